Context: an optimization exercise on an open-source flow, tuned for a short achievable clock period and few clock cycles. The choices shown serve that exercise and are no tape-out recipe. RTL that was checked went through simulation tests only; none was proved equivalent to the original. Order is by start time. A run may have started before the one above it ended, and the first run may already hold edits. Not every run is shown, and edits may drop behaviour that the tests do not exercise. The RTL of run 2 was laid out without a check of its function.

## run.sh

```bash
#!/bin/bash
# synth_recipe.tcl (not shown) runs the flow's synth.tcl, then flattens the netlist and writes it again
# the make line also repeats each setting of config.mk as NAME=value (left out here)
make -C /OpenROAD-flow-scripts/flow DESIGN_CONFIG=/design/flow/config.mk WORK_HOME=/design/flow/orfs CLKGATE_MAP_FILE= SYNTH_SCRIPT=/design/flow/synth_recipe.tcl finish
```

## config.mk

```make
export PLATFORM = sky130hd
export DESIGN_NAME = tomasuloCore
export DESIGN_NICKNAME = tomasuloCore
export VERILOG_FILES = /design/flow/design.v
export SDC_FILE = /design/flow/constraint.sdc
export NUM_CORES = 4
export LEC_CHECK = 0
export CAP_MARGIN = 20
export CORE_MARGIN = 2
export CORE_UTILIZATION = 40
export SLEW_MARGIN = 20
```

## constraint.sdc

```tcl
create_clock -name core_clock -period 30.0 [get_ports {Clock}]
set_input_delay 6.0000 -clock core_clock [delete_from_list [all_inputs] [get_ports {Clock}]]
set_output_delay 6.0000 -clock core_clock [all_outputs]
set_load 0.01 [all_outputs]
```

## design.v

```verilog
module issueUnit
(
   input  logic        Clock,
   input  logic        rst,
   input  logic        progWrite,
   input  logic [5:0]  progAddr,
   input  logic [15:0] progWord,
   input  logic        start,
   input  logic [6:0]  progLength,
   input  logic        robFree,
   input  logic        addFree,
   input  logic        mulFree,
   output logic [3:0]  srcJ,
   output logic [3:0]  srcK,
   output logic [3:0]  dest,
   output logic        dispValid,
   output logic [3:0]  dispOp,
   input  logic        robEmpty,
   output logic        done
);
   logic [15:0] progMem [0:63];   
   logic [6:0]  pc;               
   logic [6:0]  progLen;          
   logic        running;
   logic [15:0] instr;
   logic        pending;          
   logic        isAdd;
   logic        isMul;
   logic        stationFree;
   logic        canIssue;
   logic        advance;
   always_ff @(posedge Clock)
   begin
      if (progWrite)
         progMem[progAddr] <= progWord;           
   end
   assign instr       = progMem[pc[5:0]];
   assign dispOp      = instr[15:12];
   assign dest        = instr[11:8];
   assign srcJ        = instr[7:4];
   assign srcK        = instr[3:0];
   assign pending     = running && (pc < progLen);
   assign isAdd       = (dispOp == 4'd1) || (dispOp == 4'd2);
   assign isMul       = (dispOp == 4'd3) || (dispOp == 4'd4);
   assign stationFree = isMul ? mulFree : addFree;    
   assign canIssue    = pending && (isAdd || isMul) && robFree && stationFree;
   assign advance     = canIssue || (pending && !isAdd && !isMul);   
   assign dispValid   = canIssue;
   always_ff @(posedge Clock)
   begin
      if (rst)
      begin
         pc      <= 7'd0;
         progLen <= 7'd0;
         running <= 1'b0;
         done    <= 1'b0;
      end
      else if (start)
      begin
         pc      <= 7'd0;                 
         progLen <= progLength;
         running <= 1'b1;
         done    <= 1'b0;
      end
      else
      begin
         if (advance)
            pc <= pc + 7'd1;
         done <= running && (pc == progLen) && robEmpty;   
      end
   end
endmodule
module registerStatus
(
   input  logic        Clock,
   input  logic        rst,
   input  logic [3:0]  srcJ,
   input  logic [3:0]  srcK,
   input  logic [3:0]  dest,
   input  logic        dispValid,
   input  logic [1:0]  robTag,
   input  logic [3:0]  peekReady,
   input  logic [63:0] peekValue,
   input  logic        commitValid,
   input  logic [3:0]  commitDest,
   input  logic [1:0]  commitTag,
   input  logic [15:0] commitValue,
   input  logic [3:0]  regAddr,
   output logic [15:0] regData,
   output logic        opJReady,
   output logic [15:0] opJValue,
   output logic [1:0]  opJTag,
   output logic        opKReady,
   output logic [15:0] opKValue,
   output logic [1:0]  opKTag
);
   logic [15:0] regs [0:15];         
   logic [1:0]  tags [0:15];         
   logic [15:0] pendingMark;
   always_comb
   begin
      opJTag   = tags[srcJ];
      opJReady = 1'b1;
      opJValue = regs[srcJ];
      if (pendingMark[srcJ])
      begin
         opJReady = peekReady[opJTag];       
         opJValue = peekValue[opJTag*16 +: 16];
      end
      opKTag   = tags[srcK];
      opKReady = 1'b1;
      opKValue = regs[srcK];
      if (pendingMark[srcK])
      begin
         opKReady = peekReady[opKTag];
         opKValue = peekValue[opKTag*16 +: 16];
      end
   end
   assign regData = regs[regAddr];        
   always_ff @(posedge Clock)
   begin
      if (rst)
      begin
         for (int i = 0; i < 16; i++)
         begin
            regs[i]        <= 16'(i);    
            pendingMark[i] <= 1'b0;
         end
      end
      else
      begin
         if (commitValid)
         begin
            regs[commitDest] <= commitValue;
            if (tags[commitDest] == commitTag)
               pendingMark[commitDest] <= 1'b0;   
         end
         if (dispValid)
         begin
            pendingMark[dest] <= 1'b1;    
            tags[dest]        <= robTag;
         end
      end
   end
endmodule
module reservationStation
#(
   parameter bit AcceptMul = 1'b0          
)
(
   input  logic        Clock,
   input  logic        rst,
   input  logic        dispValid,
   input  logic [3:0]  dispOp,
   input  logic [1:0]  dispTag,
   input  logic        opJReady,
   input  logic [15:0] opJValue,
   input  logic [1:0]  opJTag,
   input  logic        opKReady,
   input  logic [15:0] opKValue,
   input  logic [1:0]  opKTag,
   input  logic        cdbValid,
   input  logic [1:0]  cdbTag,
   input  logic [15:0] cdbValue,
   input  logic        unitIdle,
   input  logic        grantMine,
   output logic        reqValid,
   output logic [3:0]  reqOp,
   output logic [15:0] reqA,
   output logic [15:0] reqB,
   output logic [1:0]  reqTag,
   output logic        free
);
   logic        eValid   [0:1];
   logic [3:0]  eOp      [0:1];
   logic [1:0]  eTag     [0:1];
   logic        eJReady  [0:1];
   logic [15:0] eJValue  [0:1];
   logic [1:0]  eJTag    [0:1];
   logic        eKReady  [0:1];
   logic [15:0] eKValue  [0:1];
   logic [1:0]  eKTag    [0:1];
   logic        started  [0:1];    
   logic        runIdx;            
   logic        freeIdx;
   logic        reqIdx;
   logic        reqHit;
   logic        mine;
   logic        inJReady, inKReady;
   logic [15:0] inJValue, inKValue;
   logic        isMulOp;
   assign isMulOp = (dispOp == 4'd3) || (dispOp == 4'd4);
   assign mine    = dispValid && (isMulOp == AcceptMul);
   always_comb
   begin
      inJReady = opJReady;
      inJValue = opJValue;
      if (!opJReady && cdbValid && (cdbTag == opJTag))
      begin
         inJReady = 1'b1;
         inJValue = cdbValue;
      end
      inKReady = opKReady;
      inKValue = opKValue;
      if (!opKReady && cdbValid && (cdbTag == opKTag))
      begin
         inKReady = 1'b1;
         inKValue = cdbValue;
      end
   end
   always_comb
   begin
      free    = 1'b0;
      freeIdx = 1'b0;
      reqHit  = 1'b0;
      reqIdx  = 1'b0;
      for (int i = 1; i >= 0; i--)
      begin
         if (!eValid[i])
         begin
            free    = 1'b1;
            freeIdx = 1'(i);
         end
         if (eValid[i] && !started[i] && eJReady[i] && eKReady[i])
         begin
            reqHit = 1'b1;
            reqIdx = 1'(i);
         end
      end
   end
   assign reqValid = reqHit && unitIdle;     
   assign reqOp    = eOp[reqIdx];
   assign reqA     = eJValue[reqIdx];
   assign reqB     = eKValue[reqIdx];
   assign reqTag   = eTag[reqIdx];
   always_ff @(posedge Clock)
   begin
      if (rst)
      begin
         for (int i = 0; i < 2; i++)
         begin
            eValid[i]  <= 1'b0;
            started[i] <= 1'b0;
         end
         runIdx <= 1'b0;
      end
      else
      begin
         for (int i = 0; i < 2; i++)
         begin
            if (!eJReady[i] && cdbValid && (cdbTag == eJTag[i]))
            begin
               eJReady[i] <= 1'b1;
               eJValue[i] <= cdbValue;
            end
            if (!eKReady[i] && cdbValid && (cdbTag == eKTag[i]))
            begin
               eKReady[i] <= 1'b1;
               eKValue[i] <= cdbValue;
            end
         end
         if (reqValid)
         begin
            started[reqIdx] <= 1'b1;
            runIdx          <= reqIdx;
         end
         if (grantMine)
         begin
            eValid[runIdx]  <= 1'b0;    
            started[runIdx] <= 1'b0;
         end
         if (mine)
         begin
            eValid[freeIdx]  <= 1'b1;
            eOp[freeIdx]     <= dispOp;
            eTag[freeIdx]    <= dispTag;
            eJReady[freeIdx] <= inJReady;
            eJValue[freeIdx] <= inJValue;
            eJTag[freeIdx]   <= opJTag;
            eKReady[freeIdx] <= inKReady;
            eKValue[freeIdx] <= inKValue;
            eKTag[freeIdx]   <= opKTag;
            started[freeIdx] <= 1'b0;
         end
      end
   end
endmodule
module addSubUnit
(
   input  logic        Clock,
   input  logic        rst,
   input  logic        reqValid,
   input  logic [3:0]  reqOp,
   input  logic [15:0] reqA,
   input  logic [15:0] reqB,
   input  logic [1:0]  reqTag,
   input  logic        grant,
   output logic        idle,
   output logic        resValid,
   output logic [1:0]  resTag,
   output logic [15:0] resValue
);
   logic        busy;
   logic [2:0]  cnt;        
   logic [3:0]  jobOp;      
   logic [15:0] jobA;
   logic [15:0] jobB;
   logic [1:0]  jobTag;
   always_ff @(posedge Clock)
   begin
      if (rst)
      begin
         busy <= 1'b0;
         cnt  <= 3'd0;
      end
      else if (reqValid)
      begin
         busy   <= 1'b1;
         cnt    <= 3'd1;                 
         jobOp  <= reqOp;
         jobA   <= reqA;
         jobB   <= reqB;
         jobTag <= reqTag;
      end
      else if (grant)
         busy <= 1'b0;                   
      else if (busy && (cnt != 3'd0))
         cnt <= cnt - 3'd1;
   end
   assign idle     = !busy;
   assign resValid = busy && (cnt == 3'd0);    
   assign resTag   = jobTag;
   assign resValue = (jobOp == 4'd2) ? jobA - jobB : jobA + jobB;
endmodule
module mulDivUnit
(
   input  logic        Clock,
   input  logic        rst,
   input  logic        reqValid,
   input  logic [3:0]  reqOp,
   input  logic [15:0] reqA,
   input  logic [15:0] reqB,
   input  logic [1:0]  reqTag,
   input  logic        grant,
   output logic        idle,
   output logic        resValid,
   output logic [1:0]  resTag,
   output logic [15:0] resValue
);
   logic        busy;
   logic [2:0]  cnt;        
   logic [3:0]  jobOp;
   logic [15:0] jobA;
   logic [15:0] jobB;
   logic [1:0]  jobTag;
   logic [15:0] quotient;
   always_ff @(posedge Clock)
   begin
      if (rst)
      begin
         busy <= 1'b0;
         cnt  <= 3'd0;
      end
      else if (reqValid)
      begin
         busy   <= 1'b1;
         cnt    <= (reqOp == 4'd4) ? 3'd3 : 3'd2;    
         jobOp  <= reqOp;
         jobA   <= reqA;
         jobB   <= reqB;
         jobTag <= reqTag;
      end
      else if (grant)
         busy <= 1'b0;
      else if (busy && (cnt != 3'd0))
         cnt <= cnt - 3'd1;
   end
   assign quotient = (jobB == 16'd0) ? 16'hffff : jobA / jobB;
   assign idle     = !busy;
   assign resValid = busy && (cnt == 3'd0);
   assign resTag   = jobTag;
   assign resValue = (jobOp == 4'd4) ? quotient : 16'(jobA * jobB);   
endmodule
module reorderBuffer
(
   input  logic        Clock,
   input  logic        rst,
   input  logic        dispValid,
   input  logic [3:0]  dest,
   input  logic        cdbValid,
   input  logic [1:0]  cdbTag,
   input  logic [15:0] cdbValue,
   output logic        robFree,
   output logic [1:0]  robTag,
   output logic        robEmpty,
   output logic [3:0]  peekReady,
   output logic [63:0] peekValue,
   output logic        commitValid,
   output logic [3:0]  commitDest,
   output logic [1:0]  commitTag,
   output logic [15:0] commitValue
);
   logic [3:0]  present;               
   logic [3:0]  destReg [0:3];
   logic [15:0] value   [0:3];
   logic [1:0]  head;                  
   logic [1:0]  tail;                  
   logic [2:0]  count;
   assign robFree  = (count != 3'd4);
   assign robEmpty = (count == 3'd0);
   assign robTag   = tail;
   assign peekReady = present;
   assign peekValue = {value[3], value[2], value[1], value[0]};
   assign commitValid = !robEmpty && present[head];
   assign commitDest  = destReg[head];
   assign commitTag   = head;
   assign commitValue = value[head];
   always_ff @(posedge Clock)
   begin
      if (rst)
      begin
         present <= 4'd0;
         head    <= 2'd0;
         tail    <= 2'd0;
         count   <= 3'd0;
      end
      else
      begin
         if (cdbValid)
         begin
            present[cdbTag] <= 1'b1;    
            value[cdbTag]   <= cdbValue;
         end
         if (commitValid)
         begin
            present[head] <= 1'b0;
            head          <= head + 2'd1;
         end
         if (dispValid)
         begin
            present[tail] <= 1'b0;
            destReg[tail] <= dest;
            tail          <= tail + 2'd1;
         end
         count <= count + (dispValid ? 3'd1 : 3'd0) - (commitValid ? 3'd1 : 3'd0);
      end
   end
endmodule
module tomasuloCore
(
   input  logic        Clock,
   input  logic        rst,
   input  logic        progWrite,
   input  logic [5:0]  progAddr,
   input  logic [15:0] progWord,
   input  logic        start,
   input  logic [6:0]  progLength,
   input  logic [3:0]  regAddr,
   output logic [15:0] regData,
   output logic        done
);
   logic        robFree;
   logic        robEmpty;
   logic        addFree;
   logic        mulFree;
   logic [1:0]  robTag;
   logic        opJReady, opKReady;
   logic [15:0] opJValue, opKValue;
   logic [1:0]  opJTag, opKTag;
   logic [3:0]  srcJ, srcK, dest;
   logic        dispValid;
   logic [3:0]  dispOp;
   logic [3:0]  peekReady;
   logic [63:0] peekValue;
   logic        commitValid;
   logic [3:0]  commitDest;
   logic [1:0]  commitTag;
   logic [15:0] commitValue;
   logic        addReqValid, mulReqValid;
   logic [3:0]  addReqOp, mulReqOp;
   logic [15:0] addReqA, addReqB, mulReqA, mulReqB;
   logic [1:0]  addReqTag, mulReqTag;
   logic        addIdle, mulIdle;
   logic        addResValid, mulResValid;
   logic [1:0]  addResTag, mulResTag;
   logic [15:0] addResValue, mulResValue;
   logic        grantAdd, grantMul;
   logic        cdbValid;
   logic [1:0]  cdbTag;
   logic [15:0] cdbValue;
   assign grantMul = mulResValid;
   assign grantAdd = addResValid && !mulResValid;
   assign cdbValid = grantMul || grantAdd;
   assign cdbTag   = grantMul ? mulResTag   : (grantAdd ? addResTag   : 2'd0);
   assign cdbValue = grantMul ? mulResValue : (grantAdd ? addResValue : 16'd0);
   issueUnit u_issue (
      .Clock(Clock), .rst(rst), .progWrite(progWrite), .progAddr(progAddr),
      .progWord(progWord), .start(start), .progLength(progLength),
      .robFree(robFree), .addFree(addFree), .mulFree(mulFree),
      .srcJ(srcJ), .srcK(srcK), .dest(dest),
      .dispValid(dispValid), .dispOp(dispOp), .robEmpty(robEmpty), .done(done)
   );
   registerStatus u_regs (
      .Clock(Clock), .rst(rst), .srcJ(srcJ), .srcK(srcK), .dest(dest),
      .dispValid(dispValid), .robTag(robTag), .peekReady(peekReady), .peekValue(peekValue),
      .commitValid(commitValid), .commitDest(commitDest), .commitTag(commitTag),
      .commitValue(commitValue), .regAddr(regAddr), .regData(regData),
      .opJReady(opJReady), .opJValue(opJValue), .opJTag(opJTag),
      .opKReady(opKReady), .opKValue(opKValue), .opKTag(opKTag)
   );
   reservationStation #(.AcceptMul(1'b0)) addStation (
      .Clock(Clock), .rst(rst), .dispValid(dispValid), .dispOp(dispOp), .dispTag(robTag),
      .opJReady(opJReady), .opJValue(opJValue), .opJTag(opJTag),
      .opKReady(opKReady), .opKValue(opKValue), .opKTag(opKTag),
      .cdbValid(cdbValid), .cdbTag(cdbTag), .cdbValue(cdbValue),
      .unitIdle(addIdle), .grantMine(grantAdd),
      .reqValid(addReqValid), .reqOp(addReqOp), .reqA(addReqA), .reqB(addReqB),
      .reqTag(addReqTag), .free(addFree)
   );
   reservationStation #(.AcceptMul(1'b1)) mulStation (
      .Clock(Clock), .rst(rst), .dispValid(dispValid), .dispOp(dispOp), .dispTag(robTag),
      .opJReady(opJReady), .opJValue(opJValue), .opJTag(opJTag),
      .opKReady(opKReady), .opKValue(opKValue), .opKTag(opKTag),
      .cdbValid(cdbValid), .cdbTag(cdbTag), .cdbValue(cdbValue),
      .unitIdle(mulIdle), .grantMine(grantMul),
      .reqValid(mulReqValid), .reqOp(mulReqOp), .reqA(mulReqA), .reqB(mulReqB),
      .reqTag(mulReqTag), .free(mulFree)
   );
   addSubUnit u_addSub (
      .Clock(Clock), .rst(rst), .reqValid(addReqValid), .reqOp(addReqOp), .reqA(addReqA),
      .reqB(addReqB), .reqTag(addReqTag), .grant(grantAdd), .idle(addIdle),
      .resValid(addResValid), .resTag(addResTag), .resValue(addResValue)
   );
   mulDivUnit u_mulDiv (
      .Clock(Clock), .rst(rst), .reqValid(mulReqValid), .reqOp(mulReqOp), .reqA(mulReqA),
      .reqB(mulReqB), .reqTag(mulReqTag), .grant(grantMul), .idle(mulIdle),
      .resValid(mulResValid), .resTag(mulResTag), .resValue(mulResValue)
   );
   reorderBuffer u_rob (
      .Clock(Clock), .rst(rst), .dispValid(dispValid), .dest(dest),
      .cdbValid(cdbValid), .cdbTag(cdbTag), .cdbValue(cdbValue),
      .robFree(robFree), .robTag(robTag), .robEmpty(robEmpty),
      .peekReady(peekReady), .peekValue(peekValue),
      .commitValid(commitValid), .commitDest(commitDest), .commitTag(commitTag),
      .commitValue(commitValue)
   );
endmodule
```

==> impl_results.html, run 1 <==
<table>
<tr><th>Metric</th><th>Value</th></tr>
<tr><th colspan="2">Status</th></tr>
<tr><td>Status</td><td>no timing/DRC/antenna violations</td></tr>
<tr><th colspan="2">Route</th></tr>
<tr><td>Vias post-DR</td><td>54830</td></tr>
<tr><td>Post-detailed-route via-to-cell ratio</td><td>5.915</td></tr>
<tr><td>1st-iter DRT viols</td><td>5477</td></tr>
<tr><td>Routed wire length</td><td>248.7 mm</td></tr>
<tr><td>First-pass iteration count of the detailed router</td><td>6</td></tr>
<tr><td>Routed wire length per instance</td><td>26.83 um</td></tr>
<tr><td>Total DRC errors in the routed layout</td><td>0</td></tr>
<tr><td>Number of nets with antenna violations after detailed routing</td><td>0</td></tr>
<tr><th colspan="2">CTS</th></tr>
<tr><td>Number of buffers between clock root and the deepest sink</td><td>3</td></tr>
<tr><td>CTS tree</td><td>done</td></tr>
<tr><td>Master cell of the clock root buffer</td><td>clkbuf_16</td></tr>
<tr><td>Total clock sinks</td><td>1713</td></tr>
<tr><td>Clock latency on the worst-skew pair</td><td>0.84 ns</td></tr>
<tr><td>Clock buffers created by TritonCTS</td><td>171</td></tr>
<tr><td>H-Tree Level Count</td><td>4</td></tr>
<tr><td>Clock transition at path regs</td><td>0.06 ns</td></tr>
<tr><th colspan="2">Die</th></tr>
<tr><td>Floorplan die width</td><td>470.6 um</td></tr>
<tr><td>Number of core rows</td><td>171</td></tr>
<tr><td># IOs</td><td>54</td></tr>
<tr><td>Height of the die</td><td>470.6 um</td></tr>
<tr><td>Initial Util</td><td>40.19%</td></tr>
<tr><td>CORE AREA</td><td>216700 sq um</td></tr>
<tr><td>Area of the die</td><td>221500 sq um</td></tr>
<tr><th colspan="2">Layout</th></tr>
<tr><td>Post-Layout Cell Count</td><td>9270</td></tr>
<tr><td>Fraction of layout instances using a drive strength above 1</td><td>20.79%</td></tr>
<tr><td>Filler Cells Inserted</td><td>19090</td></tr>
<tr><td>Area added between synthesis and finish</td><td>11.61%</td></tr>
<tr><td>Net count of the finished layout</td><td>6636</td></tr>
<tr><td>Most used cells in the layout excluding fill and tap cells</td><td>edfxtp_1 (1636), nand2_1 (554), nor2_1 (475)</td></tr>
<tr><td>Most common library cell in the layout ignoring fill and taps</td><td>edfxtp_1</td></tr>
<tr><td>Total non-filler cell area in the finished layout</td><td>97210 sq um</td></tr>
<tr><th colspan="2">Worst setup path</th></tr>
<tr><td>Slowest-stage cell, CP</td><td>or4b_2</td></tr>
<tr><td>Required time at the worst-slack endpoint</td><td>30.57 ns</td></tr>
<tr><td>Endpoint type of the worst setup path</td><td>flip-flop</td></tr>
<tr><td>Critical Path Source Type</td><td>flip-flop</td></tr>
<tr><td>CP max stage delay</td><td>0.66 ns</td></tr>
<tr><td>Maximum fanout encountered on the critical timing path</td><td>16</td></tr>
<tr><td>Most frequent CP cell</td><td>ha_1</td></tr>
<tr><td>Arrival time of the worst setup path</td><td>28.91 ns</td></tr>
<tr><td>Class of the most critical setup path</td><td>reg -&gt; reg</td></tr>
<tr><th colspan="2">Global route</th></tr>
<tr><td>Antenna violations before repair</td><td>12</td></tr>
<tr><td>Global-route usage over all layers</td><td>21.99%</td></tr>
<tr><td>Total grt overflow</td><td>0</td></tr>
<tr><td>Pin count of the biggest net entering global routing</td><td>94</td></tr>
<tr><td>First-pass GRT wire length</td><td>362.9 mm</td></tr>
<tr><td>Vias in the first global route</td><td>53850</td></tr>
<tr><th colspan="2">Logic synthesis</th></tr>
<tr><td>Seq/Total Area, Yosys</td><td>58.18%</td></tr>
<tr><td>Number of warning messages in the yosys log</td><td>7</td></tr>
<tr><td>Primary flip-flop cell chosen by synthesis mapping</td><td>edfxtp_1</td></tr>
<tr><td>Count of flip-flops with a built-in enable after synthesis</td><td>1636</td></tr>
<tr><td>Mean instance size in the synthesized netlist</td><td>14.10 sq um</td></tr>
<tr><td>Share of synthesized registers carrying an async set or reset</td><td>0%</td></tr>
<tr><td>Area of the mapped netlist</td><td>87100 sq um</td></tr>
<tr><td>Gate count after technology mapping</td><td>6178</td></tr>
<tr><td>Post-synthesis sequential element count</td><td>1713</td></tr>
<tr><td>Post-synth cell types</td><td>107</td></tr>
<tr><th colspan="2">Placed design</th></tr>
<tr><td>Post-placement cell area</td><td>91300 sq um</td></tr>
<tr><td>Weighted congestion at the end of routability-driven global placement</td><td>0.8839</td></tr>
<tr><td>Count of buffers inserted at the top-level ports</td><td>53</td></tr>
<tr><td>Place WS</td><td>-0.6070 ns</td></tr>
<tr><td>Total instance count after detailed placement</td><td>8936</td></tr>
<tr><td>HPWL after detailed placement</td><td>158.5 mm</td></tr>
<tr><th colspan="2">Timing</th></tr>
<tr><td>Worst slew pin tran</td><td>1.190 ns</td></tr>
<tr><td>Final setup fails</td><td>0</td></tr>
<tr><td>Total Negative Setup Slacks</td><td>0 ns</td></tr>
<tr><td>Maximum clock frequency</td><td>0.03528 GHz</td></tr>
<tr><td>Final WS setup</td><td>1.655 ns</td></tr>
<tr><td>Headroom to the max-slew limit</td><td>20.51%</td></tr>
<tr><td>Final Hold Vio Count</td><td>0</td></tr>
<tr><td>Final Critical Period</td><td>28.34 ns</td></tr>
<tr><td>Slew Viols, Final</td><td>0</td></tr>
<tr><td>Maximum clock skew at final layout</td><td>0.04344 ns</td></tr>
<tr><td>Final cycle utilization of the critical path</td><td>94.48%</td></tr>
<tr><th colspan="2">Hold path</th></tr>
<tr><td>Hold crit path type</td><td>reg -&gt; reg</td></tr>
<tr><th colspan="2">Flow run</th></tr>
<tr><td>Number of max-capacitance violations reported</td><td>0</td></tr>
</table>
critical path, delay by kind of cell, from the launching register on:
family / cells / cell delay, ns
AOI/OAI and AO/OA: 71 / 14.91
muxes: 7 / 2.09
DFF: 1 / 0.46
adders and majority gates: 15 / 4.36
and+or+nand+nor: 23 / 4.26
buffers and inverters: 12 / 1.91
layer usage:
| layer | global-route usage, % | vias to the layer above | share of wire, % |
|---|---|---|---|
| met1 | 30.99 | 28290 | 43 |
| met2 | 35.11 | 2280 | 47 |
| met5 | 0 | - | 0.013 |
| met4 | 6.716 | 6 | 3.1 |
| li1 | - | 23830 | - |
| met3 | 3.381 | 421 | 7.1 |
path summary, 6_finish.rpt:
kind | cells after the start | start | end | slack [ns]
worst max-delay path | 128 | u_mulDiv.jobB[14] | addStation.eKValue[0][0] | 1.66
worst min-delay path | 2 | u_addSub.cnt[1] | u_addSub.cnt[1] | 0.47
worst max register to register | 128 | u_mulDiv.jobB[14] | addStation.eKValue[0][0] | 1.66
worst min register to register | 2 | u_addSub.cnt[1] | u_addSub.cnt[1] | 0.47
cell usage after synthesis, types with 18 or more instances:
cell type | n | area share [%]
edfxtp_1 | 1636 | 56
nand2_1 | 563 | 2.4
nor2_1 | 525 | 2.3
mux4_2 | 399 | 10
mux2i_1 | 294 | 3.4
ha_1 | 239 | 3.4
mux2_2 | 235 | 3.0
inv_1 | 225 | 0.97
clkbuf_1 | 218 | 0.94
a21oi_1 | 209 | 1.2
nand3_1 | 153 | 0.88
o21ai_0 | 122 | 0.70
xnor2_1 | 113 | 1.1
nor3_1 | 94 | 0.54
fa_1 | 82 | 1.9
dfxtp_1 | 77 | 1.8
o21a_1 | 69 | 0.59
nor2b_1 | 60 | 0.43
buf_2 | 54 | 0.31
and2_1 | 50 | 0.36
and3_1 | 50 | 0.36
a211oi_1 | 46 | 0.40
a21o_1 | 37 | 0.32
buf_1 | 37 | 0.16
o211ai_1 | 33 | 0.28
a22oi_1 | 30 | 0.26
nand4_1 | 30 | 0.22
buf_6 | 25 | 0.32
mux2_1 | 25 | 0.32
or3_1 | 24 | 0.17
xor2_1 | 23 | 0.23
a31oi_1 | 22 | 0.16
o221ai_1 | 21 | 0.21
buf_4 | 20 | 0.17
a311o_1 | 19 | 0.22
o21ai_1 | 19 | 0.11
a221oi_1 | 18 | 0.18
a311oi_1 | 18 | 0.18
nand2b_1 | 18 | 0.13
area by class of cell:
class	instances	area [sq um]	area share, %
multi-input combinational	3876	34420	35.41
tap	2854	3571	3.673
clock buffer	210	4499	4.629
sequential	1713	50690	52.14
timing repair buffer	286	2245	2.309
inverter	230	869.6	0.8946
clock inverter	97	905.9	0.9319
antenna	4	10.01	0.01030
stage by stage:
step                      hold slack [ns]  util [%]
final                              0.4681     44.85
after global routing               0.5023     44.85
after CTS                          0.4720     44.65
after detailed placement           0.4636     42.13
after global placement             0.4531     42.11
after floorplan                    0.4379         -
what timing repair did:
action,CTS,global route
hold endpoints to repair,0,0
gates resized for setup,9,57
setup buffers,0,20
cloned,1,0
setup endpoints to repair,12,24
hold buffers,0,0
pin swaps,1,26
sequential cells by signal (all words and copies together) (netlist names), 32 cells and up, named ones only:
name                flops
addStation.eJValue     32
u_regs.regs           256
u_rob.value            64
u_issue.progMem      1024
mulStation.eJValue     32
mulStation.eKValue     32
addStation.eKValue     32
u_regs.tags            32
logic make-up after synthesis:
kind of cell / count (synthesis) / synth area share [%]
compound gates: 798 / 6.299
xor+xnor: 137 / 1.386
fa+ha+maj: 321 / 5.318
buf+inv: 590 / 3.018
flops: 1713 / 58.18
mux: 962 / 17.22
simple gates: 1657 / 8.581
Testbench counts, summed over its fixed seeds: cycles 78,490.
Power of run 1 is not shown: the default activity estimate is doubtful for this run.
==> run 2, diff against run 1 <==
==> design.v (replaced) <==
module addSubUnit
(
   input  logic [3:0]  op,
   input  logic [15:0] a,
   input  logic [15:0] b,
   output logic [15:0] res
);
   always_comb
   begin
      case (op[1:0])
         2'd1:    res = a + b;
         2'd2:    res = a - b;
         default: res = 16'(a * b);
      endcase
   end
endmodule
module divRows
#(
   parameter int First = 0,
   parameter int Last  = 16
)
(
   input  logic [15:0] remIn,     
   input  logic [15:0] quoIn,     
   input  logic [15:0] a,         
   input  logic [15:0] b,         
   output logic [15:0] remOut,
   output logic [15:0] quoOut
);
   always_comb
   begin
      logic [16:0] r;
      logic [16:0] rs;
      logic [16:0] mask;
      logic        ge;
      r      = {1'b0, remIn};
      quoOut = quoIn;
      for (int k = First; k < Last; k++)
      begin
         mask = 17'((32'd1 << (k + 1)) - 1);
         rs   = {r[15:0], a[15 - k]} & mask;
         ge   = (rs >= {1'b0, b});
         r    = (ge ? (rs - {1'b0, b}) : rs) & mask;
         quoOut[15 - k] = ge;
      end
      remOut = r[15:0];
   end
endmodule
module tomasuloCore
(
   input  logic        Clock,
   input  logic        rst,
   input  logic        progWrite,
   input  logic [5:0]  progAddr,
   input  logic [15:0] progWord,
   input  logic        start,
   input  logic [6:0]  progLength,
   input  logic [3:0]  regAddr,
   output logic [15:0] regData,
   output logic        done
);
   localparam int DivSplit = 8;         
   logic [15:0] progMem [0:63];         
   logic [15:0] arch    [0:15];         
   logic [15:0] work    [0:15];         
   logic [15:0] workNext [0:15];
   logic [6:0]  pc;                     
   logic [6:0]  wrPtr;                  
   logic [6:0]  progLen;                
   logic        inOrder;                
   logic        running;
   logic        divBusy;
   logic [3:0]  divDest;
   logic [15:0] divRem;
   logic [15:0] divQuo;
   logic [15:0] divA;
   logic [15:0] divB;
   logic [15:0] instr;
   logic [3:0]  op, dest, srcJ, srcK;
   logic        isReal, isDiv;
   logic        avail, hazard, issue;
   logic [15:0] opA, opB;
   logic [15:0] aluRes;
   logic        aluWrite, divStart;
   logic [15:0] div1Rem, div1Quo;
   logic [15:0] div2Rem, divRes;
   logic [6:0]  pcNext;
   logic        finish;
   logic        rollback;
   assign instr  = progMem[pc[5:0]];
   assign op     = instr[15:12];
   assign dest   = instr[11:8];
   assign srcJ   = instr[7:4];
   assign srcK   = instr[3:0];
   assign isReal = (op >= 4'd1) && (op <= 4'd4);
   assign isDiv  = (op == 4'd4);
   assign avail  = running ? (pc < progLen) : (inOrder && (pc < wrPtr));
   assign hazard = isReal && divBusy &&
                   ((divDest == srcJ) || (divDest == srcK) || (divDest == dest));
   assign issue  = avail && !hazard;
   assign pcNext = pc + (issue ? 7'd1 : 7'd0);
   assign opA = work[srcJ];
   assign opB = work[srcK];
   addSubUnit u_alu (.op(op), .a(opA), .b(opB), .res(aluRes));
   assign aluWrite = issue && isReal && !isDiv;
   assign divStart = issue && isDiv;
   divRows #(.First(0), .Last(DivSplit)) u_div1 (
      .remIn(16'd0), .quoIn(16'd0), .a(opA), .b(opB),
      .remOut(div1Rem), .quoOut(div1Quo)
   );
   divRows #(.First(DivSplit), .Last(16)) u_div2 (
      .remIn(divRem), .quoIn(divQuo), .a(divA), .b(divB),
      .remOut(div2Rem), .quoOut(divRes)
   );
   always_comb
   begin
      for (int i = 0; i < 16; i++)
      begin
         workNext[i] = work[i];
         if (divBusy && (divDest == 4'(i)))
            workNext[i] = divRes;
         if (aluWrite && (dest == 4'(i)))
            workNext[i] = aluRes;
      end
   end
   assign finish   = running && (pcNext == progLen) && !divStart;
   assign rollback = start && (!inOrder || (pcNext > progLength));
   assign regData = arch[regAddr];
   always_ff @(posedge Clock)
   begin
      if (progWrite)
         progMem[progAddr] <= progWord;
   end
   always_ff @(posedge Clock)
   begin
      if (rst)
      begin
         for (int i = 0; i < 16; i++)
         begin
            arch[i] <= 16'(i);
            work[i] <= 16'(i);
         end
         pc      <= 7'd0;
         wrPtr   <= 7'd0;
         progLen <= 7'd0;
         inOrder <= 1'b1;
         running <= 1'b0;
         done    <= 1'b0;
         divBusy <= 1'b0;
      end
      else
      begin
         if (running)
            for (int i = 0; i < 16; i++)
               arch[i] <= workNext[i];
         if (rollback)
         begin
            for (int i = 0; i < 16; i++)
               work[i] <= arch[i];
            pc      <= 7'd0;
            divBusy <= 1'b0;
         end
         else
         begin
            for (int i = 0; i < 16; i++)
               work[i] <= workNext[i];
            pc      <= pcNext;
            divBusy <= divStart;
         end
         if (divStart)
         begin
            divDest <= dest;
            divRem  <= div1Rem;
            divQuo  <= div1Quo;
            divA    <= opA;
            divB    <= opB;
         end
         if (progWrite)
         begin
            if ({1'b0, progAddr} == wrPtr)
               wrPtr <= wrPtr + 7'd1;
            else
               inOrder <= 1'b0;
         end
         if (start)
         begin
            running <= 1'b1;
            progLen <= progLength;
            done    <= 1'b0;
         end
         else if (finish)
         begin
            running <= 1'b0;
            done    <= 1'b1;
            pc      <= 7'd0;
            wrPtr   <= 7'd0;
            inOrder <= 1'b1;
         end
      end
   end
endmodule
==> run 2 against run 1 <==
Compared with the run above:
- still clean on timing, DRC and antenna
- register-to-register slack improved by 2.7 ns
- die area decreased by 4.1%
- via count increased by 16%
- critical path depth decreased by 18
- final cell count increased by 11%
- fmax increased by 11%
- largest cell class unchanged
==> impl_results.html, run 2 <==
<table>
<tr><th>Metric</th><th>Value</th></tr>
<tr><th colspan="2">CTS</th></tr>
<tr><td>CTS tree</td><td>done</td></tr>
<tr><td>H-Tree Level Count</td><td>4</td></tr>
<tr><td>Number of gates resized after cts</td><td>0</td></tr>
<tr><td>Total clock sinks</td><td>1605</td></tr>
<tr><td>Number of buffers between clock root and the deepest sink</td><td>3</td></tr>
<tr><td>Clock latency on the worst-skew pair</td><td>0.85 ns</td></tr>
<tr><td>Master cell of the clock root buffer</td><td>clkbuf_16</td></tr>
<tr><td>Post-CTS Repair Setup Buffers</td><td>0</td></tr>
<tr><td>CTS hold repair buffers</td><td>0</td></tr>
<tr><td>Clock buffers created by TritonCTS</td><td>166</td></tr>
<tr><td>Clock transition at path regs</td><td>0.07 ns</td></tr>
<tr><th colspan="2">Global route</th></tr>
<tr><td>Vias in the first global route</td><td>59880</td></tr>
<tr><td>Pin count of the biggest net entering global routing</td><td>175</td></tr>
<tr><td>Met3 GRT Util</td><td>5.814%</td></tr>
<tr><td>Met2 track demand over resource</td><td>44.36%</td></tr>
<tr><td>First-pass GRT wire length</td><td>436.7 mm</td></tr>
<tr><td>Met1 capacity usage during global routing</td><td>37.21%</td></tr>
<tr><td>Global route hottest layer</td><td>met2</td></tr>
<tr><td>Total grt overflow</td><td>0</td></tr>
<tr><td>Global-route usage over all layers</td><td>28.46%</td></tr>
<tr><td>Antenna violations before repair</td><td>19</td></tr>
<tr><th colspan="2">Route</th></tr>
<tr><td>Post-detailed-route via-to-cell ratio</td><td>6.133</td></tr>
<tr><td>Routed wire length</td><td>309.5 mm</td></tr>
<tr><td>Number of nets with antenna violations after detailed routing</td><td>0</td></tr>
<tr><td>Routed wire length per instance</td><td>29.96 um</td></tr>
<tr><td>Vias post-DR</td><td>63350</td></tr>
<tr><td>1st-iter DRT viols</td><td>8371</td></tr>
<tr><td>Total DRC errors in the routed layout</td><td>0</td></tr>
<tr><td>First-pass iteration count of the detailed router</td><td>8</td></tr>
<tr><th colspan="2">Timing</th></tr>
<tr><td>Maximum clock skew at final layout</td><td>0.05795 ns</td></tr>
<tr><td>Worst slew pin tran</td><td>1.352 ns</td></tr>
<tr><td>Total Negative Setup Slacks</td><td>0 ns</td></tr>
<tr><td>Maximum clock frequency</td><td>0.03900 GHz</td></tr>
<tr><td>Slew Viols, Final</td><td>0</td></tr>
<tr><td>Final setup fails</td><td>0</td></tr>
<tr><td>Final cycle utilization of the critical path</td><td>85.47%</td></tr>
<tr><td>Headroom to the max-slew limit</td><td>9.353%</td></tr>
<tr><td>Final Hold Vio Count</td><td>0</td></tr>
<tr><td>RSZ-0062 raised after global routing</td><td>false</td></tr>
<tr><td>Final Critical Period</td><td>25.64 ns</td></tr>
<tr><td>Final WS setup</td><td>4.358 ns</td></tr>
<tr><th colspan="2">Die</th></tr>
<tr><td>Height of the die</td><td>461.0 um</td></tr>
<tr><td>Number of core rows</td><td>167</td></tr>
<tr><td>Area of the die</td><td>212500 sq um</td></tr>
<tr><td># IOs</td><td>54</td></tr>
<tr><td>Floorplan die width</td><td>461.0 um</td></tr>
<tr><td>CORE AREA</td><td>207300 sq um</td></tr>
<tr><td>Initial Util</td><td>40.30%</td></tr>
<tr><th colspan="2">Worst setup path</th></tr>
<tr><td>Required time at the worst-slack endpoint</td><td>30.64 ns</td></tr>
<tr><td>Critical Path Source Type</td><td>flip-flop</td></tr>
<tr><td>Setup slack of the worst register-to-register path</td><td>4.36 ns</td></tr>
<tr><td>Arrival time of the worst setup path</td><td>26.28 ns</td></tr>
<tr><td>Most frequent CP cell</td><td>o21ai_0</td></tr>
<tr><td>Class of the most critical setup path</td><td>reg -&gt; reg</td></tr>
<tr><td>Endpoint type of the worst setup path</td><td>flip-flop</td></tr>
<tr><td>CP max stage delay</td><td>0.74 ns</td></tr>
<tr><td>Slowest-stage cell, CP</td><td>a21oi_1</td></tr>
<tr><td>Maximum fanout encountered on the critical timing path</td><td>35</td></tr>
<tr><th colspan="2">Layout</th></tr>
<tr><td>Area taken by multi-input logic gates</td><td>37770 sq um</td></tr>
<tr><td>Most used cells in the layout excluding fill and tap cells</td><td>edfxtp_1 (1068), nand2_1 (938), nor2_1 (553)</td></tr>
<tr><td>Filler Cells Inserted</td><td>19050</td></tr>
<tr><td>Register with the most flip-flops</td><td>progMem</td></tr>
<tr><td>Fraction of layout instances using a drive strength above 1</td><td>13.59%</td></tr>
<tr><td>Sequential cell area</td><td>42830 sq um</td></tr>
<tr><td>Leading registers by flop count</td><td>progMem (1024), arch (256), work (256)</td></tr>
<tr><td>Most common library cell in the layout ignoring fill and taps</td><td>edfxtp_1</td></tr>
<tr><td>Net count of the finished layout</td><td>7766</td></tr>
<tr><td>Post-Layout Cell Count</td><td>10330</td></tr>
<tr><td>Area added between synthesis and finish</td><td>11.26%</td></tr>
<tr><td>Flip-flop count of the largest register, all copies and words added</td><td>1024</td></tr>
<tr><th colspan="2">Logic synthesis</th></tr>
<tr><td>Mean instance size in the synthesized netlist</td><td>11.20 sq um</td></tr>
<tr><td>Most common library cells after synthesis</td><td>edfxtp_1 (1068), nand2_1 (948), nor2_1 (584)</td></tr>
<tr><td>Primary flip-flop cell chosen by synthesis mapping</td><td>edfxtp_1</td></tr>
<tr><td>Seq/Total Area, Yosys</td><td>51.26%</td></tr>
<tr><td>Share of the synthesized area in compound gates (AO/OA/AOI/OAI)</td><td>12.78%</td></tr>
<tr><td>Area of the mapped netlist</td><td>83540 sq um</td></tr>
<tr><td>Number of warning messages in the yosys log</td><td>7</td></tr>
<tr><td>Area share of fa/ha/maj cells after synthesis</td><td>5.811%</td></tr>
<tr><td>Most repeated cell in the gate-level netlist after synthesis</td><td>edfxtp_1</td></tr>
<tr><td>XOR/XNOR Fraction of Synth Area</td><td>1.733%</td></tr>
<tr><td>Post-synth top area cell</td><td>edfxtp_1</td></tr>
<tr><td>Cell types with the largest area share after synthesis</td><td>edfxtp_1 (38%), dfxtp_1 (13%), mux4_2 (5.6%)</td></tr>
<tr><td>Portion of synthesized cell area occupied by the leading cell type</td><td>38.39%</td></tr>
<tr><td>Largest family of logic cells by synthesized area</td><td>multiplexers</td></tr>
<tr><td>Simple-gate portion of the synthesized area</td><td>11.23%</td></tr>
<tr><td>Gate count after technology mapping</td><td>7456</td></tr>
<tr><td>Post-synth cell types</td><td>106</td></tr>
<tr><td>Proportion of synthesized area in mux cells</td><td>13.06%</td></tr>
<tr><td>Count of flip-flops with a built-in enable after synthesis</td><td>1068</td></tr>
<tr><td>Share of synthesized registers carrying an async set or reset</td><td>0%</td></tr>
<tr><td>Post-synthesis sequential element count</td><td>1605</td></tr>
<tr><th colspan="2">Placed design</th></tr>
<tr><td>Weighted congestion at the end of routability-driven global placement</td><td>0.9871</td></tr>
<tr><td>Total instance count after detailed placement</td><td>10020</td></tr>
<tr><td>Place WS</td><td>4.662 ns</td></tr>
<tr><td>HPWL after detailed placement</td><td>191.7 mm</td></tr>
<tr><td>Count of buffers inserted at the top-level ports</td><td>53</td></tr>
<tr><th colspan="2">Status</th></tr>
<tr><td>Status</td><td>no timing/DRC/antenna violations</td></tr>
<tr><th colspan="2">Hold path</th></tr>
<tr><td>Hold crit path type</td><td>reg -&gt; reg</td></tr>
<tr><th colspan="2">Flow run</th></tr>
<tr><td>Number of max-capacitance violations reported</td><td>0</td></tr>
</table>
==> run 2: metal layers <==
metal	part of all wire [%]	routed length, um	vias up
met5	0.032	99	-
met4	6.2	19200	16
met3	9.5	29300	907
met2	45	139200	3513
met1	39	121700	31590
li1	-	-	27330
==> run 2: per-stage QoR <==
stage	util [%]	hold WS (ns)	instance area, sq um
6_report	44.84	0.4531	92940
5_1_grt	44.83	0.4837	92930
4_1_cts	44.80	0.4508	92850
3_5_place_dp	42.18	0.4591	87430
3_3_place_gp	42.17	0.4516	87420
2_1_floorplan	-	0.4435	83540
==> run 2: critical path: cells and delay by family, from the launching register on <==
family	cells	cell delay, ns
fa+ha+maj	8	3.01
simple gates	17	2.24
mux	6	2.11
compound gates	71	14.43
flops	1	0.67
buf+inv	8	2.93
==> run 2: cells by family after synthesis <==
group / Yosys count
and+or+nand+nor: 2113
AOI/OAI and AO/OA: 1630
DFF: 1605
buffers and inverters: 810
muxes: 808
adders and majority gates: 331
xor gates and xnor gates: 159
==> run 2: final cells by class <==
type	count	share of cell area [%]
multi-input cells	5041	40.63
clock inverters	79	0.8993
flip-flops and latches	1605	46.09
diodes	8	0.02154
clock buffers	224	4.935
repair buffers	290	2.482
inverters	294	1.189
well taps	2788	3.753
==> run 2: path summary, 6_finish.rpt <==
kind / cells after the start / to / start
max reg2reg: 110 / arch[2][0] / divB[1]
max: 110 / arch[2][0] / divB[1]
min: 2 / work[13][13] / arch[13][13]
min reg2reg: 2 / work[13][13] / arch[13][13]
Power of run 2 is not shown: the default activity estimate is doubtful for this run.
==> run 3, diff against run 2 <==
==> design.v (replaced) <==
module addSubUnit
(
   input  logic [3:0]  op,
   input  logic [15:0] a,
   input  logic [15:0] b,
   output logic [15:0] res
);
   logic [15:0] quo;
   divFast u_div (.a(a), .b(b), .q(quo));
   always_comb
   begin
      case (op[2:0])
         3'd1:    res = a + b;
         3'd2:    res = a - b;
         3'd3:    res = 16'(a * b);
         default: res = quo;
      endcase
   end
endmodule
module divFast
(
   input  logic [15:0] a,
   input  logic [15:0] b,
   output logic [15:0] q
);
   function automatic logic [19:0] add20(input logic [19:0] x, input logic [19:0] y,
                                         input logic cin);
      logic [19:0] g, p, gg, pp, c;
      g  = x & y;
      p  = x | y;
      gg = g;
      pp = p;
      for (int span = 1; span < 20; span = span * 2)
         for (int i = 19; i >= span; i--)
         begin
            gg[i] = gg[i] | (pp[i] & gg[i - span]);
            pp[i] = pp[i] & pp[i - span];
         end
      c[0] = cin;
      for (int i = 1; i < 20; i++)
         c[i] = gg[i - 1] | (pp[i - 1] & cin);
      add20 = x ^ y ^ c;
   endfunction
   logic [15:1][19:0] mult;            
   logic [3:0]        q0, q1, q2, q3;
   logic [3:0]        r0;
   logic [7:0]        r1;
   logic [11:0]       r2;
   logic [19:0]       b1, b2, b4, b8, b16;
   always_comb
   begin
      b1  = {4'd0, b};
      b2  = {3'd0, b, 1'b0};
      b4  = {2'd0, b, 2'd0};
      b8  = {1'd0, b, 3'd0};
      b16 = {b, 4'd0};
      mult[1]  = b1;
      mult[2]  = b2;
      mult[4]  = b4;
      mult[8]  = b8;
      mult[3]  = add20(b2, b1, 1'b0);
      mult[5]  = add20(b4, b1, 1'b0);
      mult[6]  = {mult[3][18:0], 1'b0};
      mult[7]  = add20(b8, ~b1, 1'b1);
      mult[9]  = add20(b8, b1, 1'b0);
      mult[10] = {mult[5][18:0], 1'b0};
      mult[11] = add20(b8, mult[3], 1'b0);
      mult[12] = {mult[3][17:0], 2'd0};
      mult[13] = add20(b8, mult[5], 1'b0);
      mult[14] = {mult[7][18:0], 1'b0};
      mult[15] = add20(b16, ~b1, 1'b1);
   end
   always_comb
   begin
      logic [7:0] prod;
      q0 = 4'd15;
      if (b != 16'd0)
      begin
         q0 = 4'd0;
         if (b[15:4] == 12'd0)
            for (int m = 1; m < 16; m++)
               if (8'(4'(m) * b[3:0]) <= {4'd0, a[15:12]})
                  q0 = 4'(m);
      end
      prod = 8'(q0 * b[3:0]);
      r0   = a[15:12] - prod[3:0];
   end
   divDigit #(.RW(4))  u_d1 (.rIn(r0), .nib(a[11:8]), .mult(mult), .q(q1), .rOut(r1));
   divDigit #(.RW(8))  u_d2 (.rIn(r1), .nib(a[7:4]),  .mult(mult), .q(q2), .rOut(r2));
   divDigit #(.RW(12)) u_d3 (.rIn(r2), .nib(a[3:0]),  .mult(mult), .q(q3), .rOut());
   assign q = {q0, q1, q2, q3};
endmodule
module divDigit
#(
   parameter int RW = 4
)
(
   input  logic [RW-1:0]      rIn,
   input  logic [3:0]         nib,
   input  logic [15:1][19:0]  mult,
   output logic [3:0]         q,
   output logic [RW+3:0]      rOut
);
   localparam int W = RW + 4;          
   function automatic logic geq(input logic [W-1:0] x, input logic [W-1:0] y);
      logic [W-1:0] gt, ge;
      gt = x & ~y;
      ge = x | ~y;
      for (int span = 1; span < W; span = span * 2)
         for (int i = 0; i < W; i += 2 * span)
            if (i + span < W)
            begin
               gt[i] = gt[i + span] | (ge[i + span] & gt[i]);
               ge[i] = gt[i + span] | (ge[i + span] & ge[i]);
            end
      geq = ge[0];
   endfunction
   function automatic logic [W-1:0] sub(input logic [W-1:0] x, input logic [W-1:0] y);
      logic [W-1:0] g, p, gg, pp, c;
      g  = x & ~y;
      p  = x | ~y;
      gg = g;
      pp = p;
      for (int span = 1; span < W; span = span * 2)
         for (int i = W - 1; i >= span; i--)
         begin
            gg[i] = gg[i] | (pp[i] & gg[i - span]);
            pp[i] = pp[i] & pp[i - span];
         end
      c[0] = 1'b1;
      for (int i = 1; i < W; i++)
         c[i] = gg[i - 1] | pp[i - 1];
      sub = x ^ ~y ^ c;
   endfunction
   logic [W-1:0] rs;
   logic [W-1:0] diff [1:15];
   logic [15:1]  ge;
   logic [15:0]  oh;                   
   assign rs = {rIn, nib};
   always_comb
   begin
      for (int m = 1; m < 16; m++)
      begin
         diff[m] = sub(rs, mult[m][W-1:0]);
         ge[m]   = (mult[m][19:W] == '0) && geq(rs, mult[m][W-1:0]);
      end
      oh[0]  = !ge[1];
      oh[15] = ge[15];
      for (int m = 1; m < 15; m++)
         oh[m] = ge[m] && !ge[m + 1];
      q    = 4'd0;
      rOut = oh[0] ? rs : '0;
      for (int m = 1; m < 16; m++)
      begin
         q    = q | (oh[m] ? 4'(m) : 4'd0);
         rOut = rOut | (oh[m] ? diff[m] : '0);
      end
   end
endmodule
module tomasuloCore
(
   input  logic        Clock,
   input  logic        rst,
   input  logic        progWrite,
   input  logic [5:0]  progAddr,
   input  logic [15:0] progWord,
   input  logic        start,
   input  logic [6:0]  progLength,
   input  logic [3:0]  regAddr,
   output logic [15:0] regData,
   output logic        done
);
   logic [63:0][15:0] progMem;          
   logic [15:0] arch    [0:15];         
   logic [15:0] work    [0:15];         
   logic [15:0] workNext [0:15];
   logic [7:0]  ir;                     
   logic [15:0] opA, opB;               
   logic [15:0] nextWord;               
   logic [3:0]  nextJ, nextK;
   logic        irValid;
   logic [6:0]  pc;                     
   logic [6:0]  progLen;                
   logic        inOrder;                
   logic        running;
   logic [3:0]  op, dest;
   logic        writes;
   logic [15:0] result;
   logic [15:0] baseA, baseB;
   logic        inOrderWrite;
   logic        rollback;
   logic        more;                   
   logic        finish;
   assign op     = ir[7:4];
   assign dest   = ir[3:0];
   assign writes = irValid && (op >= 4'd1) && (op <= 4'd4);
   addSubUnit u_exec (.op(op), .a(opA), .b(opB), .res(result));
   always_comb
   begin
      for (int i = 0; i < 16; i++)
         workNext[i] = (writes && (dest == 4'(i))) ? result : work[i];
   end
   assign inOrderWrite = progWrite && inOrder && ({1'b0, progAddr} == pc);
   assign rollback     = start && (!inOrder || (pc > progLength));
   assign more         = (pc < progLen);
   assign finish       = running && !more;
   assign regData = arch[regAddr];
   always_ff @(posedge Clock)
   begin
      if (progWrite)
         progMem[progAddr] <= progWord;
   end
   always_comb
   begin
      if (start)
         nextWord = rollback ? progMem[0] : progMem[pc[5:0]];
      else if (running)
         nextWord = progMem[pc[5:0]];
      else
         nextWord = progWord;
   end
   assign nextJ = nextWord[7:4];
   assign nextK = nextWord[3:0];
   assign baseA = rollback ? arch[nextJ] : work[nextJ];
   assign baseB = rollback ? arch[nextK] : work[nextK];
   always_ff @(posedge Clock)
   begin
      ir  <= nextWord[15:8];
      opA <= (!rollback && writes && (dest == nextJ)) ? result : baseA;
      opB <= (!rollback && writes && (dest == nextK)) ? result : baseB;
   end
   always_ff @(posedge Clock)
   begin
      if (rst)
      begin
         for (int i = 0; i < 16; i++)
         begin
            arch[i] <= 16'(i);
            work[i] <= 16'(i);
         end
         irValid <= 1'b0;
         pc      <= 7'd0;
         progLen <= 7'd0;
         inOrder <= 1'b1;
         running <= 1'b0;
         done    <= 1'b0;
      end
      else
      begin
         if (running)
            for (int i = 0; i < 16; i++)
               arch[i] <= workNext[i];
         for (int i = 0; i < 16; i++)
            work[i] <= rollback ? arch[i] : workNext[i];
         if (start)
         begin
            running <= 1'b1;
            progLen <= progLength;
            done    <= 1'b0;
            if (rollback)
            begin
               irValid <= (progLength != 7'd0);
               pc      <= (progLength != 7'd0) ? 7'd1 : 7'd0;
            end
            else
            begin
               irValid <= (pc < progLength);
               pc      <= (pc < progLength) ? pc + 7'd1 : pc;
            end
         end
         else if (running)
         begin
            irValid <= more;
            if (more)
               pc <= pc + 7'd1;
            if (finish)
            begin
               running <= 1'b0;
               done    <= 1'b1;
               pc      <= 7'd0;
               inOrder <= 1'b1;
            end
         end
         else
         begin
            irValid <= inOrderWrite;
            if (inOrderWrite)
               pc <= pc + 7'd1;
            else if (progWrite)
               inOrder <= 1'b0;
         end
      end
   end
endmodule
==> flow/run.sh (new file) <==
#!/bin/bash
# Layout: the standard flow, with these changes to how it is made:
#  - synthesis skips the full-adder extraction (ADDER_MAP_FILE empty), so ABC
#    maps the adders and compares itself and sees whole register-to-register
#    paths when it optimises for delay;
#  - timing repair aims for setup slack SETUP_SLACK_MARGIN ns beyond the
#    clock, so paths are made faster than the 30 ns clock needs;
#  - timing repair may resize cells to other footprints;
#  - the regAddr and regData pins are kept together (io.tcl).
# make's full output goes to flow_make.log; each ORFS step keeps its own log
# under orfs/logs/.
set -euo pipefail
here=$(cd "$(dirname "${BASH_SOURCE[0]}")" && pwd)
bash standard.sh ADDER_MAP_FILE= SETUP_SLACK_MARGIN=17.5 MATCH_CELL_FOOTPRINT=0 \
   IO_CONSTRAINTS="$here/io.tcl" finish > flow_make.log 2>&1
==> flow/io.tcl (new file) <==
# Keep the register read port's pins (regAddr in, regData out) together on
# the die edge, so its combinational path is short.
set_io_pin_constraint -group -pin_names {regAddr[0] regAddr[1] regAddr[2] regAddr[3] regData[0] regData[1] regData[2] regData[3] regData[4] regData[5] regData[6] regData[7] regData[8] regData[9] regData[10] regData[11] regData[12] regData[13] regData[14] regData[15]}
==> standard.sh (new file) <==
#!/bin/bash
# synth_recipe.tcl (not shown) runs the flow's synth.tcl, then flattens the netlist and writes it again
# the make line also repeats each setting of config.mk as NAME=value (left out here)
make -C /OpenROAD-flow-scripts/flow DESIGN_CONFIG=/design/flow/config.mk WORK_HOME=/design/flow/orfs CLKGATE_MAP_FILE= SYNTH_SCRIPT=/design/flow/synth_recipe.tcl "${@:-finish}"
--- a/config.mk
+++ b/config.mk
@@ -5,7 +5,7 @@
 export SDC_FILE = /design/flow/constraint.sdc
 export NUM_CORES = 4
 export LEC_CHECK = 0
-export CAP_MARGIN = 20
+export CAP_MARGIN = 40
 export CORE_MARGIN = 2
-export CORE_UTILIZATION = 40
-export SLEW_MARGIN = 20
+export CORE_UTILIZATION = 55
+export SLEW_MARGIN = 40
removed: run.sh
==> run 3 against run 2 <==
Compared with the run above:
- wire length is 44% higher
- global-route usage is 15 points higher
- critical endpoint is now regData[15]
- sequential cell count is 11 lower
- worst setup slack better by 12 ns
- critical path depth is 100 lower
- still clean
- worst hold slack better by 0.049 ns
- cell area is 29% higher
==> impl_results.html, run 3 <==
<table>
<tr><th>Metric</th><th>Value</th></tr>
<tr><th colspan="2">Status</th></tr>
<tr><td>Status</td><td>no timing/DRC/antenna violations</td></tr>
<tr><th colspan="2">Logic synthesis</th></tr>
<tr><td>Primary flip-flop cell chosen by synthesis mapping</td><td>edfxtp_1</td></tr>
<tr><td>Simple-gate portion of the synthesized area</td><td>10.89%</td></tr>
<tr><td>Area of the mapped netlist</td><td>108200 sq um</td></tr>
<tr><td>Count of flip-flops with a built-in enable after synthesis</td><td>1024</td></tr>
<tr><td>Number of warning messages in the yosys log</td><td>12</td></tr>
<tr><td>Post-synthesis sequential element count</td><td>1594</td></tr>
<tr><td>Share of the synthesized area in compound gates (AO/OA/AOI/OAI)</td><td>18.94%</td></tr>
<tr><td>Largest family of logic cells by synthesized area</td><td>compound AO/OA/AOI/OAI gates</td></tr>
<tr><td>Seq/Total Area, Yosys</td><td>38.97%</td></tr>
<tr><td>Most common library cells after synthesis</td><td>edfxtp_1 (1024), nor2_1 (974), mux2_2 (921)</td></tr>
<tr><td>Post-synth top area cell</td><td>edfxtp_1</td></tr>
<tr><td>Proportion of synthesized area in mux cells</td><td>18.82%</td></tr>
<tr><td>Share of synthesized registers carrying an async set or reset</td><td>0%</td></tr>
<tr><td>Post-synth cell types</td><td>126</td></tr>
<tr><td>XOR/XNOR Fraction of Synth Area</td><td>5.481%</td></tr>
<tr><td>Area share of fa/ha/maj cells after synthesis</td><td>2.699%</td></tr>
<tr><td>Mean instance size in the synthesized netlist</td><td>10.13 sq um</td></tr>
<tr><td>Portion of synthesized cell area occupied by the leading cell type</td><td>28.42%</td></tr>
<tr><td>Gate count after technology mapping</td><td>10680</td></tr>
<tr><td>Cell types with the largest area share after synthesis</td><td>edfxtp_1 (28%), dfxtp_1 (11%), mux2_2 (9.6%)</td></tr>
<tr><td>Most repeated cell in the gate-level netlist after synthesis</td><td>edfxtp_1</td></tr>
<tr><th colspan="2">Worst setup path</th></tr>
<tr><td>Crit path buf inv count</td><td>4</td></tr>
<tr><td>Worst path top cell family by delay</td><td>compound AO/OA/AOI/OAI gates</td></tr>
<tr><td>Slowest-stage cell, CP</td><td>o22a_2</td></tr>
<tr><td>Arrival time of the worst setup path</td><td>7.56 ns</td></tr>
<tr><td>Class of the most critical setup path</td><td>in -&gt; out</td></tr>
<tr><td>Maximum fanout encountered on the critical timing path</td><td>7</td></tr>
<tr><td>Chain of cells forming the critical path</td><td>buf_12 &gt; nand2b_4 &gt; buf_4 &gt; nor2_4 &gt; buf_12 &gt; a22o_1 &gt; a221oi_2 &gt; nand3_1 &gt; o22a_2 &gt; buf_6</td></tr>
<tr><td>Most frequent CP cell</td><td>buf_12</td></tr>
<tr><td>Critical Path Source Type</td><td>primary input</td></tr>
<tr><td>Required time at the worst-slack endpoint</td><td>24.00 ns</td></tr>
<tr><td>Setup slack of the worst register-to-register path</td><td>17.62 ns</td></tr>
<tr><td>CP max stage delay</td><td>0.29 ns</td></tr>
<tr><td>Endpoint type of the worst setup path</td><td>primary output</td></tr>
<tr><th colspan="2">Die</th></tr>
<tr><td>Height of the die</td><td>447.5 um</td></tr>
<tr><td>Floorplan die width</td><td>447.5 um</td></tr>
<tr><td>Initial Util</td><td>55.43%</td></tr>
<tr><td># IOs</td><td>54</td></tr>
<tr><td>Number of core rows</td><td>162</td></tr>
<tr><td>CORE AREA</td><td>195200 sq um</td></tr>
<tr><td>Area of the die</td><td>200300 sq um</td></tr>
<tr><th colspan="2">Placed design</th></tr>
<tr><td>Count of buffers inserted at the top-level ports</td><td>53</td></tr>
<tr><td>Weighted congestion at the end of routability-driven global placement</td><td>1.051</td></tr>
<tr><td>Place WS</td><td>14.77 ns</td></tr>
<tr><td>HPWL after detailed placement</td><td>288.7 mm</td></tr>
<tr><th colspan="2">Layout</th></tr>
<tr><td>Most used cells in the layout excluding fill and tap cells</td><td>edfxtp_1 (1024), mux2_2 (921), nor2_1 (901)</td></tr>
<tr><td>Flip-flop count of the largest register, all copies and words added</td><td>1024</td></tr>
<tr><td>Register with the most flip-flops</td><td>progMem</td></tr>
<tr><td>Leading registers by flop count</td><td>progMem (1024), arch (256), work (256)</td></tr>
<tr><td>Net count of the finished layout</td><td>10420</td></tr>
<tr><td>Fraction of layout instances using a drive strength above 1</td><td>23.83%</td></tr>
<tr><td>Area added between synthesis and finish</td><td>11.07%</td></tr>
<tr><td>Most common library cell in the layout ignoring fill and taps</td><td>edfxtp_1</td></tr>
<tr><th colspan="2">Global route</th></tr>
<tr><td>Total grt overflow</td><td>0</td></tr>
<tr><td>Pin count of the biggest net entering global routing</td><td>195</td></tr>
<tr><td>Vias in the first global route</td><td>91140</td></tr>
<tr><td>First-pass GRT wire length</td><td>638.4 mm</td></tr>
<tr><td>Global-route usage over all layers</td><td>43.15%</td></tr>
<tr><td>Antenna violations before repair</td><td>21</td></tr>
<tr><th colspan="2">Hold path</th></tr>
<tr><td>Hold crit path type</td><td>reg -&gt; reg</td></tr>
<tr><th colspan="2">Timing</th></tr>
<tr><td>Final cycle utilization of the critical path</td><td>45.20%</td></tr>
<tr><td>RSZ-0062 raised after global routing</td><td>true</td></tr>
<tr><td>Final Hold Vio Count</td><td>0</td></tr>
<tr><td>Headroom to the max-slew limit</td><td>34.29%</td></tr>
<tr><td>Total Negative Setup Slacks</td><td>0 ns</td></tr>
<tr><td>Slew Viols, Final</td><td>0</td></tr>
<tr><td>Final Critical Period</td><td>13.56 ns</td></tr>
<tr><td>Maximum clock skew at final layout</td><td>0.08309 ns</td></tr>
<tr><td>Final setup fails</td><td>0</td></tr>
<tr><td>Final WS setup</td><td>16.44 ns</td></tr>
<tr><td>Maximum clock frequency</td><td>0.07375 GHz</td></tr>
<tr><td>Worst slew pin tran</td><td>0.9754 ns</td></tr>
<tr><th colspan="2">CTS</th></tr>
<tr><td>Clock latency on the worst-skew pair</td><td>0.85 ns</td></tr>
<tr><td>CTS tree</td><td>done</td></tr>
<tr><td>CTS hold repair buffers</td><td>0</td></tr>
<tr><td>Number of buffers between clock root and the deepest sink</td><td>3</td></tr>
<tr><td>Master cell of the clock root buffer</td><td>clkbuf_16</td></tr>
<tr><td>H-Tree Level Count</td><td>4</td></tr>
<tr><td>Clock transition at path regs</td><td>0.06 ns</td></tr>
<tr><td>Total clock sinks</td><td>1594</td></tr>
<tr><td>Clock buffers created by TritonCTS</td><td>172</td></tr>
<tr><th colspan="2">Route</th></tr>
<tr><td>Routed wire length per instance</td><td>33.97 um</td></tr>
<tr><td>Post-detailed-route via-to-cell ratio</td><td>7.425</td></tr>
<tr><td>Total DRC errors in the routed layout</td><td>0</td></tr>
<tr><td>1st-iter DRT viols</td><td>16250</td></tr>
<tr><td>Vias post-DR</td><td>97710</td></tr>
<tr><td>Routed wire length</td><td>447.0 mm</td></tr>
<tr><td>First-pass iteration count of the detailed router</td><td>13</td></tr>
<tr><td>Number of nets with antenna violations after detailed routing</td><td>0</td></tr>
<tr><th colspan="2">Flow run</th></tr>
<tr><td>Number of max-capacitance violations reported</td><td>0</td></tr>
</table>
run 3: changes by cell type in the layout (fill, tap and decap cells not counted), moves of 140 or more:
cell,previous run,this run
a211oi_1,87,330
nor2_1,553,901
maj3_1,0,276
mux2_2,159,921
inv_1,289,92
xnor2_1,111,511
a22oi_1,185,452
buf_4,233,373
ha_1,236,0
mux2i_1,438,238
run 3: area by class of cell:
cell class	count	area, sq um
Clock inverter	81	838.3
Clock buffer	238	4753
Sequential cell	1594	42220
Multi-Input combinational cell	7952	63270
Fill cell	16090	75030
Timing Repair Buffer	553	5365
Inverter	107	410.4
Antenna cell	10	25.02
Tap cell	2624	3283
run 3: path summary, 6_finish.rpt:
kind                               endpoint  startpoint  depth (start not counted)
worst min-delay path                   done        done                          2
worst max register to register   arch[7][2]      opB[2]                         43
worst min register to register         done        done                          2
worst max-delay path            regData[15]  regAddr[2]                         10
run 3: logic make-up after synthesis:
logic type | after synthesis
AO/OA/AOI/OAI | 2850
XOR/XNOR | 672
adder cells (fa/ha/maj) | 290
buffers and inverters | 1134
flip-flops | 1594
multiplexers | 1498
AND/OR/NAND/NOR | 2642
run 3: tightest hold or removal path: cells and delay by family, from the launching register on:
family             cells  cell delay (ns)
AOI/OAI and AO/OA      1             0.06
DFF                    1             0.33
and+or+nand+nor        1             0.07
run 3: per-stage QoR:
stage / instances / area (sq um) / util, % / hold WS, ns
2_1_floorplan: 10680 / 108500 / - / 0.4457
4_1_cts: 13100 / 119100 / 61.03 / 0.5047
5_1_grt: 13150 / 120200 / 61.56 / 0.5333
3_5_place_dp: 12670 / 111800 / 57.30 / 0.4863
3_3_place_gp: 12660 / 111200 / 56.96 / 0.4770
6_report: 13160 / 120200 / 61.56 / 0.5022
run 3: layer usage:
metal	GRT usage [%]	routed length (um)	up-vias
met4	27.36	35270	16
li1	-	-	40370
met2	60.60	182500	7322
met3	13.07	60050	2010
met5	0.3663	146	-
met1	57.73	169100	47990
run 3: repair_timing:
action	in CTS	in global routing
setup buffers	105	41
pin swaps	61	36
resized for setup	212	93
gates cloned	1	1
setup endpoints to repair	153	159
Testbench counts for the RTL of run 3, summed over its fixed seeds: cycles 21,288.
Power of run 3 is not shown: the default activity estimate is doubtful for this run.
==> run 4, diff against run 3 <==
==> run.sh (new file) <==
#!/bin/bash
# synth_recipe.tcl (not shown) runs the flow's synth.tcl, then flattens the netlist and writes it again
# the make line also repeats each setting of config.mk as NAME=value (left out here)
make -C /OpenROAD-flow-scripts/flow DESIGN_CONFIG=/design/flow/config.mk WORK_HOME=/design/flow/orfs CLKGATE_MAP_FILE= SYNTH_SCRIPT=/design/flow/synth_recipe.tcl finish
--- a/config.mk
+++ b/config.mk
@@ -7,5 +7,6 @@
 export LEC_CHECK = 0
 export CAP_MARGIN = 40
 export CORE_MARGIN = 2
-export CORE_UTILIZATION = 55
+export CORE_UTILIZATION = 40
+export SETUP_SLACK_MARGIN = 5
 export SLEW_MARGIN = 40
removed: flow/run.sh
removed: flow/io.tcl
removed: standard.sh
==> run 4 against run 3 <==
Compared with the run above:
- still clean
- critical path depth increased by 50
- sequential share of layout area decreased by 2.2 points
- non-clock buffer count decreased by 109
- register-to-register slack got worse by 7.2 ns
- clock skew increased by 0.040 ns
- global-route usage decreased by 9.9 points
- via count increased by 1.6%
- worst setup slack got worse by 6.0 ns
- sequential cell count unchanged
- critical endpoint is now arch[5][2]
==> impl_results.html, run 4 <==
<table>
<tr><th>Metric</th><th>Value</th></tr>
<tr><th colspan="2">Status</th></tr>
<tr><td>Status</td><td>no timing/DRC/antenna violations</td></tr>
<tr><th colspan="2">Global route</th></tr>
<tr><td>Global route hottest layer</td><td>met2</td></tr>
<tr><td>Met1 capacity usage during global routing</td><td>44.62%</td></tr>
<tr><td>Global-route usage over all layers</td><td>33.25%</td></tr>
<tr><td>Vias in the first global route</td><td>95190</td></tr>
<tr><td>Pin count of the biggest net entering global routing</td><td>181</td></tr>
<tr><td>Met2 track demand over resource</td><td>50.30%</td></tr>
<tr><td>First-pass GRT wire length</td><td>712.0 mm</td></tr>
<tr><td>Met3 GRT Util</td><td>7.184%</td></tr>
<tr><td>Antenna violations before repair</td><td>28</td></tr>
<tr><td>Total grt overflow</td><td>0</td></tr>
<tr><th colspan="2">Logic synthesis</th></tr>
<tr><td>Post-synth cell types</td><td>112</td></tr>
<tr><td>Primary flip-flop cell chosen by synthesis mapping</td><td>edfxtp_1</td></tr>
<tr><td>Most repeated cell in the gate-level netlist after synthesis</td><td>mux2_2</td></tr>
<tr><td>Most common library cells after synthesis</td><td>mux2_2 (1040), edfxtp_1 (1024), nor2_1 (910)</td></tr>
<tr><td>Share of synthesized registers carrying an async set or reset</td><td>0%</td></tr>
<tr><td>Count of flip-flops with a built-in enable after synthesis</td><td>1024</td></tr>
<tr><td>Portion of synthesized cell area occupied by the leading cell type</td><td>26.54%</td></tr>
<tr><td>Seq/Total Area, Yosys</td><td>36.38%</td></tr>
<tr><td>Area of the mapped netlist</td><td>115900 sq um</td></tr>
<tr><td>Post-synthesis sequential element count</td><td>1594</td></tr>
<tr><td>Number of warning messages in the yosys log</td><td>12</td></tr>
<tr><td>Post-synth top area cell</td><td>edfxtp_1</td></tr>
<tr><td>Mean instance size in the synthesized netlist</td><td>10.45 sq um</td></tr>
<tr><td>Gate count after technology mapping</td><td>11090</td></tr>
<tr><td>Cell types with the largest area share after synthesis</td><td>edfxtp_1 (27%), mux2_2 (10%), dfxtp_1 (9.8%)</td></tr>
<tr><th colspan="2">Layout</th></tr>
<tr><td>Flip-flop count of the largest register, all copies and words added</td><td>1024</td></tr>
<tr><td>Leading registers by flop count</td><td>progMem (1024), arch (256), work (256)</td></tr>
<tr><td>Most used cells in the layout excluding fill and tap cells</td><td>mux2_2 (1040), edfxtp_1 (1024), nor2_1 (850)</td></tr>
<tr><td>Filler Cells Inserted</td><td>26700</td></tr>
<tr><td>Register with the most flip-flops</td><td>progMem</td></tr>
<tr><td>Fraction of layout instances using a drive strength above 1</td><td>20.63%</td></tr>
<tr><td>Most common library cell in the layout ignoring fill and taps</td><td>mux2_2</td></tr>
<tr><td>Post-Layout Cell Count</td><td>14900</td></tr>
<tr><td>Net count of the finished layout</td><td>11940</td></tr>
<tr><td>Area added between synthesis and finish</td><td>10.53%</td></tr>
<tr><th colspan="2">Route</th></tr>
<tr><td>Vias post-DR</td><td>99250</td></tr>
<tr><td>Total DRC errors in the routed layout</td><td>0</td></tr>
<tr><td>Post-detailed-route via-to-cell ratio</td><td>6.663</td></tr>
<tr><td>Routed wire length</td><td>505.7 mm</td></tr>
<tr><td>Routed wire length per instance</td><td>33.95 um</td></tr>
<tr><td>First-pass iteration count of the detailed router</td><td>13</td></tr>
<tr><td>1st-iter DRT viols</td><td>14200</td></tr>
<tr><td>Number of nets with antenna violations after detailed routing</td><td>0</td></tr>
<tr><th colspan="2">Timing</th></tr>
<tr><td>RSZ-0062 raised after global routing</td><td>false</td></tr>
<tr><td>Final Hold Vio Count</td><td>0</td></tr>
<tr><td>Headroom to the max-slew limit</td><td>34.99%</td></tr>
<tr><td>Total Negative Setup Slacks</td><td>0 ns</td></tr>
<tr><td>Slew Viols, Final</td><td>0</td></tr>
<tr><td>Maximum clock skew at final layout</td><td>0.1233 ns</td></tr>
<tr><td>Final setup fails</td><td>0</td></tr>
<tr><td>Final cycle utilization of the critical path</td><td>65.18%</td></tr>
<tr><td>Maximum clock frequency</td><td>0.05114 GHz</td></tr>
<tr><td>Final Critical Period</td><td>19.55 ns</td></tr>
<tr><td>Worst slew pin tran</td><td>0.9692 ns</td></tr>
<tr><td>Hold slack final</td><td>0.4674 ns</td></tr>
<tr><th colspan="2">Die</th></tr>
<tr><td>CORE AREA</td><td>288100 sq um</td></tr>
<tr><td># IOs</td><td>54</td></tr>
<tr><td>Initial Util</td><td>40.22%</td></tr>
<tr><td>Area of the die</td><td>294000 sq um</td></tr>
<tr><td>Floorplan die width</td><td>542.2 um</td></tr>
<tr><td>Number of core rows</td><td>197</td></tr>
<tr><td>Height of the die</td><td>542.2 um</td></tr>
<tr><th colspan="2">CTS</th></tr>
<tr><td>Clock transition at path regs</td><td>0.06 ns</td></tr>
<tr><td>CTS hold repair buffers</td><td>0</td></tr>
<tr><td>Clock buffers created by TritonCTS</td><td>175</td></tr>
<tr><td>Master cell of the clock root buffer</td><td>clkbuf_16</td></tr>
<tr><td>Post-CTS Repair Setup Buffers</td><td>0</td></tr>
<tr><td>H-Tree Level Count</td><td>4</td></tr>
<tr><td>CTS tree</td><td>done</td></tr>
<tr><td>Number of buffers between clock root and the deepest sink</td><td>4</td></tr>
<tr><td>Clock latency on the worst-skew pair</td><td>0.89 ns</td></tr>
<tr><td>Total clock sinks</td><td>1594</td></tr>
<tr><td>Number of gates resized after cts</td><td>0</td></tr>
<tr><th colspan="2">Placed design</th></tr>
<tr><td>Weighted congestion at the end of routability-driven global placement</td><td>1.048</td></tr>
<tr><td>Count of buffers inserted at the top-level ports</td><td>53</td></tr>
<tr><td>Total instance count after detailed placement</td><td>14570</td></tr>
<tr><td>HPWL after detailed placement</td><td>344.4 mm</td></tr>
<tr><th colspan="2">Worst setup path</th></tr>
<tr><td>Required time at the worst-slack endpoint</td><td>30.68 ns</td></tr>
<tr><td>Endpoint type of the worst setup path</td><td>flip-flop</td></tr>
<tr><td>Slowest-stage cell, CP</td><td>or4_1</td></tr>
<tr><td>Arrival time of the worst setup path</td><td>20.23 ns</td></tr>
<tr><td>CP max stage delay</td><td>0.81 ns</td></tr>
<tr><td>Most frequent CP cell</td><td>buf_4</td></tr>
<tr><td>Critical Path Source Type</td><td>flip-flop</td></tr>
<tr><td>Maximum fanout encountered on the critical timing path</td><td>29</td></tr>
<tr><td>Class of the most critical setup path</td><td>reg -&gt; reg</td></tr>
<tr><th colspan="2">Hold path</th></tr>
<tr><td>Hold crit path type</td><td>reg -&gt; reg</td></tr>
<tr><th colspan="2">Flow run</th></tr>
<tr><td>Number of max-capacitance violations reported</td><td>0</td></tr>
</table>
run 4: cell types whose count changed after synthesis, sizes merged, moves of 39 or more:
cell | previous run | this run
nor2 | 978 | 910
mux2 | 922 | 1040
clkbuf | 783 | 637
buf | 244 | 97
a211oi | 345 | 249
a32o | 123 | 2
nand2 | 852 | 692
inv | 99 | 509
o21ai | 389 | 336
nor2b | 48 | 87
fa | 0 | 105
xnor2 | 534 | 251
maj3 | 290 | 42
ha | 0 | 827
run 4: logic make-up after synthesis:
family / synth area share [%]
AO/OA/AOI/OAI: 16.29
XOR/XNOR: 2.950
adder cells (fa/ha/maj): 11.11
buffers and inverters: 4.099
flip-flops: 36.38
multiplexers: 18.65
AND/OR/NAND/NOR: 10.52
run 4: area by class of cell:
| cell class | count | area [sq um] | area share, % |
|---|---|---|---|
| Timing Repair Buffer | 444 | 3782 | 2.953 |
| Multi-Input combinational cell | 8241 | 69860 | 54.54 |
| Tap cell | 3781 | 4731 | 3.694 |
| Clock inverter | 75 | 737.0 | 0.5754 |
| Clock buffer | 223 | 4785 | 3.736 |
| Sequential cell | 1594 | 42190 | 32.94 |
| Inverter | 519 | 1948 | 1.521 |
| Antenna cell | 19 | 47.55 | 0.03712 |
run 4: worst paths after layout:
check	from	to	slack, ns	depth (start not counted)
max	opB[1]	arch[5][2]	10.45	60
min reg2reg	done	done	0.47	2
max reg2reg	opB[1]	arch[5][2]	10.45	60
min	done	done	0.47	2
run 4: metrics by stage:
stage	utilization [%]	setup slack, ns	cell area [sq um]
after detailed placement	42.44	10.89	122300
final	44.45	10.45	128100
after global placement	42.27	10.44	121800
after CTS	44.36	10.77	127800
after floorplan	-	12.95	115900
after global routing	44.44	9.375	128000
run 4: critical path: cells and delay by family (launching register included):
kind	cells	cell delay [ns]
compound gates	23	6.97
buf+inv	12	3.40
xor+xnor	4	1.04
simple gates	14	4.83
flops	1	0.31
fa+ha+maj	7	2.71
run 4: layer usage:
metal / share of wire (%) / up-vias
li1: - / 41940
met2: 43 / 5952
met5: 0.034 / -
met1: 41 / 49850
met4: 6.2 / 20
met3: 9.7 / 1485
Power of run 4 is not shown: default switching activity piles up to over one toggle a cycle in this logic, so the estimate is an artifact.
==> run 5, diff against run 4 <==
==> flow/run.sh (new file) <==
#!/bin/bash
# Layout: the standard flow, with these changes to how it is made:
#  - synthesis skips the full-adder extraction (ADDER_MAP_FILE empty), so ABC
#    maps the adders and compares itself and sees whole register-to-register
#    paths when it optimises for delay;
#  - timing repair aims for setup slack SETUP_SLACK_MARGIN ns beyond the
#    clock, so paths are made faster than the 30 ns clock needs;
#  - timing repair may resize cells to other footprints;
#  - the regAddr and regData pins are kept together (io.tcl);
set -euo pipefail
here=$(cd "$(dirname "${BASH_SOURCE[0]}")" && pwd)
bash standard.sh ADDER_MAP_FILE= SETUP_SLACK_MARGIN=17.5 MATCH_CELL_FOOTPRINT=0 \
   IO_CONSTRAINTS="$here/io.tcl" finish > flow_make.log 2>&1
==> flow/io.tcl (new file) <==
# Keep the register read port's pins (regAddr in, regData out) together on
# the die edge, so its combinational path is short.
set_io_pin_constraint -group -pin_names {regAddr[0] regAddr[1] regAddr[2] regAddr[3] regData[0] regData[1] regData[2] regData[3] regData[4] regData[5] regData[6] regData[7] regData[8] regData[9] regData[10] regData[11] regData[12] regData[13] regData[14] regData[15]}
==> standard.sh (new file) <==
#!/bin/bash
# synth_recipe.tcl (not shown) runs the flow's synth.tcl, then flattens the netlist and writes it again
# the make line also repeats each setting of config.mk as NAME=value (left out here)
make -C /OpenROAD-flow-scripts/flow DESIGN_CONFIG=/design/flow/config.mk WORK_HOME=/design/flow/orfs CLKGATE_MAP_FILE= SYNTH_SCRIPT=/design/flow/synth_recipe.tcl "${@:-finish}"
--- a/config.mk
+++ b/config.mk
@@ -8,5 +8,5 @@
 export CAP_MARGIN = 40
 export CORE_MARGIN = 2
 export CORE_UTILIZATION = 40
-export SETUP_SLACK_MARGIN = 5
 export SLEW_MARGIN = 40
+export SYNTH_HIERARCHICAL = 1
removed: run.sh
==> run 5 against run 4 <==
Compared with the run above:
- via count rose by 11%
- die area up 1.4%
- first-iteration DRC count is 10% higher
- non-clock buffer count is 452 higher
- fmax increased by 44%
- register-to-register slack gained 6.3 ns
- global-route usage is 2.4 points higher
- highest routed layer unchanged
==> impl_results.html, run 5 <==
<table>
<tr><th>Metric</th><th>Value</th></tr>
<tr><th colspan="2">Logic synthesis</th></tr>
<tr><td>Area of the mapped netlist</td><td>117500 sq um</td></tr>
<tr><td>Number of warning messages in the yosys log</td><td>18</td></tr>
<tr><td>Gate count after technology mapping</td><td>11970</td></tr>
<tr><td>Mean instance size in the synthesized netlist</td><td>9.820 sq um</td></tr>
<tr><th colspan="2">CTS</th></tr>
<tr><td>CTS hold repair buffers</td><td>0</td></tr>
<tr><td>Clock latency on the worst-skew pair</td><td>0.89 ns</td></tr>
<tr><td>Total clock sinks</td><td>1594</td></tr>
<tr><td>CTS tree</td><td>done</td></tr>
<tr><td>Clock buffers created by TritonCTS</td><td>180</td></tr>
<tr><td>Clock transition at path regs</td><td>0.06 ns</td></tr>
<tr><td>H-Tree Level Count</td><td>4</td></tr>
<tr><td>Master cell of the clock root buffer</td><td>clkbuf_16</td></tr>
<tr><td>Number of buffers between clock root and the deepest sink</td><td>4</td></tr>
<tr><th colspan="2">Global route</th></tr>
<tr><td>Total grt overflow</td><td>0</td></tr>
<tr><td>Antenna violations before repair</td><td>37</td></tr>
<tr><td>First-pass GRT wire length</td><td>780.3 mm</td></tr>
<tr><td>Global-route usage over all layers</td><td>35.61%</td></tr>
<tr><td>Pin count of the biggest net entering global routing</td><td>203</td></tr>
<tr><td>Vias in the first global route</td><td>103500</td></tr>
<tr><th colspan="2">Worst setup path</th></tr>
<tr><td>Required time at the worst-slack endpoint</td><td>24.00 ns</td></tr>
<tr><td>Class of the most critical setup path</td><td>in -&gt; out</td></tr>
<tr><td>Endpoint type of the worst setup path</td><td>primary output</td></tr>
<tr><td>Maximum fanout encountered on the critical timing path</td><td>12</td></tr>
<tr><td>Critical Path Source Type</td><td>primary input</td></tr>
<tr><td>Arrival time of the worst setup path</td><td>7.57 ns</td></tr>
<tr><th colspan="2">Layout</th></tr>
<tr><td>Net count of the finished layout</td><td>12180</td></tr>
<tr><td>Register with the most flip-flops</td><td>progMem</td></tr>
<tr><td>Most used cells in the layout excluding fill and tap cells</td><td>edfxtp_1 (1024), nor2_1 (1017), mux2_2 (943)</td></tr>
<tr><td>Fraction of layout instances using a drive strength above 1</td><td>27.90%</td></tr>
<tr><td>Sequential cell area</td><td>42240 sq um</td></tr>
<tr><td>Area added between synthesis and finish</td><td>18.20%</td></tr>
<tr><td>Leading registers by flop count</td><td>progMem (1024), arch (256), work (256)</td></tr>
<tr><td>Filler Cells Inserted</td><td>26800</td></tr>
<tr><td>Area taken by multi-input logic gates</td><td>75580 sq um</td></tr>
<tr><td>Flip-flop count of the largest register, all copies and words added</td><td>1024</td></tr>
<tr><td>Most common library cell in the layout ignoring fill and taps</td><td>edfxtp_1</td></tr>
<tr><th colspan="2">Timing</th></tr>
<tr><td>Total Negative Setup Slacks</td><td>0 ns</td></tr>
<tr><td>Final cycle utilization of the critical path</td><td>45.25%</td></tr>
<tr><td>Worst slew pin tran</td><td>1.041 ns</td></tr>
<tr><td>Maximum clock frequency</td><td>0.07366 GHz</td></tr>
<tr><td>Final setup fails</td><td>0</td></tr>
<tr><td>Maximum clock skew at final layout</td><td>0.08148 ns</td></tr>
<tr><td>Slew Viols, Final</td><td>0</td></tr>
<tr><td>Headroom to the max-slew limit</td><td>30.13%</td></tr>
<tr><td>RSZ-0062 raised after global routing</td><td>true</td></tr>
<tr><td>Final Hold Vio Count</td><td>0</td></tr>
<tr><td>Final Critical Period</td><td>13.58 ns</td></tr>
<tr><th colspan="2">Die</th></tr>
<tr><td>Number of core rows</td><td>198</td></tr>
<tr><td>Floorplan die width</td><td>546.0 um</td></tr>
<tr><td>Area of the die</td><td>298100 sq um</td></tr>
<tr><td>Height of the die</td><td>546.0 um</td></tr>
<tr><td># IOs</td><td>54</td></tr>
<tr><td>Initial Util</td><td>40.29%</td></tr>
<tr><td>CORE AREA</td><td>291600 sq um</td></tr>
<tr><th colspan="2">Placed design</th></tr>
<tr><td>Weighted congestion at the end of routability-driven global placement</td><td>0.9883</td></tr>
<tr><td>HPWL after detailed placement</td><td>353.1 mm</td></tr>
<tr><td>Count of buffers inserted at the top-level ports</td><td>53</td></tr>
<tr><th colspan="2">Hold path</th></tr>
<tr><td>Hold crit path type</td><td>reg -&gt; reg</td></tr>
<tr><th colspan="2">Route</th></tr>
<tr><td>Routed wire length</td><td>557.2 mm</td></tr>
<tr><td>First-pass iteration count of the detailed router</td><td>10</td></tr>
<tr><td>Total DRC errors in the routed layout</td><td>0</td></tr>
<tr><td>Post-detailed-route via-to-cell ratio</td><td>6.798</td></tr>
<tr><td>Number of nets with antenna violations after detailed routing</td><td>0</td></tr>
<tr><td>Routed wire length per instance</td><td>34.40 um</td></tr>
<tr><td>1st-iter DRT viols</td><td>15630</td></tr>
<tr><td>Vias post-DR</td><td>110100</td></tr>
<tr><th colspan="2">Flow run</th></tr>
<tr><td>Number of max-capacitance violations reported</td><td>0</td></tr>
<tr><th colspan="2">Status</th></tr>
<tr><td>Status</td><td>no timing/DRC/antenna violations</td></tr>
</table>
## run 5: changes by cell type in the layout (fill, tap and decap cells not counted), sizes merged, moves of 134 or more
cell | before | now
ha | 827 | 0
nor2 | 910 | 1087
buf | 406 | 841
a22oi | 457 | 323
nor2b | 87 | 270
mux2i | 233 | 390
inv | 513 | 244
a32o | 2 | 140
nand2b | 90 | 282
xnor2 | 251 | 550
conb | 0 | 134
maj3 | 42 | 347
a211oi | 249 | 532
## run 5: area by class of cell
type,count,area share (%)
inverters,267,0.8199
flip-flops and latches,1594,30.42
diodes,23,0.04144
repair buffers,896,6.700
clock inverters,69,0.4658
well taps,3900,3.514
clock buffers,247,3.616
multi-input cells,9201,54.43
## run 5: stage by stage
| step | instance area (sq um) | hold WS, ns | setup slack (ns) | utilization (%) | cells |
|---|---|---|---|---|---|
| floorplan | 118300 | 0.4520 | 16.99 | - | 12100 |
| global placement | 122900 | 0.4710 | 12.92 | 42.16 | 15410 |
| detailed placement | 123700 | 0.4932 | 13.32 | 42.41 | 15420 |
| CTS | 136500 | 0.5087 | 16.46 | 46.80 | 16120 |
| global route | 138800 | 0.5249 | 16.42 | 47.61 | 16180 |
| finish | 138900 | 0.5102 | 16.43 | 47.63 | 16200 |
## run 5: worst max-delay path, stage by stage
cell      delay [ns]
buf_12          0.13
nand2b_4        0.18
nor3_4          0.22
buf_12          0.23
buf_4           0.18
a22oi_1         0.06
nand4_1         0.12
o22a_4          0.28
buf_6           0.16
## run 5: routing by layer
layer  vias up  wire length [um]  track usage [%]
met4        36             39450            20.61
met2      7257            235600            52.44
met1     55100            219700            46.90
met3      1899             61860            9.492
li1      45810                 -                -
met5         -               513                0
## run 5: path summary, 6_finish.rpt
check        startpoint          to  slack (ns)  cells after the start
max          regAddr[3]  regData[1]       16.43                      9
min          progLen[6]  progLen[6]        0.51                      2
max reg2reg      opB[0]  arch[5][0]       16.74                     56
min reg2reg  progLen[6]  progLen[6]        0.51                      2
## run 5: timing repair
| item | 4_1_cts | 5_1_grt |
|---|---|---|
| cloned | 32 | 4 |
| setup endpoints to repair | 288 | 152 |
| pin swaps | 299 | 195 |
| setup buffers | 347 | 47 |
| gates resized for setup | 907 | 334 |
Power of run 5 is not shown: the default activity estimate is doubtful for this run.
==> run 6, diff against run 5 <==
==> flow/run.sh (replaced) <==
#!/bin/bash
# Layout: the standard flow (standard synthesis unchanged), with these
# changes to how the layout is made:
#  - timing repair aims for setup slack SETUP_SLACK_MARGIN ns beyond the
#    clock, so paths are made faster than the 30 ns clock needs;
#  - timing repair may resize cells to other footprints;
#  - the regAddr and regData pins are kept together (io.tcl).
# make's full output goes to flow_make.log; each ORFS step keeps its own log
# under orfs/logs/.
set -euo pipefail
here=$(cd "$(dirname "${BASH_SOURCE[0]}")" && pwd)
bash standard.sh SETUP_SLACK_MARGIN=17.5 MATCH_CELL_FOOTPRINT=0 \
   IO_CONSTRAINTS="$here/io.tcl" finish > flow_make.log 2>&1
--- a/config.mk
+++ b/config.mk
@@ -9,4 +9,3 @@
 export CORE_MARGIN = 2
 export CORE_UTILIZATION = 40
 export SLEW_MARGIN = 40
-export SYNTH_HIERARCHICAL = 1
==> run 6 against run 5 <==
Compared with the run above:
- critical path depth grew 55
- count of clock-buffer cells in the layout shrank 16
- non-clock buffer count shrank 84
- first-iteration DRC count shrank 6.9%
- utilization shrank 0.11 points
- register-to-register slack lost 1.8 ns
- die area shrank 1.4%
- via count shrank 7.4%
- fmax shrank 9.8%
==> impl_results.html, run 6 <==
<table>
<tr><th>Metric</th><th>Value</th></tr>
<tr><th colspan="2">Route</th></tr>
<tr><td>Post-detailed-route via-to-cell ratio</td><td>6.675</td></tr>
<tr><td>First-pass iteration count of the detailed router</td><td>10</td></tr>
<tr><td>Routed wire length</td><td>523.1 mm</td></tr>
<tr><td>1st-iter DRT viols</td><td>14550</td></tr>
<tr><td>Routed wire length per instance</td><td>34.26 um</td></tr>
<tr><td>Number of nets with antenna violations after detailed routing</td><td>0</td></tr>
<tr><td>Total DRC errors in the routed layout</td><td>0</td></tr>
<tr><td>Vias post-DR</td><td>101900</td></tr>
<tr><th colspan="2">Worst setup path</th></tr>
<tr><td>CP max stage delay</td><td>0.62 ns</td></tr>
<tr><td>Class of the most critical setup path</td><td>reg -&gt; reg</td></tr>
<tr><td>Arrival time of the worst setup path</td><td>15.73 ns</td></tr>
<tr><td>Slowest-stage cell, CP</td><td>or4_4</td></tr>
<tr><td>Endpoint type of the worst setup path</td><td>flip-flop</td></tr>
<tr><td>Most frequent CP cell</td><td>ha_4</td></tr>
<tr><td>Critical Path Source Type</td><td>flip-flop</td></tr>
<tr><td>Required time at the worst-slack endpoint</td><td>30.68 ns</td></tr>
<tr><td>Maximum fanout encountered on the critical timing path</td><td>11</td></tr>
<tr><th colspan="2">Timing</th></tr>
<tr><td>Final Critical Period</td><td>15.05 ns</td></tr>
<tr><td>Final cycle utilization of the critical path</td><td>50.17%</td></tr>
<tr><td>Headroom to the max-slew limit</td><td>24.34%</td></tr>
<tr><td>Worst slew pin tran</td><td>1.126 ns</td></tr>
<tr><td>Maximum clock frequency</td><td>0.06644 GHz</td></tr>
<tr><td>RSZ-0062 raised after global routing</td><td>true</td></tr>
<tr><td>Maximum clock skew at final layout</td><td>0.09930 ns</td></tr>
<tr><td>Final setup fails</td><td>0</td></tr>
<tr><td>Total Negative Setup Slacks</td><td>0 ns</td></tr>
<tr><td>Final Hold Vio Count</td><td>0</td></tr>
<tr><td>Slew Viols, Final</td><td>0</td></tr>
<tr><th colspan="2">CTS</th></tr>
<tr><td>Total clock sinks</td><td>1594</td></tr>
<tr><td>Master cell of the clock root buffer</td><td>clkbuf_16</td></tr>
<tr><td>CTS tree</td><td>done</td></tr>
<tr><td>Clock buffers created by TritonCTS</td><td>172</td></tr>
<tr><td>Clock transition at path regs</td><td>0.06 ns</td></tr>
<tr><td>CTS hold repair buffers</td><td>0</td></tr>
<tr><td>Number of buffers between clock root and the deepest sink</td><td>4</td></tr>
<tr><td>H-Tree Level Count</td><td>4</td></tr>
<tr><td>Clock latency on the worst-skew pair</td><td>0.89 ns</td></tr>
<tr><th colspan="2">Layout</th></tr>
<tr><td>Leading registers by flop count</td><td>progMem (1024), arch (256), work (256)</td></tr>
<tr><td>Area added between synthesis and finish</td><td>18.16%</td></tr>
<tr><td>Post-Layout Cell Count</td><td>15270</td></tr>
<tr><td>Sequential cell area</td><td>42200 sq um</td></tr>
<tr><td>Net count of the finished layout</td><td>12320</td></tr>
<tr><td>Filler Cells Inserted</td><td>26050</td></tr>
<tr><td>Fraction of layout instances using a drive strength above 1</td><td>28.10%</td></tr>
<tr><td>Register with the most flip-flops</td><td>progMem</td></tr>
<tr><td>Most common library cell in the layout ignoring fill and taps</td><td>mux2_2</td></tr>
<tr><td>Flip-flop count of the largest register, all copies and words added</td><td>1024</td></tr>
<tr><td>Most used cells in the layout excluding fill and tap cells</td><td>mux2_2 (1039), edfxtp_1 (1024), nor2_1 (826)</td></tr>
<tr><td>Area taken by multi-input logic gates</td><td>74390 sq um</td></tr>
<tr><td>Utilization of the core after routing</td><td>47.52%</td></tr>
<tr><th colspan="2">Logic synthesis</th></tr>
<tr><td>Gate count after technology mapping</td><td>11090</td></tr>
<tr><td>Post-synth top area cell</td><td>edfxtp_1</td></tr>
<tr><td>Number of warning messages in the yosys log</td><td>12</td></tr>
<tr><td>Post-synth cell types</td><td>112</td></tr>
<tr><td>Portion of synthesized cell area occupied by the leading cell type</td><td>26.54%</td></tr>
<tr><td>Seq/Total Area, Yosys</td><td>36.38%</td></tr>
<tr><td>Post-synthesis sequential element count</td><td>1594</td></tr>
<tr><td>Mean instance size in the synthesized netlist</td><td>10.45 sq um</td></tr>
<tr><td>Share of synthesized registers carrying an async set or reset</td><td>0%</td></tr>
<tr><td>Count of flip-flops with a built-in enable after synthesis</td><td>1024</td></tr>
<tr><td>Primary flip-flop cell chosen by synthesis mapping</td><td>edfxtp_1</td></tr>
<tr><td>Most common library cells after synthesis</td><td>mux2_2 (1040), edfxtp_1 (1024), nor2_1 (910)</td></tr>
<tr><td>Area of the mapped netlist</td><td>115900 sq um</td></tr>
<tr><td>Cell types with the largest area share after synthesis</td><td>edfxtp_1 (27%), mux2_2 (10%), dfxtp_1 (9.8%)</td></tr>
<tr><td>Most repeated cell in the gate-level netlist after synthesis</td><td>mux2_2</td></tr>
<tr><th colspan="2">Global route</th></tr>
<tr><td>Pin count of the biggest net entering global routing</td><td>160</td></tr>
<tr><td>Total grt overflow</td><td>0</td></tr>
<tr><td>Vias in the first global route</td><td>97390</td></tr>
<tr><td>Antenna violations before repair</td><td>26</td></tr>
<tr><td>Global-route usage over all layers</td><td>34.09%</td></tr>
<tr><td>First-pass GRT wire length</td><td>729.2 mm</td></tr>
<tr><th colspan="2">Die</th></tr>
<tr><td>Height of the die</td><td>542.2 um</td></tr>
<tr><td># IOs</td><td>54</td></tr>
<tr><td>Area of the die</td><td>294000 sq um</td></tr>
<tr><td>Floorplan die width</td><td>542.2 um</td></tr>
<tr><td>Number of core rows</td><td>197</td></tr>
<tr><td>Initial Util</td><td>40.22%</td></tr>
<tr><td>CORE AREA</td><td>288100 sq um</td></tr>
<tr><th colspan="2">Status</th></tr>
<tr><td>Status</td><td>no timing/DRC/antenna violations</td></tr>
<tr><th colspan="2">Placed design</th></tr>
<tr><td>Total instance count after detailed placement</td><td>14570</td></tr>
<tr><td>HPWL after detailed placement</td><td>350.4 mm</td></tr>
<tr><td>Weighted congestion at the end of routability-driven global placement</td><td>1.061</td></tr>
<tr><td>Count of buffers inserted at the top-level ports</td><td>53</td></tr>
<tr><th colspan="2">Flow run</th></tr>
<tr><td>Number of max-capacitance violations reported</td><td>0</td></tr>
<tr><th colspan="2">Hold path</th></tr>
<tr><td>Hold crit path type</td><td>reg -&gt; reg</td></tr>
</table>
==> run 6: through the flow <==
| step | hold slack (ns) | setup slack, ns | area [sq um] |
|---|---|---|---|
| 6_report | 0.4574 | 14.95 | 136900 |
| 5_1_grt | 0.4972 | 14.67 | 136900 |
| 4_1_cts | 0.4631 | 15.11 | 133200 |
| 3_5_place_dp | 0.4547 | 10.80 | 123200 |
| 3_3_place_gp | 0.4508 | 10.27 | 122600 |
| 2_1_floorplan | 0.4488 | 16.09 | 117100 |
==> run 6: cells by family after synthesis <==
group	count (synthesis)	synth area share [%]
AOI/OAI and AO/OA	2667	16.29
and+or+nand+nor	2604	10.52
muxes	1609	18.65
DFF	1594	36.38
buffers and inverters	1253	4.099
adders and majority gates	974	11.11
xor gates and xnor gates	387	2.950
==> run 6: final cells by class <==
cell class              instances  share of cell area (%)
clock inverters                72                  0.4743
repair buffers                812                   5.945
clock buffers                 231                   3.470
inverters                     519                   1.475
well taps                    3781                   3.455
repair inverters                1                0.008224
flip-flops and latches       1594                   30.82
diodes                         10                 0.01828
multi-input cells            8246                   54.33
==> run 6: worst paths after layout <==
check / start / to / slack (ns) / cells after the start
hold / removal: done / done / 0.46 / 2
setup / recovery: opB[2] / work[15][2] / 14.95 / 64
hold reg to reg: done / done / 0.46 / 2
setup reg to reg: opB[2] / work[15][2] / 14.95 / 64
==> run 6: worst max-delay path, delay by kind of cell, from the launching register on <==
family	cells	cell delay, ns
AOI/OAI and AO/OA	17	3.77
xor gates and xnor gates	4	0.85
adders and majority gates	11	3.23
buffers and inverters	12	1.80
DFF	1	0.41
and+or+nand+nor	20	4.80
==> run 6: per-layer routing <==
layer | vias to the layer above | part of all wire (%) | GRT usage (%)
li1 | 42710 | - | -
met1 | 51410 | 40 | 45.90
met2 | 6213 | 43 | 51.52
met3 | 1551 | 10 | 7.485
met4 | 16 | 6.1 | 16.96
met5 | - | 0.019 | 0
==> run 6: timing repair <==
| item | 4_1_cts | 5_1_grt |
|---|---|---|
| gates resized for setup | 579 | 449 |
| setup endpoints to repair | 288 | 288 |
| cloned | 17 | 9 |
| setup buffers | 237 | 118 |
| pin swaps | 165 | 295 |
Power of run 6 is not shown: default switching activity piles up to over one toggle a cycle in this logic, so the estimate is an artifact.

## port drivers added, routing unchanged
How much do the figures lean on ideal ports? The routed layouts below were timed once more, with nothing changed but the port constraints. Step 1, drivers: a clkbuf_16 drives Clock and a buf_2 each remaining input, both assumed. Step 2 adds t to the input delays and takes it off the output delays; t is the mean of the earliest and latest rising clock arrival at the registers after step 1. Input paths then give back, and output paths get back, about the clock's delay inside the block. Three values: ideal ports, drivers, drivers and shift; two values: the first two.
| run | shift t [ns] | slack for setup (ns) | worst setup path after step 2 |
|---|---|---|---|
| run 1 | 0.895 | 1.655 / 1.655 / 1.655 | register to register |
| run 2 | 0.907 | 4.358 / 4.358 / 4.358 | register to register |
| run 3 | 0.888 | 16.440 / 16.362 / 16.362 | input to output |
| run 4 | 0.922 | 10.447 / 10.447 / 10.447 | register to register |
| run 5 | 0.943 | 16.425 / 16.337 / 16.337 | input to output |
| run 6 | 0.929 | 14.948 / 14.948 / 14.948 | register to register |
After both steps setup and hold are still met in every run listed. The setup slack of run 5, which loses most, moves by -0.088 ns with the drivers and by -0.088 ns with both steps.
